This design comes from an exercise in tuning for small area on the open sky130 flow, not from production work. Where RTL was checked, it was by simulation tests only, not by an equivalence proof against the original. Order is by start time. A run may have started before the one above it ended, and the first run may already hold edits. The series may have gaps, and a smaller design here may also do less where the tests do not look. Only the layout flow was run in runs 1 and 2; the RTL was not checked for function there. Power is estimated from default activity; no workload was simulated.

===== flow/run.sh =====
#!/bin/bash
# synth_recipe.tcl (not shown) runs the flow's synth.tcl, then flattens the netlist and writes it again
# the make line also repeats each setting of config.mk as NAME=value (left out here)
make -C /OpenROAD-flow-scripts/flow DESIGN_CONFIG=/design/flow/config.mk WORK_HOME=/design/flow/orfs CLKGATE_MAP_FILE= SYNTH_SCRIPT=/design/flow/synth_recipe.tcl finish

===== flow/config.mk =====
export PLATFORM = sky130hd
export DESIGN_NAME = pool_writeback
export DESIGN_NICKNAME = pool_writeback
export VERILOG_FILES = /design/flow/design.v
export SDC_FILE = /design/flow/constraint.sdc
export NUM_CORES = 4
export LEC_CHECK = 0
export CAP_MARGIN = 20
export CORE_MARGIN = 2
export CORE_UTILIZATION = 40
export SLEW_MARGIN = 20

===== flow/constraint.sdc =====
create_clock -name core_clock -period 10.0 [get_ports {clk}]
set_input_delay 2.0000 -clock core_clock [delete_from_list [all_inputs] [get_ports {clk}]]
set_output_delay 2.0000 -clock core_clock [all_outputs]
set_load 0.01 [all_outputs]

===== flow/design.v =====
module pool_writeback #(
    parameter int ADDR_W = 16,
    parameter int DEPTH  = 4
) (
    input  logic              clk,
    input  logic              rst,
    input  logic              start,
    input  logic              layer1,
    input  logic [15:0]       out_cols,
    input  logic [15:0]       out_rows,
    input  logic [ADDR_W-1:0] base_addr,
    input  logic              in_valid,
    input  logic [255:0]      in_data,
    input  logic              in_end,
    output logic              mem_we,
    output logic [ADDR_W-1:0] mem_addr,
    output logic [255:0]      mem_wdata,
    input  logic              mem_ready,
    output logic              busy,
    output logic              done,
    output logic              short_frame,
    output logic              overflow
);
    localparam int PW = $clog2(DEPTH);
    typedef enum logic [1:0] {IDLE, RUN, DRAIN, DONE} state_t;
    state_t state, state_nxt;
    logic              cfg_l1;
    logic [15:0]       cfg_cols, cfg_rows;
    logic [ADDR_W-1:0] cfg_base;
    logic [31:0]       total, accepted, wr_count;
    logic [15:0]       col, row;
    logic [255:0]      fifo [DEPTH];
    logic [PW:0]       wr_ptr, rd_ptr, count;
    logic              empty, full;
    logic              active, pop, push, drop, last_xfer, drain_empty, end_hit;
    logic [255:0]      push_data;
    assign total     = 32'(cfg_rows) * 32'(cfg_cols);
    assign count     = wr_ptr - rd_ptr;
    assign empty     = (wr_ptr == rd_ptr);
    assign full      = (count == (PW+1)'(DEPTH));
    assign push_data = cfg_l1 ? in_data : {128'b0, in_data[127:0]};
    always_comb begin
        active      = (state == RUN) || (state == DRAIN);
        mem_we      = active && !empty;
        pop         = mem_we && mem_ready;
        push        = (state == RUN) && in_valid && (accepted < total) && (!full || pop);
        drop        = (state == RUN) && in_valid && !push;
        last_xfer   = pop && (col == cfg_cols - 16'd1) && (row == cfg_rows - 16'd1);
        drain_empty = empty || ((count == (PW+1)'(1)) && pop);
        end_hit     = (state == RUN) && in_end && !last_xfer;
    end
    always_comb begin
        state_nxt = state;
        case (state)
            IDLE:  if (start) state_nxt = (out_cols == 16'd0 || out_rows == 16'd0) ? DONE : RUN;
            RUN:   if (last_xfer) state_nxt = DONE;
                   else if (in_end) state_nxt = DRAIN;
            DRAIN: if (last_xfer || drain_empty) state_nxt = DONE;
            DONE:  state_nxt = IDLE;
            default: state_nxt = IDLE;
        endcase
    end
    always_ff @(posedge clk or posedge rst) begin
        if (rst) begin
            state       <= IDLE;
            cfg_l1      <= 1'b0;
            cfg_cols    <= '0;
            cfg_rows    <= '0;
            cfg_base    <= '0;
            accepted    <= '0;
            wr_count    <= '0;
            col         <= '0;
            row         <= '0;
            wr_ptr      <= '0;
            rd_ptr      <= '0;
            short_frame <= 1'b0;
            overflow    <= 1'b0;
        end else begin
            state <= state_nxt;
            if (state == IDLE && start) begin
                cfg_l1      <= layer1;
                cfg_cols    <= out_cols;
                cfg_rows    <= out_rows;
                cfg_base    <= base_addr;
                accepted    <= '0;
                wr_count    <= '0;
                col         <= '0;
                row         <= '0;
                wr_ptr      <= '0;
                rd_ptr      <= '0;
                short_frame <= 1'b0;
                overflow    <= 1'b0;
            end else begin
                if (push) begin
                    wr_ptr   <= wr_ptr + 1'b1;
                    accepted <= accepted + 32'd1;
                end
                if (pop) begin
                    rd_ptr   <= rd_ptr + 1'b1;
                    wr_count <= wr_count + 32'd1;
                    if (col == cfg_cols - 16'd1) begin
                        col <= '0;
                        row <= row + 16'd1;
                    end else begin
                        col <= col + 16'd1;
                    end
                end
                if (drop)    overflow    <= 1'b1;
                if (end_hit) short_frame <= 1'b1;
            end
        end
    end
    always_ff @(posedge clk) begin
        if (push) fifo[wr_ptr[PW-1:0]] <= push_data;
    end
    assign mem_addr  = cfg_base + ADDR_W'(wr_count);
    assign mem_wdata = mem_we ? fifo[rd_ptr[PW-1:0]] : '0;
    assign busy      = (state != IDLE);
    assign done      = (state == DONE);
endmodule

==> results.txt, run 1 <==
- Status: finished clean
- Largest net degree at the start of global routing: 194
- Setup ws final: 1.071 ns
- Worst Hold Class: reg -> reg
- CTS tree: built
- IO Count: 588
- Multi-input gate area: 20900 µm²
- Synth Area per Inst: 14.90 µm²
- Crit-path max cell delay: 0.83 ns
- Post-synth design cell area: 56740 µm²
- 1st-iter DRT viols: 2309
- Commonest non-fill, non-tap cell in the layout: edfxtp_1
- CP max stage cell: dfrtp_1
- CTS sink count: 1163
- GPL Wtd Cong: 0.9077
- Layout Cells excl Fill: 6393
- Antenna-violating nets left: 0
- Critical path endpoint category: register
- Warnings from Yosys: 1
- Initial antenna violation count: 26
- Number of synthesized flops with an enable pin: 1024
- DR vias/cell: 5.181
- Total negative slack: 0 ns
- CTS HTree Levels: 3
- Final HPWL DP: 103800 µm
- Startpoint types: register
- Setup violators final: 0
- First-pass GRT wire length: 225800 µm
- # fillers: 12220
- Die area: 144900 µm²
- Seq/Total Area, Yosys: 60.32%
- R2r setup slk: 1.07 ns
- Most frequent cells in the layout: edfxtp_1 (1024), clkdlybuf4s50_1 (587), and2_1 (500)
- CP Data Arrival Time: 9.26 ns
- Period utilisation layout: 89.29%
- Final Cell Area: 69150 µm²
- Fraction of layout cells with a size suffix above 1: 12.02%
- Final worst clock skew: 0.08303 ns
- Tmin final: 8.929 ns
- GRT Overall Usage: 20.68%
- Setup Fix Bufs, Post-CTS: 0
- Post-DP Area: 65280 µm²
- Area Overhead vs Synth: 21.87%
- Max frequency: 112.0 MHz
- Worst r2r path cells: 29
- Post-route DRC: 0
- Root Buffer Master: clkbuf_16
- Register bit total from synthesis: 1163
- Worst-Skew Late Latency: 0.77 ns
- Vias in the first global route: 34570
- Most used cell, CP: fa_1
- Initial Util: 40.17%
- DR vias: 33120
- Slew Viols, Final: 0
- Gate Count Post-Synth: 3807
- WP data required: 10.33 ns
- Max Fanout on Critical Path: 26
- Hold path cells: 2
- Nets: 5068
- Worst Max-Slew Pin Slew: 1.213 ns
- DR WL/cell: 23.50 µm
- CTS Buf Count: 121
- Die H: 380.6 µm
- Crit Path Class: reg -> reg
- Cell variety after synth: 65
- RSZ-0062 raised after global routing: false
- DIE WIDTH: 380.6 µm
- Core Area: 141200 µm²
- Count of input and output buffers: 587
- CTS resizes: 0
- Drt total wl: 150200 µm
- Final Hold Fails: 0
- Grt ovf: 0
- Placed cells: 6160
- Post-Syn Nets: 4482
- Max Cap Viol: 0
- Clk pin slew, worst setup/hold paths: 0.06 ns
- Hold_buf cts: 0
- Async set-reset flop share out of synthesis: 11.95%
- Max transition margin: 19.16%
- # rows: 138
- Maximum root-to-sink buffer count: 3
- Pre-CTS WS: 1.067 ns
- FF+latch area: 34240 µm²
- Dominant synthesized flop cell: edfxtp_1
- DRT Pass-1 Iters: 5
[path summary, 6_finish.rpt]
kind                              startpoint           end
worst max register to register   cfg_rows[6]  fifo[1][108]
worst min-delay path            cfg_base[11]  cfg_base[11]
max in group asynchronous                rst  cfg_cols[13]
worst min register to register  cfg_base[11]  cfg_base[11]
min in group asynchronous                rst     wr_ptr[1]
worst max-delay path             cfg_rows[6]  fifo[1][108]
[metrics by stage]
stage	hold slack [ns]	utilization [%]
after floorplan	0.4523	-
after global placement	0.4670	46.22
after detailed placement	0.4694	46.22
after CTS	0.4840	48.94
after global routing	0.5086	48.94
final	0.4829	48.96
[flip-flops by register name (all words and copies together) (netlist names)]
register / flops
accepted: 32
cfg_base: 16
cfg_cols: 16
cfg_l1: 1
cfg_rows: 16
col: 16
fifo: 1024
overflow: 1
rd_ptr: 3
row: 16
short_frame: 1
state: 2
wr_count: 16
wr_ptr: 3
[metal layers]
| metal | part of all wire (%) | global-route usage [%] |
|---|---|---|
| met5 | 0.16 | 0 |
| met4 | 2.6 | 5.409 |
| met3 | 7.3 | 5.678 |
| met2 | 48 | 33.35 |
| met1 | 42 | 27.70 |
[layout make-up]
| type | count | area share (%) |
|---|---|---|
| flip-flops and latches | 1163 | 49.52 |
| multi-input cells | 2179 | 30.23 |
| repair buffers | 661 | 9.789 |
| clock buffers | 144 | 4.565 |
| well taps | 1890 | 3.420 |
| inverters | 267 | 1.457 |
| clock inverters | 80 | 0.9934 |
| diodes | 9 | 0.03257 |
[cells by family after synthesis]
kind of cell | share of synthesized area [%]
and+or+nand+nor | 10.86
DFF | 60.32
buffers and inverters | 3.085
adders and majority gates | 10.62
AOI/OAI and AO/OA | 2.999
muxes | 10.29
xor gates and xnor gates | 1.821
[critical path, delay by kind of cell (launching register included)]
| family | cells | cell delay (ns) |
|---|---|---|
| buffers and inverters | 4 | 0.62 |
| flip-flops | 1 | 0.83 |
| adder cells (fa/ha/maj) | 8 | 3.36 |
| XOR/XNOR | 1 | 0.16 |
| AO/OA/AOI/OAI | 11 | 2.45 |
| AND/OR/NAND/NOR | 5 | 1.06 |
[synthesized netlist by cell type (15+ instances only)]
library cell	number	share of area [%]
buf_1	27	0.18
and3_1	22	0.24
ha_1	168	3.7
dfrtp_1	139	6.1
or3_1	19	0.21
nor3_1	33	0.29
nor2_1	102	0.67
fa_1	196	6.9
xnor2_1	67	1.0
o31ai_1	15	0.20
o21ai_0	71	0.63
inv_1	267	1.8
nor4_1	17	0.19
nand3_1	32	0.28
edfxtp_1	1024	54
xor2_1	51	0.79
nand2_1	361	2.4
a21oi_1	60	0.53
nand4_1	23	0.25
mux4_2	256	10
and2_1	507	5.6
clkbuf_1	167	1.1
a21o_1	29	0.38
Power of run 1 is not shown: default switching activity piles up to over one toggle a cycle in this logic, so the estimate is an artifact.
==> run 2, diff against run 1 <==
==> flow/design.v (replaced) <==
module pool_writeback #(
    parameter int ADDR_W = 16,
    parameter int DEPTH  = 4
) (
    input  logic              clk,
    input  logic              rst,
    input  logic              start,
    input  logic              layer1,
    input  logic [15:0]       out_cols,
    input  logic [15:0]       out_rows,
    input  logic [ADDR_W-1:0] base_addr,
    input  logic              in_valid,
    input  logic [255:0]      in_data,
    input  logic              in_end,
    output logic              mem_we,
    output logic [ADDR_W-1:0] mem_addr,
    output logic [255:0]      mem_wdata,
    input  logic              mem_ready,
    output logic              busy,
    output logic              done,
    output logic              short_frame,
    output logic              overflow
);
    localparam int NB = DEPTH - 1;           
    localparam int CW = $clog2(DEPTH + 1);   
    typedef enum logic [1:0] {IDLE, RUN, DRAIN, DONE} state_t;
    state_t state, state_nxt;
    logic              cfg_l1;
    logic [15:0]       cfg_cols, acol, arow;
    logic              acc_done;
    logic [ADDR_W-1:0] addr;
    logic [CW-1:0]     cnt;
    logic [NB-1:0]     rd_oh, wr_oh;
    logic [255:0]      head;
    logic [255:0]      buf_q [NB];
    logic go, run, active, empty, full, pop, push, drop, last_xfer, drain_empty, end_hit;
    logic cnt_le1, cnt_eq1;
    logic head_in, head_buf, head_hold, buf_wr;
    logic acol_one, arow_one;
    assign go      = (state == IDLE) && start;
    assign run     = (state == RUN);
    assign active  = (state == RUN) || (state == DRAIN);
    assign empty   = (cnt == '0);
    assign full    = (cnt == CW'(DEPTH));
    assign cnt_eq1 = (cnt == CW'(1));
    assign cnt_le1 = empty || cnt_eq1;
    assign mem_we      = active && !empty;
    assign pop         = mem_we && mem_ready;
    assign push        = run && in_valid && !acc_done && (!full || pop);
    assign drop        = run && in_valid && !push;
    assign last_xfer   = pop && acc_done && cnt_eq1;
    assign drain_empty = empty || (cnt_eq1 && pop);
    assign end_hit     = run && in_end && !last_xfer;
    assign head_in   = push && (empty || (cnt_eq1 && pop));
    assign head_buf  = pop && !cnt_le1;
    assign head_hold = !head_in && !head_buf;
    assign buf_wr    = push && !head_in;
    always_comb begin
        state_nxt = state;
        case (state)
            IDLE:  if (start) begin
                       if (out_cols == 16'd0 || out_rows == 16'd0) state_nxt = DONE;
                       else state_nxt = RUN;
                   end
            RUN:   if (last_xfer) state_nxt = DONE;
                   else if (in_end) state_nxt = DRAIN;
            DRAIN: if (drain_empty) state_nxt = DONE;
            DONE:  state_nxt = IDLE;
            default: state_nxt = IDLE;
        endcase
    end
    always_ff @(posedge clk or posedge rst) begin
        if (rst) begin
            state       <= IDLE;
            short_frame <= 1'b0;
            overflow    <= 1'b0;
        end else begin
            state <= state_nxt;
            if (go) begin
                short_frame <= 1'b0;
                overflow    <= 1'b0;
            end else begin
                if (drop)    overflow    <= 1'b1;
                if (end_hit) short_frame <= 1'b1;
            end
        end
    end
    assign acol_one = (acol == 16'd1);
    assign arow_one = (arow == 16'd1);
    always_ff @(posedge clk) begin
        if (go) begin
            cfg_l1   <= layer1;
            cfg_cols <= out_cols;
            acol     <= out_cols;
            arow     <= out_rows;
            acc_done <= 1'b0;
            addr     <= base_addr;
            cnt      <= '0;
            rd_oh    <= NB'(1);
            wr_oh    <= NB'(1);
        end else begin
            if (push) begin
                if (acol_one) begin
                    acol <= cfg_cols;
                    if (arow_one) acc_done <= 1'b1;
                    else          arow     <= arow - 16'd1;
                end else begin
                    acol <= acol - 16'd1;
                end
            end
            if (pop) addr <= addr + 1'b1;
            cnt <= cnt + CW'(push) - CW'(pop);
            if (head_buf) rd_oh <= {rd_oh[NB-2:0], rd_oh[NB-1]};
            if (buf_wr)   wr_oh <= {wr_oh[NB-2:0], wr_oh[NB-1]};
        end
    end
    logic [255:0] head_d;
    logic [NB-1:0] sel_buf;
    logic [4:0]    sel_lo, sel_hi;
    assign sel_buf = {NB{head_buf}} & rd_oh;
    assign sel_lo  = {sel_buf, head_hold, head_in};
    assign sel_hi  = sel_lo & {5{cfg_l1}};
    pool_writeback_sel5 #(.W(128)) u_sel_lo (
        .sel(sel_lo), .d0(in_data[127:0]), .d1(head[127:0]),
        .d2(buf_q[0][127:0]), .d3(buf_q[1][127:0]), .d4(buf_q[2][127:0]),
        .y(head_d[127:0])
    );
    pool_writeback_sel5 #(.W(128)) u_sel_hi (
        .sel(sel_hi), .d0(in_data[255:128]), .d1(head[255:128]),
        .d2(buf_q[0][255:128]), .d3(buf_q[1][255:128]), .d4(buf_q[2][255:128]),
        .y(head_d[255:128])
    );
    always_ff @(posedge clk) head <= head_d;
    for (genvar k = 0; k < NB; k++) begin : g_buf
        always_ff @(posedge clk) if (buf_wr && wr_oh[k]) buf_q[k] <= in_data;
    end
    assign mem_addr  = addr;
    assign mem_wdata = head;
    assign busy      = (state != IDLE);
    assign done      = (state == DONE);
endmodule
module pool_writeback_sel5 #(
    parameter int W = 128
) (
    input  logic [4:0]   sel,
    input  logic [W-1:0] d0, d1, d2, d3, d4,
    output logic [W-1:0] y
);
    assign y = (d0 & {W{sel[0]}}) | (d1 & {W{sel[1]}}) | (d2 & {W{sel[2]}})
             | (d3 & {W{sel[3]}}) | (d4 & {W{sel[4]}});
endmodule
--- a/flow/config.mk
+++ b/flow/config.mk
@@ -9,3 +9,4 @@
 export CORE_MARGIN = 2
 export CORE_UTILIZATION = 40
 export SLEW_MARGIN = 20
+export SYNTH_HIERARCHICAL = 1
==> results.txt, run 2 <==
- Max transition margin: 10.33%
- Psw: 4.050 mW
- Post-route DRC: 0
- Final HPWL DP: 62200 µm
- Most frequent cells in the layout: edfxtp_1 (833), clkdlybuf4s50_1 (587), nand2_1 (307)
- CTS HTree Levels: 3
- Hold path cells: 2
- DRT Pass-1 Iters: 13
- Synth Area per Inst: 16.41 µm²
- Warnings from Yosys: 9
- Area Overhead vs Synth: 26.46%
- Max Cap Viol: 0
- Initial antenna violation count: 35
- DIE WIDTH: 317.3 µm
- Critical path endpoint category: register
- Tmin final: 5.065 ns
- Die area: 100700 µm²
- Grt ovf: 0
- Register bit total from synthesis: 1103
- Slew Viols, Final: 0
- Seq/Total Area, Yosys: 77.54%
- Crit Path Class: in -> reg
- Post-synth top area cell: edfxtp_1
- Final Hold Fails: 0
- Top cell type's share of synthesized area: 63.72%
- Commonest cells in the netlist: edfxtp_1 (833), nand2_1 (307), dfxtp_1 (266), a22oi_1 (257), a222oi_1 (256)
- # rows: 114
- Clk pin slew, worst setup/hold paths: 0.06 ns
- Worst-Skew Late Latency: 0.70 ns
- Total negative slack: 0 ns
- Maximum root-to-sink buffer count: 3
- Worst Max-Slew Pin Slew: 1.345 ns
- CTS resizes: 0
- Max FFs per register: 768
- Initial Util: 40.47%
- Period utilisation layout: 50.65%
- Clock power share: 30.0%
- Max frequency: 197.4 MHz
- Max Fanout on Critical Path: 76
- Setup Fix Bufs, Post-CTS: 0
- Vias in the first global route: 24680
- CTS Buf Count: 112
- Comb power frac: 24.6%
- First-pass GRT wire length: 155000 µm
- RSZ-0062 raised after global routing: false
- Sequential power share: 45.4%
- Setup ws final: 4.935 ns
- Cell variety after synth: 59
- Dominant synthesized flop cell: edfxtp_1
- Setup violators final: 0
- Worst IR drop on VDD: 165.0 µV
- Status: finished clean
- Die H: 317.3 µm
- Nets: 3277
- Number of synthesized flops with an enable pin: 833
- Antenna-violating nets left: 0
- Drt total wl: 106100 µm
- 1st-iter DRT viols: 3107
- DR WL/cell: 24.42 µm
- Commonest non-fill, non-tap cell in the layout: edfxtp_1
- Core Area: 96990 µm²
- Worst r2r path cells: 8
- Fraction of layout cells with a size suffix above 1: 7.634%
- CP Data Arrival Time: 5.70 ns
- Most frequent cell after synthesis: edfxtp_1
- WP data required: 10.63 ns
- Final worst clock skew: 0.02409 ns
- Pint: 9.871 mW
- Post-Syn Nets: 2716
- DR vias: 24880
- CTS sink count: 1103
- Root Buffer Master: clkbuf_16
- GPL Wtd Cong: 0.8242
- Count of input and output buffers: 587
- Hold_buf cts: 0
- Post-synth design cell area: 39250 µm²
- Startpoint types: input pin
- Pwr per Cell Area: 280.4 nW/µm²
- GRT Overall Usage: 20.10%
- CTS tree: built
- Largest net degree at the start of global routing: 136
- Async set-reset flop share out of synthesis: 0.3626%
- DR vias/cell: 5.726
- Gate Count Post-Synth: 2392
- IO Count: 588
- Switch share: 29.09%
- LEAKAGE: 17.00 nW
- Pre-CTS WS: 4.234 ns
- Worst Hold Class: reg -> reg
- Area contributors post-synth: edfxtp_1 (64%), dfxtp_1 (14%), a222oi_1 (6.5%)
run 2: cell types whose count changed after synthesis, moves of 156 or more:
cell      change
a22oi_1     +256
mux4_2      -256
ha_1        -156
and2_1      -495
inv_1       -253
edfxtp_1    -191
dfxtp_1     +266
a222oi_1    +256
fa_1        -195
run 2: stage by stage:
step / hold WS (ns) / cells / util (%) / total power [mW] / area [µm²]
6_report: 0.4436 / 4345 / 51.18 / 13.92 / 49640
5_1_grt: 0.4690 / 4341 / 51.17 / 14.57 / 49630
4_1_cts: 0.4491 / 4328 / 51.14 / 14.08 / 49600
3_5_place_dp: 0.4397 / 4115 / 47.27 / 9.869 / 45850
3_3_place_gp: 0.4340 / 4115 / 47.27 / 9.773 / 45850
2_1_floorplan: 0.4308 / 2392 / - / 8.116 / 39250
run 2: critical path: stages:
cell and delay (ns):
clkdlybuf4s50_1 0.54, nand2_1 0.10, nor2b_1 0.79, and3_4 0.81, buf_4 0.88, a222oi_1 0.24, nand2_1 0.12
run 2: kinds of logic after synthesis:
kind of cell,Yosys count,share of synthesized area [%]
xor+xnor,26,0.5801
flops,1103,77.54
mux,8,0.2072
fa+ha+maj,13,0.4335
buf+inv,176,3.044
simple gates,458,5.189
compound gates,608,13.00
run 2: cell type report:
class | count | area, µm²
Fill cell | 8052 | 47350
Sequential cell | 1103 | 30440
Multi-Input combinational cell | 1113 | 7672
Timing Repair Buffer | 609 | 6091
Clock buffer | 164 | 3251
Tap cell | 1276 | 1597
Clock inverter | 49 | 496.7
Inverter | 14 | 52.55
Antenna cell | 17 | 42.54
run 2: layer usage:
layer  part of all wire [%]  global-route usage [%]
met1                     40                   25.89
met2                     47                   31.19
met3                     10                   7.291
met4                    3.1                   7.426
met5                   0.25                       0
run 2: final timing paths:
kind	start	endpoint	slack [ns]
worst max register to register	state[0]	head[246]	5.89
min in group asynchronous	rst	short_frame	1.49
worst min register to register	buf_q[0][86]	head[86]	0.44
worst min-delay path	buf_q[0][86]	head[86]	0.44
worst max-delay path	mem_ready	head[246]	4.93
max in group asynchronous	rst	state[0]	8.37
run 2: power groups by stage:
stage	Sequential, mW	Clock, mW	Combinational (mW)
after CTS	6.33	4.27	3.48
after floorplan	6.59	0	1.53
final	6.32	4.17	3.43
after global placement	6.38	0	3.40
after global routing	6.41	4.44	3.72
after detailed placement	6.41	0	3.46
==> run 3, diff against run 2 <==
--- a/flow/design.v
+++ b/flow/design.v
@@ -132,7 +132,13 @@
     );
     always_ff @(posedge clk) head <= head_d;
     for (genvar k = 0; k < NB; k++) begin : g_buf
-        always_ff @(posedge clk) if (buf_wr && wr_oh[k]) buf_q[k] <= in_data;
+        logic         ld;
+        logic [255:0] buf_d;
+        assign ld = buf_wr && wr_oh[k];
+        pool_writeback_sel2 #(.W(256)) u_sel (
+            .sel({!ld, ld}), .d0(in_data), .d1(buf_q[k]), .y(buf_d)
+        );
+        always_ff @(posedge clk) buf_q[k] <= buf_d;
     end
     assign mem_addr  = addr;
     assign mem_wdata = head;
@@ -149,3 +155,12 @@
     assign y = (d0 & {W{sel[0]}}) | (d1 & {W{sel[1]}}) | (d2 & {W{sel[2]}})
              | (d3 & {W{sel[3]}}) | (d4 & {W{sel[4]}});
 endmodule
+module pool_writeback_sel2 #(
+    parameter int W = 256
+) (
+    input  logic [1:0]   sel,
+    input  logic [W-1:0] d0, d1,
+    output logic [W-1:0] y
+);
+    assign y = (d0 & {W{sel[0]}}) | (d1 & {W{sel[1]}});
+endmodule
==> results.txt, run 3 <==
- 1st-iter DRT viols: 3663
- DR vias: 30980
- XOR/XNOR Fraction of Synth Area: 0.6186%
- Initial antenna violation count: 40
- Worst-Skew Late Latency: 0.70 ns
- Die H: 318.8 µm
- Post-synth design cell area: 39650 µm²
- CTS resizes: 0
- Worst Max-Slew Pin Slew: 1.121 ns
- Register bit total from synthesis: 1103
- CP Data Arrival Time: 5.77 ns
- Count of input and output buffers: 587
- Complex-gate fraction of the synthesized area: 29.84%
- Final Cell Area: 49140 µm²
- Synth Area per Inst: 11.90 µm²
- First-pass GRT wire length: 187700 µm
- Status: finished clean
- Final worst clock skew: 0.01930 ns
- Placed cells: 4910
- Commonest cells in the netlist: dfxtp_1 (1034), a22o_1 (768), nand2_1 (306), a222oi_1 (256), a22oi_1 (256)
- Worst Hold Class: reg -> reg
- Crit Path Class: in -> reg
- CTS Buf Count: 114
- Top cell type's share of synthesized area: 52.21%
- Root Buffer Master: clkbuf_16
- Nets: 4063
- GRT Overall Usage: 23.25%
- Maximum root-to-sink buffer count: 3
- WP data required: 10.64 ns
- Vias in the first global route: 29970
- Post-Syn Nets: 3655
- Final Hold Fails: 0
- Warnings from Yosys: 9
- Period utilisation layout: 51.35%
- Initial Util: 40.34%
- Hold Slack: 0.4620 ns
- DR vias/cell: 6.018
- Gate Count Post-Synth: 3331
- Post-route DRC: 0
- Max transition margin: 25.28%
- Max Fanout on Critical Path: 55
- Async set-reset flop share out of synthesis: 0.3626%
- DR WL/cell: 24.17 µm
- Post-synthesis adder-cell area fraction: 0.4292%
- RSZ-0062 raised after global routing: false
- Layout Cells excl Fill: 5147
- Setup ws final: 4.865 ns
- Startpoint types: input pin
- Drt total wl: 124400 µm
- Antenna-violating nets left: 0
- # fillers: 8774
- Area Overhead vs Synth: 23.95%
- GPL Wtd Cong: 0.8192
- Crit-path max cell delay: 0.74 ns
- Grt ovf: 0
- Tmin final: 5.135 ns
- Fraction of layout cells with a size suffix above 1: 6.906%
- LEAKAGE: 19.88 nW
- Commonest non-fill, non-tap cell in the layout: dfxtp_1
- Max FFs per register: 768
- Worst IR drop on VDD: 205.6 µV
- Critical path endpoint category: register
- Total negative slack: 0 ns
- Pre-CTS WS: 4.221 ns
- Post-DP Area: 45030 µm²
- Simple logic cell fraction of the synthesized area: 5.021%
- Hold_buf cts: 0
- Most frequent cell after synthesis: dfxtp_1
- DIE WIDTH: 318.8 µm
- Max frequency: 194.7 MHz
- # rows: 115
- CTS HTree Levels: 3
- Slew Viols, Final: 0
- Largest net degree at the start of global routing: 159
- CTS sink count: 1103
- Post-synth top area cell: dfxtp_1
- Max Cap Viol: 0
- CP cell instances: clkdlybuf4s50_1, nand2_1, nor2b_1, and2_4, buf_4, buf_4, a222oi_1, nand2_1
- Setup Fix Bufs, Post-CTS: 0
- Mux share of post-synthesis cell area: 0.2398%
- CTS tree: built
- Pwr per Cell Area: 313.5 nW/µm²
- IO Count: 588
- CP max stage cell: nor2b_1
- Final HPWL DP: 70190 µm
- Cell variety after synth: 59
- Core Area: 98280 µm²
- Setup violators final: 0
- Largest family of logic cells by synthesized area: compound AO/OA/AOI/OAI gates
- Die area: 101700 µm²
- Clk pin slew, worst setup/hold paths: 0.06 ns
- Most frequent cells in the layout: dfxtp_1 (1034), a22o_1 (768), clkdlybuf4s50_1 (587)
- Dominant synthesized flop cell: dfxtp_1
- Number of synthesized flops with an enable pin: 65
- DRT Pass-1 Iters: 9
- Area contributors post-synth: dfxtp_1 (52%), a22o_1 (17%), a222oi_1 (6.5%)
- Seq/Total Area, Yosys: 57.39%
## run 3: cell types whose count changed after synthesis, sizes merged, moves of 6 or more
cell,before,now
a22o,0,768
buf,146,306
clkbuf,16,24
dfxtp,266,1034
edfxtp,833,65
inv,14,20
nor2,39,29
nor3,12,18
xnor2,10,18
xor2,16,10
## run 3: cell type report
| class | instances | area, µm² | share of cell area, % |
|---|---|---|---|
| Clock buffer | 166 | 3393 | 6.905 |
| Clock inverter | 48 | 655.6 | 1.334 |
| Multi-Input combinational cell | 1878 | 14400 | 29.30 |
| Tap cell | 1287 | 1610 | 3.277 |
| Timing Repair Buffer | 622 | 6176 | 12.57 |
| Sequential cell | 1103 | 22750 | 46.30 |
| Inverter | 20 | 97.59 | 0.1986 |
| Antenna cell | 23 | 57.56 | 0.1171 |
## run 3: worst paths after layout
| path | endpoint | slack, ns | cells after the start | startpoint |
|---|---|---|---|---|
| setup / recovery | head[28] | 4.87 | 8 | mem_ready |
| hold / removal | head[111] | 0.46 | 2 | buf_q[2][111] |
| setup reg to reg | head[28] | 5.78 | 9 | state[1] |
| hold reg to reg | head[111] | 0.46 | 2 | buf_q[2][111] |
| max in group asynchronous | state[0] | 8.34 | 2 | rst |
| min in group asynchronous | short_frame | 1.50 | 2 | rst |
## run 3: cells by family after synthesis
logic type / after synthesis
AO/OA/AOI/OAI: 1378
XOR/XNOR: 28
adder cells (fa/ha/maj): 13
buffers and inverters: 350
flip-flops: 1103
multiplexers: 9
AND/OR/NAND/NOR: 450
## run 3: power by group
| group | total (mW) | internal, mW | switching, mW | leakage [nW] |
|---|---|---|---|---|
| Sequential | 6.89 | 6.02 | 0.870 | 9.19 |
| Clock | 4.53 | 2.71 | 1.81 | 2.01 |
| Combinational | 3.99 | 2.01 | 1.98 | 8.68 |
## run 3: per-stage QoR
stage                     utilization (%)  power [mW]
after CTS                           49.94       15.48
after global placement              45.82       10.85
after detailed placement            45.82       10.90
after global routing                49.99       16.16
after floorplan                         -       9.293
final                               50.00       15.40
## run 3: per-layer routing
layer / vias to the layer above / part of all wire [%] / global-route usage [%]
met4: 34 / 3.1 / 8.984
met1: 15280 / 44 / 31.67
met5: - / 0.17 / 0
met2: 1302 / 45 / 35.46
met3: 230 / 7.9 / 5.677
li1: 14130 / - / -
## run 3: worst max-delay path: cells and delay by family
family | cells | cell delay, ns
buf+inv | 3 | 1.87
simple gates | 4 | 1.59
compound gates | 1 | 0.17
==> run 4, diff against run 3 <==
==> flow/flow/run.sh (new file) <==
#!/bin/bash
# Own layout flow: the standard ORFS flow (standard synthesis unchanged),
# with two layout knobs changed:
#  * port buffers use the smallest buffer cell (buf_1) instead of the
#    resizer's default choice;
#  * clock tree built from small clock buffers, without dummy loads.
# Each tool's full output stays in orfs/logs/...; make's output in make.log.
set -euo pipefail
cd "$(dirname "$0")/.."
bash standard.sh \
  "BUFFER_PORTS_ARGS=-buffer_cell sky130_fd_sc_hd__buf_1" \
  "CTS_ARGS=-sink_clustering_enable -repair_clock_nets -dont_use_dummy_load -buf_list {sky130_fd_sc_hd__clkbuf_4 sky130_fd_sc_hd__clkbuf_8}" \
  finish > make.log 2>&1
==> flow/standard.sh (new file) <==
#!/bin/bash
# synth_recipe.tcl (not shown) runs the flow's synth.tcl, then flattens the netlist and writes it again
# the make line also repeats each setting of config.mk as NAME=value (left out here)
make -C /OpenROAD-flow-scripts/flow DESIGN_CONFIG=/design/flow/config.mk WORK_HOME=/design/flow/orfs CLKGATE_MAP_FILE= SYNTH_SCRIPT=/design/flow/synth_recipe.tcl "${@:-finish}"
removed: flow/run.sh
==> results.txt, run 4 <==
- First-pass GRT wire length: 185500 µm
- DR vias: 31030
- Worst Hold Class: reg -> reg
- Cell variety after synth: 59
- CP cell instances: buf_1, a21boi_0, o21ba_2, nand2_4, buf_4, buf_4, buf_4, a22o_1
- Synth Area per Inst: 11.90 µm²
- Psw: 4.419 mW
- DR WL/cell: 23.94 µm
- DR vias/cell: 6.082
- Top cell type's share of synthesized area: 52.21%
- LEAKAGE: 17.64 nW
- Area contributors post-synth: dfxtp_1 (52%), a22o_1 (17%), a222oi_1 (6.5%)
- CTS Buf Count: 180
- Setup Fix Bufs, Post-CTS: 0
- CTS sink count: 1103
- Hold_buf cts: 0
- Fraction of layout cells with a size suffix above 1: 6.481%
- Initial antenna violation count: 29
- Clk pin slew, worst setup/hold paths: 0.05 ns
- R2r setup slk: 5.55 ns
- Max Cap Viol: 0
- Gate Count Post-Synth: 3331
- Register bit total from synthesis: 1103
- Drt total wl: 122100 µm
- DRT Pass-1 Iters: 7
- Core Area: 98280 µm²
- Most frequent cell after synthesis: dfxtp_1
- Count of input and output buffers: 587
- Layout Cells excl Fill: 5101
- Crit path depth: 8
- Worst r2r path cells: 9
- Max FFs per register: 768
- Critical path's top delay family: buffers and inverters
- Worst Max-Slew Pin Slew: 1.316 ns
- # rows: 115
- Most frequent cells in the layout: dfxtp_1 (1034), a22o_1 (768), buf_1 (587)
- FF+latch area: 22750 µm²
- CTS HTree Levels: 4
- Grt ovf: 0
- Status: finished clean
- RSZ-0062 raised after global routing: false
- Area Overhead vs Synth: 10.61%
- Commonest cells in the netlist: dfxtp_1 (1034), a22o_1 (768), nand2_1 (306), a222oi_1 (256), a22oi_1 (256)
- Max frequency: 202.9 MHz
- Vias in the first global route: 30310
- Final Hold Fails: 0
- Commonest non-fill, non-tap cell in the layout: dfxtp_1
- Die H: 318.8 µm
- Max Fanout on Critical Path: 70
- RR Endpoint: buf_q[0][251]
- Pwr per Cell Area: 308.4 nW/µm²
- Placed cells: 4903
- GPL Wtd Cong: 0.7908
- Worst IR drop on VDD: 304.6 µV
- Most used cell, CP: buf_4
- WP data required: 10.68 ns
- Total negative slack: 0 ns
- 1st-iter DRT viols: 3510
- Worst path buffer plus inverter count: 4
- Hold Path Sink: head[61]
- Setup violators final: 0
- FF-to-FF Start: state[1]
- Worst hold path startpoint: buf_q[2][61]
- Switch share: 32.67%
- Nets: 4122
- Post-route DRC: 0
- CP startpoint: mem_ready
- Post-Syn Nets: 3655
- Startpoint types: input pin
- Initial Util: 40.34%
- Crit-path max cell delay: 0.87 ns
- Slew Viols, Final: 0
- CTS tree: built
- Period utilisation layout: 49.28%
- Dominant synthesized flop cell: dfxtp_1
- # fillers: 9405
- Worst-Skew Late Latency: 0.81 ns
- GRT Overall Usage: 22.92%
- Root Buffer Master: clkbuf_8
- Async set-reset flop share out of synthesis: 0.3626%
- Critical path endpoint category: register
- Max transition margin: 12.27%
- Largest net degree at the start of global routing: 168
- Post-synth design cell area: 39650 µm²
- CTS resizes: 0
- Hold path cells: 2
- Clock power share: 23.5%
- CP max stage cell: buf_4
- Final HPWL DP: 68520 µm
- Maximum root-to-sink buffer count: 3
- DIE WIDTH: 318.8 µm
- Die area: 101700 µm²
- Tmin final: 4.928 ns
- Comb power frac: 25.7%
- Final worst clock skew: 0.07848 ns
- Antenna-violating nets left: 0
- Number of synthesized flops with an enable pin: 65
- IO Count: 588
- Multi-input gate area: 14410 µm²
- Sequential power share: 50.8%
- Pint: 9.107 mW
- CP Data Arrival Time: 5.61 ns
- Seq/Total Area, Yosys: 57.39%
- Crit Path Class: in -> reg
- Post-synth top area cell: dfxtp_1
- Warnings from Yosys: 9
[run 4: cell counts after synthesis]
No cell type changed its count.
[run 4: logic make-up (layout without fill, tap and decap cells)]
logic type	after synthesis	in the layout	synth area share [%]
fa+ha+maj	13	13	0.4292
simple gates	450	450	5.021
flops	1103	1103	57.39
buf+inv	350	815	6.466
other cells	0	18	0
mux	9	9	0.2398
compound gates	1378	1378	29.84
xor+xnor	28	28	0.6185
[run 4: metrics by stage]
stage	hold WS, ns	setup slack [ns]	utilization, %	total power, mW	area [µm²]
final	0.4029	5.072	44.62	13.53	43850
after global routing	0.4440	4.971	44.62	14.30	43850
after CTS	0.4100	5.232	44.58	13.60	43810
after detailed placement	0.4521	4.361	42.06	10.38	41330
after global placement	0.4509	4.447	42.06	10.29	41330
after floorplan	0.4388	5.924	-	9.293	39650
[run 4: tightest hold or removal path: stages, from the launching register on]
cell and delay (ns):
dfxtp_1 0.32, a222oi_1 0.06, nand2_1 0.06
[run 4: layout make-up]
class | instances | share of cell area, %
Clock buffer | 180 | 5.649
Inverter | 20 | 0.2225
Antenna cell | 18 | 0.1027
Tap cell | 1287 | 3.672
Sequential cell | 1103 | 51.88
Multi-Input combinational cell | 1878 | 32.85
Timing Repair Buffer | 615 | 5.618
[run 4: layer usage]
layer  up-vias  GRT usage [%]  share of wire (%)
li1      14110              -                  -
met5         -              0               0.15
met3       233          6.611                8.7
met2      1317          34.67                 45
met4        28          8.720                2.7
met1     15340          30.88                 44
[run 4: how the worst max path moves through the flow]
stage,endpoint,slack (ns)
after floorplan,arow[0],5.92
after global placement,buf_q[0][252],4.45
after detailed placement,buf_q[0][236],4.36
after CTS,buf_q[0][128],5.23
after global routing,buf_q[0][251],4.97
final,buf_q[0][251],5.07
[run 4: power by group through the flow]
stage               registers [mW]  clock network, mW  logic [mW]
floorplan                     6.88                  0        2.41
global placement              6.91                  0        3.38
detailed placement            6.91                  0        3.47
CTS                           6.86               3.26        3.48
global route                  7.04               3.45        3.81
finish                        6.87               3.18        3.47
==> run 5, diff against run 4 <==
--- a/flow/design.v
+++ b/flow/design.v
@@ -87,6 +87,8 @@
     end
     assign acol_one = (acol == 16'd1);
     assign arow_one = (arow == 16'd1);
+    logic [15:0] dec;
+    assign dec = (acol_one ? arow : acol) - 16'd1;
     always_ff @(posedge clk) begin
         if (go) begin
             cfg_l1   <= layer1;
@@ -103,9 +105,9 @@
                 if (acol_one) begin
                     acol <= cfg_cols;
                     if (arow_one) acc_done <= 1'b1;
-                    else          arow     <= arow - 16'd1;
+                    else          arow     <= dec;
                 end else begin
-                    acol <= acol - 16'd1;
+                    acol <= dec;
                 end
             end
             if (pop) addr <= addr + 1'b1;
--- a/flow/flow/run.sh
+++ b/flow/flow/run.sh
@@ -9,5 +9,5 @@
 cd "$(dirname "$0")/.."
 bash standard.sh \
   "BUFFER_PORTS_ARGS=-buffer_cell sky130_fd_sc_hd__buf_1" \
-  "CTS_ARGS=-sink_clustering_enable -repair_clock_nets -dont_use_dummy_load -buf_list {sky130_fd_sc_hd__clkbuf_4 sky130_fd_sc_hd__clkbuf_8}" \
+  "CTS_ARGS=-sink_clustering_enable -repair_clock_nets -dont_use_dummy_load -buf_list {sky130_fd_sc_hd__clkbuf_4} -sink_clustering_size 10 -sink_clustering_max_diameter 40" \
   finish > make.log 2>&1
--- a/flow/config.mk
+++ b/flow/config.mk
@@ -7,6 +7,6 @@
 export LEC_CHECK = 0
 export CAP_MARGIN = 20
 export CORE_MARGIN = 2
-export CORE_UTILIZATION = 40
+export CORE_UTILIZATION = 60
 export SLEW_MARGIN = 20
 export SYNTH_HIERARCHICAL = 1
==> results.txt, run 5 <==
- Cell variety after synth: 53
- Worst Hold Class: reg -> reg
- CTS sink count: 1103
- Top cell type's share of synthesized area: 52.35%
- DR WL/cell: 25.74 µm
- CP cell instances: buf_1, and2_1, nor3_1, a211o_1, a21oi_1, nand2_4, inv_8, buf_4, a22o_1
- Final HPWL DP: 71400 µm
- Initial Util: 60.35%
- Period utilisation layout: 51.94%
- GPL Wtd Cong: 0.8627
- Slew Viols, Final: 0
- Initial antenna violation count: 40
- Post-synth design cell area: 39540 µm²
- LEAKAGE: 16.97 nW
- Core Area: 65510 µm²
- Post-route DRC: 0
- 1st-iter DRT viols: 3997
- DIE WIDTH: 260.7 µm
- Commonest cells in the netlist: dfxtp_1 (1034), a22o_1 (768), nand2_1 (321), a222oi_1 (256), a22oi_1 (256)
- Max frequency: 192.5 MHz
- Final Cell Area: 41800 µm²
- Max FFs per register: 768
- Final worst clock skew: 0.06883 ns
- CP Data Arrival Time: 6.08 ns
- Crit Path Class: in -> reg
- Vias in the first global route: 30790
- Worst r2r path cells: 10
- Status: finished clean
- # fillers: 5305
- Setup violators final: 0
- Hold_buf cts: 0
- Pwr per Cell Area: 309.4 nW/µm²
- Startpoint types: input pin
- FF-to-FF Start: state[0]
- Worst-Skew Late Latency: 1.00 ns
- Grt ovf: 0
- Tmin final: 5.194 ns
- # rows: 94
- DR vias/cell: 6.862
- DRT Pass-1 Iters: 7
- Largest net degree at the start of global routing: 123
- Most frequent cell after synthesis: dfxtp_1
- Async set-reset flop share out of synthesis: 0.3626%
- CTS resizes: 0
- Antenna-violating nets left: 0
- Setup Fix Bufs, Post-CTS: 0
- Clk pin slew, worst setup/hold paths: 0.10 ns
- Total negative slack: 0 ns
- Root Buffer Master: clkbuf_4
- Register bit total from synthesis: 1103
- WP data required: 10.88 ns
- Dominant synthesized flop cell: dfxtp_1
- Commonest non-fill, non-tap cell in the layout: dfxtp_1
- Max Fanout on Critical Path: 122
- Maximum root-to-sink buffer count: 3
- Max Cap Viol: 0
- Pre-CTS WS: 3.906 ns
- Worst Max-Slew Pin Slew: 1.139 ns
- Post-synth top area cell: dfxtp_1
- R2r setup slk: 5.01 ns
- DR vias: 31960
- Worst IR drop on VDD: 156.9 µV
- Die area: 67970 µm²
- Number of synthesized flops with an enable pin: 65
- Nets: 4091
- Area contributors post-synth: dfxtp_1 (52%), a22o_1 (17%), a222oi_1 (6.5%)
- Crit-path max cell delay: 0.91 ns
- Synth Area per Inst: 11.85 µm²
- CTS Buf Count: 144
- Fraction of layout cells with a size suffix above 1: 5.361%
- Count of input and output buffers: 587
- Die H: 260.7 µm
- CP startpoint: mem_ready
- Warnings from Yosys: 9
- Max transition margin: 24.07%
- Seq/Total Area, Yosys: 57.54%
- Hold Slack: 0.4502 ns
- Drt total wl: 119900 µm
- RR Endpoint: buf_q[0][189]
- IO Count: 588
- Gate Count Post-Synth: 3336
- Critical path endpoint category: register
- CP max stage cell: buf_4
- Setup ws final: 4.806 ns
- Area Overhead vs Synth: 5.731%
- CTS tree: built
- Crit path capture: buf_q[0][189]
- RSZ-0062 raised after global routing: false
- First-pass GRT wire length: 180100 µm
- GRT Overall Usage: 33.63%
- Post-DP Area: 40650 µm²
- Final Hold Fails: 0
- Most frequent cells in the layout: dfxtp_1 (1034), a22o_1 (768), buf_1 (587)
- CTS HTree Levels: 4
- Post-Syn Nets: 3657
[run 5: changes by cell type after synthesis, sizes merged, moves of 5 or more]
cell	previous run	this run
a21oi	14	38
inv	20	13
nand2	306	321
nor2	29	45
nor3	18	12
nor4	21	13
o31ai	12	4
or2	7	2
[run 5: worst min path at each step]
| stage | from | to | slack (ns) | cells past startpoint |
|---|---|---|---|---|
| floorplan | wr_oh[1] | wr_oh[1] | 0.44 | 2 |
| global placement | buf_q[2][246] | head[246] | 0.45 | 2 |
| detailed placement | buf_q[1][197] | buf_q[1][197] | 0.45 | 1 |
| CTS | buf_q[2][103] | head[103] | 0.45 | 2 |
| global route | buf_q[1][91] | buf_q[1][91] | 0.48 | 1 |
| finish | buf_q[1][103] | head[103] | 0.45 | 2 |
[run 5: critical path, delay by kind of cell]
family                 cells  cell delay (ns)
buffers and inverters      3             1.83
AND/OR/NAND/NOR            3             0.78
AO/OA/AOI/OAI              3             1.23
[run 5: layer usage]
layer	vias up	share of wire, %	GRT usage, %
li1	14090	-	-
met4	42	4.1	16.27
met1	15850	40	44.65
met2	1678	46	50.60
met3	297	10	9.450
met5	-	0.22	0
[run 5: final cells by class]
class	count	area (µm²)	area share (%)
sequential	1103	22750	54.43
multi-input combinational	1890	14310	34.24
timing repair buffer	618	2444	5.845
clock buffer	144	1081	2.586
tap	864	1081	2.586
inverter	13	71.32	0.1706
antenna	25	62.56	0.1497
[run 5: logic make-up (layout without fill, tap and decap cells)]
group                    count (synthesis)  in the layout  synth area share [%]
AO/OA/AOI/OAI                         1387           1387                 29.93
adder cells (fa/ha/maj)                 10             10                0.3355
multiplexers                             4              4                0.1013
AND/OR/NAND/NOR                        455            455                 4.883
other                                    0             25                     0
flip-flops                            1103           1103                 57.54
buffers and inverters                  343            775                 6.449
XOR/XNOR                                34             34                0.7532
[run 5: through the flow]
step	power, mW	util, %	std cells
6_report	12.93	63.81	4657
3_5_place_dp	10.90	62.06	4488
2_1_floorplan	9.708	-	3336
5_1_grt	13.63	63.78	4649
4_1_cts	12.93	63.71	4632
3_3_place_gp	10.67	62.06	4488
[run 5: where the power goes]
part / switching (mW) / leakage, nW / total, mW / internal (mW)
Combinational: 2.06 / 7.11 / 3.67 / 1.61
Sequential: 1.00 / 9.19 / 7.22 / 6.22
Clock: 1.38 / 0.663 / 2.05 / 0.664
==> run 6, diff against run 5 <==
--- a/flow/design.v
+++ b/flow/design.v
@@ -36,7 +36,7 @@
     logic go, run, active, empty, full, pop, push, drop, last_xfer, drain_empty, end_hit;
     logic cnt_le1, cnt_eq1;
     logic head_in, head_buf, head_hold, buf_wr;
-    logic acol_one, arow_one;
+    logic arow_one;
     assign go      = (state == IDLE) && start;
     assign run     = (state == RUN);
     assign active  = (state == RUN) || (state == DRAIN);
@@ -85,15 +85,16 @@
             end
         end
     end
-    assign acol_one = (acol == 16'd1);
+    logic [15:0] acol_inc;
+    logic        row_end;
+    assign acol_inc = acol + 16'd1;
+    assign row_end  = (acol_inc == cfg_cols);
     assign arow_one = (arow == 16'd1);
-    logic [15:0] dec;
-    assign dec = (acol_one ? arow : acol) - 16'd1;
     always_ff @(posedge clk) begin
         if (go) begin
             cfg_l1   <= layer1;
             cfg_cols <= out_cols;
-            acol     <= out_cols;
+            acol     <= '0;
             arow     <= out_rows;
             acc_done <= 1'b0;
             addr     <= base_addr;
@@ -102,12 +103,12 @@
             wr_oh    <= NB'(1);
         end else begin
             if (push) begin
-                if (acol_one) begin
-                    acol <= cfg_cols;
+                if (row_end) begin
+                    acol <= '0;
                     if (arow_one) acc_done <= 1'b1;
-                    else          arow     <= dec;
+                    else          arow     <= arow - 16'd1;
                 end else begin
-                    acol <= dec;
+                    acol <= acol_inc;
                 end
             end
             if (pop) addr <= addr + 1'b1;
--- a/flow/flow/run.sh
+++ b/flow/flow/run.sh
@@ -9,5 +9,5 @@
 cd "$(dirname "$0")/.."
 bash standard.sh \
   "BUFFER_PORTS_ARGS=-buffer_cell sky130_fd_sc_hd__buf_1" \
-  "CTS_ARGS=-sink_clustering_enable -repair_clock_nets -dont_use_dummy_load -buf_list {sky130_fd_sc_hd__clkbuf_4} -sink_clustering_size 10 -sink_clustering_max_diameter 40" \
+  "CTS_ARGS=-sink_clustering_enable -repair_clock_nets -dont_use_dummy_load -buf_list {sky130_fd_sc_hd__clkbuf_4} -sink_clustering_size 8 -sink_clustering_max_diameter 40" \
   finish > make.log 2>&1
==> results.txt, run 6 <==
- DIE WIDTH: 260.5 µm
- Core Area: 65390 µm²
- Worst Hold Class: reg -> reg
- Commonest cells in the netlist: dfxtp_1 (1050), a22o_1 (769), nand2_1 (321), a222oi_1 (256), a22oi_1 (256)
- Worst hold path startpoint: buf_q[2][83]
- DR vias: 31790
- Final HPWL DP: 70210 µm
- Grt ovf: 0
- Worst path buffer plus inverter count: 3
- CTS resizes: 0
- Setup violators final: 0
- Pint: 8.440 mW
- Number of synthesized flops with an enable pin: 49
- Pre-CTS WS: 3.970 ns
- # rows: 94
- Fraction of layout cells with a size suffix above 1: 5.697%
- Area Overhead vs Synth: 6.092%
- Multi-input gate area: 14400 µm²
- Hold path cells: 2
- Critical path's top delay family: buffers and inverters
- CTS tree: built
- CP cell instances: buf_1, nand2_1, a31o_2, nor2_1, nand2_4, inv_8, buf_4, a22o_1
- RSZ-0062 raised after global routing: false
- Hold_buf cts: 0
- Root Buffer Master: clkbuf_4
- Tmin final: 5.090 ns
- CTS Buf Count: 162
- Worst-Skew Late Latency: 1.04 ns
- Vias in the first global route: 31250
- Total negative slack: 0 ns
- Critical path endpoint category: register
- Worst Max-Slew Pin Slew: 1.159 ns
- Register bit total from synthesis: 1103
- Area contributors post-synth: dfxtp_1 (53%), a22o_1 (17%), a222oi_1 (6.5%)
- Max transition margin: 22.75%
- Antenna-violating nets left: 0
- RR Endpoint: buf_q[0][226]
- Die area: 67860 µm²
- First-pass GRT wire length: 183800 µm
- DR vias/cell: 6.806
- Nets: 4098
- Final Core Density: 64.04%
- Crit-path max cell delay: 0.94 ns
- FF-to-FF Start: state[0]
- Max FFs per register: 768
- Post-synth design cell area: 39480 µm²
- Post-Syn Nets: 3647
- Clock power share: 16.9%
- Final Hold Fails: 0
- Cell variety after synth: 59
- GRT Overall Usage: 34.39%
- Period utilisation layout: 50.90%
- Setup ws final: 4.910 ns
- DR WL/cell: 26.11 µm
- Synth Area per Inst: 11.87 µm²
- Psw: 4.397 mW
- Worst IR drop on VDD: 217.1 µV
- CTS HTree Levels: 4
- Initial Util: 60.37%
- Async set-reset flop share out of synthesis: 0.3626%
- Initial antenna violation count: 44
- Post-route DRC: 0
- Status: finished clean
- Switch share: 34.25%
- Most frequent cell after synthesis: dfxtp_1
- Drt total wl: 122000 µm
- # fillers: 5350
- Slew Viols, Final: 0
- Gate Count Post-Synth: 3325
- CP Data Arrival Time: 6.04 ns
- Most frequent cells in the layout: dfxtp_1 (1050), a22o_1 (769), buf_1 (587)
- LEAKAGE: 16.99 nW
- IO Count: 588
- Die H: 260.5 µm
- Dominant synthesized flop cell: dfxtp_1
- Setup Fix Bufs, Post-CTS: 0
- Hold Path Sink: head[83]
- R2r setup slk: 5.20 ns
- Sequential power share: 55.2%
- Worst r2r path cells: 9
- Max Cap Viol: 0
- FF+latch area: 22590 µm²
- Largest net degree at the start of global routing: 201
- Commonest non-fill, non-tap cell in the layout: dfxtp_1
- DRT Pass-1 Iters: 9
- Warnings from Yosys: 9
- Count of input and output buffers: 587
- GPL Wtd Cong: 0.8734
- Max Fanout on Critical Path: 114
- WP data required: 10.95 ns
- CTS sink count: 1103
- CP max stage cell: buf_4
- Seq/Total Area, Yosys: 57.23%
- Post-synth top area cell: dfxtp_1
- Total chip power: 12.84 mW
- Clk pin slew, worst setup/hold paths: 0.09 ns
- Pwr per Cell Area: 306.5 nW/µm²
- Crit Path Class: in -> reg
- Maximum root-to-sink buffer count: 3
- Max frequency: 196.4 MHz
- Final worst clock skew: 0.08480 ns
- Startpoint types: input pin
- Comb power frac: 27.9%
- Top cell type's share of synthesized area: 53.25%
- 1st-iter DRT viols: 3984
-- run 6: cell types whose count changed after synthesis, sizes merged, moves of 8 or more --
cell and change:
nor2 -8, xnor2 +17, dfxtp +16, o21ai -11, xor2 +12, a21oi -31
edfxtp -16, nor3 +14
-- run 6: cells by family (layout without fill, tap and decap cells) --
logic type      after synthesis  after routing  share of synthesized area [%]
flops                      1103           1103                          57.23
buf+inv                     342            791                          6.456
fa+ha+maj                    11             11                         0.3677
compound gates             1341           1341                          29.39
simple gates                459            459                          5.008
mux                           6              6                         0.1553
other cells                   0             33                              0
xor+xnor                     63             63                          1.398
-- run 6: per-stage QoR --
stage	area [µm²]	cells	hold slack [ns]
after CTS	41800	4638	0.4145
after detailed placement	40580	4476	0.4527
after floorplan	39480	3325	0.4366
final	41880	4671	0.4205
after global placement	40580	4476	0.4492
after global routing	41860	4663	0.4470
-- run 6: power groups by stage --
stage | combinational, mW | sequential [mW] | clock (mW)
global route | 3.88 | 7.26 | 2.39
CTS | 3.56 | 7.06 | 2.21
floorplan | 2.45 | 7.06 | 0
finish | 3.58 | 7.09 | 2.17
detailed placement | 3.54 | 7.14 | 0
global placement | 3.40 | 7.06 | 0
-- run 6: worst reg2reg max path: cells and delay by family (launching register included) --
kind,cells,cell delay [ns]
adder cells (fa/ha/maj),1,0.33
AO/OA/AOI/OAI,2,0.76
buffers and inverters,3,1.99
flip-flops,1,0.43
AND/OR/NAND/NOR,3,1.23
-- run 6: metal layers --
layer / GRT usage (%) / routed length [µm] / part of all wire [%] / up-vias
met2: 53.52 / 56290 / 46 / 1655
met5: 0 / 210 / 0.17 / -
li1: - / - / - / 14070
met3: 10.14 / 11880 / 9.7 / 306
met4: 17.40 / 5350 / 4.4 / 32
met1: 43.56 / 48250 / 40 / 15730
-- run 6: layout make-up --
cell class | instances | share of cell area (%)
Sequential cell | 1103 | 53.94
Multi-Input combinational cell | 1880 | 34.39
Timing Repair Buffer | 613 | 5.787
Clock buffer | 162 | 2.904
Tap cell | 864 | 2.581
Inverter | 16 | 0.1972
Antenna cell | 33 | 0.1972
-- run 6: how the worst max path moves through the flow --
stage	from	to	slack, ns	cells after the start
after CTS	mem_ready	buf_q[0][236]	5.09	8
after global placement	mem_ready	buf_q[0][215]	4.09	8
after floorplan	start	arow[0]	5.99	5
after detailed placement	mem_ready	buf_q[0][254]	3.97	8
final	mem_ready	buf_q[0][226]	4.91	8
after global routing	mem_ready	buf_q[0][88]	4.85	8
==> run 7, diff against run 6 <==
==> flow/run.sh (new file) <==
#!/bin/bash
# synth_recipe.tcl (not shown) runs the flow's synth.tcl, then flattens the netlist and writes it again
# the make line also repeats each setting of config.mk as NAME=value (left out here)
make -C /OpenROAD-flow-scripts/flow DESIGN_CONFIG=/design/flow/config.mk WORK_HOME=/design/flow/orfs CLKGATE_MAP_FILE= SYNTH_SCRIPT=/design/flow/synth_recipe.tcl finish
--- a/flow/config.mk
+++ b/flow/config.mk
@@ -8,5 +8,8 @@
 export CAP_MARGIN = 20
 export CORE_MARGIN = 2
 export CORE_UTILIZATION = 60
+export CTS_BUF_LIST = sky130_fd_sc_hd__clkbuf_4
+export CTS_CLUSTER_DIAMETER = 40
+export CTS_CLUSTER_SIZE = 8
 export SLEW_MARGIN = 20
 export SYNTH_HIERARCHICAL = 1
removed: flow/flow/run.sh
removed: flow/standard.sh
==> results.txt, run 7 <==
- Met2 usage: 54.05%
- IO Count: 588
- Switch share: 32.98%
- Fraction of layout cells with a size suffix above 1: 6.785%
- GPL Wtd Cong: 0.8550
- Vias in the first global route: 31950
- Synth Area per Inst: 11.87 µm²
- Setup ws final: 4.825 ns
- Pint: 9.190 mW
- Hold Path Sink: head[104]
- LEAKAGE: 18.74 nW
- Dominant synthesized flop cell: dfxtp_1
- Die area: 67860 µm²
- GR Layer Usage met3: 10.81%
- Max FFs per register: 768
- Initial Util: 60.37%
- Slew Viols, Final: 0
- Grt peak-use layer: met2
- RR Endpoint: buf_q[0][211]
- DR WL/cell: 26.09 µm
- Critical path endpoint category: register
- Post-Syn Nets: 3647
- Post-synth design cell area: 39480 µm²
- Most frequent cells in the layout: dfxtp_1 (1050), a22o_1 (769), clkdlybuf4s50_1 (587)
- Startpoint types: input pin
- Top cell type's share of synthesized area: 53.25%
- # rows: 94
- Drt total wl: 123500 µm
- Setup Fix Bufs, Post-CTS: 0
- RSZ-0062 raised after global routing: false
- Placed cells: 4475
- Setup violators final: 0
- CP max stage cell: inv_8
- Maximum root-to-sink buffer count: 3
- Hold path cells: 2
- Comb power frac: 29.9%
- Most frequent cell after synthesis: dfxtp_1
- Max Cap Viol: 0
- DR vias/cell: 6.750
- Total negative slack: 0 ns
- DR vias: 31950
- Commonest cells in the netlist: dfxtp_1 (1050), a22o_1 (769), nand2_1 (321), a222oi_1 (256), a22oi_1 (256)
- Count of input and output buffers: 587
- Grt ovf: 0
- Period utilisation layout: 51.75%
- Largest net degree at the start of global routing: 161
- CTS tree: built
- Warnings from Yosys: 9
- # fillers: 4848
- Gate Count Post-Synth: 3325
- CTS HTree Levels: 4
- Pwr per Cell Area: 298.0 nW/µm²
- FF-to-FF Start: state[0]
- Max Fanout on Critical Path: 144
- Seq/Total Area, Yosys: 57.23%
- R2r setup slk: 5.40 ns
- Sequential power share: 51.9%
- CP Data Arrival Time: 6.11 ns
- Die H: 260.5 µm
- Post-synth top area cell: dfxtp_1
- Hold_buf cts: 0
- Final HPWL DP: 71280 µm
- Tmin final: 5.175 ns
- CTS sink count: 1103
- Antenna-violating nets left: 0
- Status: finished clean
- Layout Cells excl Fill: 4733
- CTS resizes: 0
- Worst Hold Class: reg -> reg
- GRT Overall Usage: 34.72%
- Worst IR drop on VDD: 172.7 µV
- Final worst clock skew: 0.06518 ns
- Crit Path Class: in -> reg
- Area contributors post-synth: dfxtp_1 (53%), a22o_1 (17%), a222oi_1 (6.5%)
- Async set-reset flop share out of synthesis: 0.3626%
- Pre-CTS WS: 3.859 ns
- 1st-iter DRT viols: 4182
- Area Overhead vs Synth: 16.59%
- Final Hold Fails: 0
- Total chip power: 13.71 mW
- Clock power share: 18.2%
- WP data required: 10.94 ns
- Cell variety after synth: 59
- Initial antenna violation count: 47
- Worst-Skew Late Latency: 1.04 ns
- Commonest non-fill, non-tap cell in the layout: dfxtp_1
- First-pass GRT wire length: 185000 µm
- Psw: 4.523 mW
- Max frequency: 193.3 MHz
- Root Buffer Master: clkbuf_4
- Worst r2r path cells: 9
- CTS Buf Count: 164
- DRT Pass-1 Iters: 7
- Post-route DRC: 0
- CP cell instances: clkdlybuf4s50_1, nand2_1, a31o_2, nor2_1, nand2_4, inv_8, buf_4, a22o_1
- DIE WIDTH: 260.5 µm
- Number of synthesized flops with an enable pin: 49
- GR Util met1: 42.53%
- Clk pin slew, worst setup/hold paths: 0.10 ns
- Worst Max-Slew Pin Slew: 1.197 ns
- Crit-path max cell delay: 0.94 ns
- Core Area: 65390 µm²
- Register bit total from synthesis: 1103
- Max transition margin: 20.20%
- Worst hold path startpoint: buf_q[2][104]
- Nets: 4099
## run 7: cell types whose count changed in the layout (fill, tap and decap cells not counted), sizes merged, moves of 4 or more
| cell | change |
|---|---|
| clkinv | +20 |
| bufinv | +4 |
| inv | +4 |
| clkdlybuf4s50 | +587 |
| clkbuf | +29 |
| buf | -588 |
| diode | +4 |
## run 7: cells by family after synthesis
kind of cell / Yosys count / share of synthesized area [%]
AOI/OAI and AO/OA: 1341 / 29.39
DFF: 1103 / 57.23
and+or+nand+nor: 459 / 5.008
buffers and inverters: 342 / 6.456
xor gates and xnor gates: 63 / 1.398
adders and majority gates: 11 / 0.3677
muxes: 6 / 0.1553
## run 7: how the worst max path moves through the flow
stage / end / slack (ns) / from
2_1_floorplan: arow[0] / 5.99 / start
3_3_place_gp: buf_q[0][120] / 3.83 / mem_ready
3_5_place_dp: buf_q[0][228] / 3.86 / mem_ready
4_1_cts: buf_q[0][211] / 4.95 / mem_ready
5_1_grt: buf_q[0][124] / 4.73 / mem_ready
6_report: buf_q[0][211] / 4.83 / mem_ready
## run 7: worst max-delay path: cells and delay by family
family / cells / cell delay [ns]
AOI/OAI and AO/OA: 2 / 0.65
buffers and inverters: 3 / 2.27
and+or+nand+nor: 3 / 1.11
## run 7: metrics by stage
stage	util (%)	cell area (µm²)	hold WS (ns)
detailed placement	67.68	44260	0.4515
floorplan	-	39480	0.4366
global placement	67.68	44260	0.4496
CTS	70.24	45930	0.4527
global route	70.34	46000	0.4858
finish	70.38	46020	0.4655
## run 7: metal layers
metal,vias to the layer above,wire [µm]
li1,14100,-
met3,335,12080
met2,1693,57130
met1,15790,47870
met4,26,6216
met5,-,176
## run 7: power by group through the flow
stage	clock network [mW]	logic (mW)	registers, mW
floorplan	0	2.45	7.06
global placement	0	3.90	7.05
detailed placement	0	4.05	7.15
CTS	2.55	4.07	7.08
global route	2.73	4.39	7.27
finish	2.50	4.10	7.11
## run 7: final cells by class
cell class / count / area [µm²] / area share [%]
Antenna cell: 37 / 92.59 / 0.2012
Clock buffer: 191 / 1434 / 3.116
Clock inverter: 30 / 237.7 / 0.5165
Inverter: 16 / 82.58 / 0.1794
Multi-Input combinational cell: 1880 / 14400 / 31.29
Sequential cell: 1103 / 22590 / 49.09
Tap cell: 864 / 1081 / 2.349
Timing Repair Buffer: 612 / 6101 / 13.26
==> run 8, diff against run 7 <==
--- a/flow/design.v
+++ b/flow/design.v
@@ -85,33 +85,44 @@
             end
         end
     end
-    logic [15:0] acol_inc;
-    logic        row_end;
-    assign acol_inc = acol + 16'd1;
-    assign row_end  = (acol_inc == cfg_cols);
-    assign arow_one = (arow == 16'd1);
+    logic [15:0] acol_inc, arow_dec, addr_inc;
+    logic        row_end, acol_step, arow_step;
+    assign acol_inc  = acol + 16'd1;
+    assign arow_dec  = arow - 16'd1;
+    assign addr_inc  = addr + 1'b1;
+    assign row_end   = (acol_inc == cfg_cols);
+    assign arow_one  = (arow == 16'd1);
+    assign acol_step = push && !row_end;
+    assign arow_step = push && row_end;
+    logic [15:0] cfg_cols_d, acol_d, arow_d;
+    logic [ADDR_W-1:0] addr_d;
+    pool_writeback_aomux #(.W(16), .N(2)) u_cols_d (
+        .sel({!go, go}), .d({cfg_cols, out_cols}), .y(cfg_cols_d)
+    );
+    pool_writeback_aomux #(.W(16), .N(2)) u_acol_d (
+        .sel({!go && !push, !go && acol_step}), .d({acol, acol_inc}), .y(acol_d)
+    );
+    pool_writeback_aomux #(.W(16), .N(3)) u_arow_d (
+        .sel({!go && !arow_step, !go && arow_step, go}), .d({arow, arow_dec, out_rows}), .y(arow_d)
+    );
+    pool_writeback_aomux #(.W(ADDR_W), .N(3)) u_addr_d (
+        .sel({!go && !pop, !go && pop, go}), .d({addr, addr_inc, base_addr}), .y(addr_d)
+    );
+    always_ff @(posedge clk) begin
+        cfg_cols <= cfg_cols_d;
+        acol     <= acol_d;
+        arow     <= arow_d;
+        addr     <= addr_d;
+    end
     always_ff @(posedge clk) begin
         if (go) begin
             cfg_l1   <= layer1;
-            cfg_cols <= out_cols;
-            acol     <= '0;
-            arow     <= out_rows;
             acc_done <= 1'b0;
-            addr     <= base_addr;
             cnt      <= '0;
             rd_oh    <= NB'(1);
             wr_oh    <= NB'(1);
         end else begin
-            if (push) begin
-                if (row_end) begin
-                    acol <= '0;
-                    if (arow_one) acc_done <= 1'b1;
-                    else          arow     <= arow - 16'd1;
-                end else begin
-                    acol <= acol_inc;
-                end
-            end
-            if (pop) addr <= addr + 1'b1;
+            if (arow_step && arow_one) acc_done <= 1'b1;
             cnt <= cnt + CW'(push) - CW'(pop);
             if (head_buf) rd_oh <= {rd_oh[NB-2:0], rd_oh[NB-1]};
             if (buf_wr)   wr_oh <= {wr_oh[NB-2:0], wr_oh[NB-1]};
@@ -167,3 +178,16 @@
 );
     assign y = (d0 & {W{sel[0]}}) | (d1 & {W{sel[1]}});
 endmodule
+module pool_writeback_aomux #(
+    parameter int W = 16,
+    parameter int N = 2
+) (
+    input  logic [N-1:0]   sel,
+    input  logic [N*W-1:0] d,
+    output logic [W-1:0]   y
+);
+    always_comb begin
+        y = '0;
+        for (int k = 0; k < N; k++) y = y | (d[k*W +: W] & {W{sel[k]}});
+    end
+endmodule
==> flow/flow/run.sh (new file) <==
#!/bin/bash
# Own layout flow: the standard ORFS flow (standard synthesis unchanged),
# with two layout knobs changed:
#  * port buffers use the smallest buffer cell (buf_1) instead of the
#    resizer's default choice;
#  * clock tree built from small clock buffers, without dummy loads.
# Each tool's full output stays in orfs/logs/...; make's output in make.log.
set -euo pipefail
cd "$(dirname "$0")/.."
bash standard.sh \
  "BUFFER_PORTS_ARGS=-buffer_cell sky130_fd_sc_hd__buf_1" \
  "CTS_ARGS=-sink_clustering_enable -repair_clock_nets -dont_use_dummy_load -buf_list {sky130_fd_sc_hd__clkbuf_4} -sink_clustering_size 8 -sink_clustering_max_diameter 40" \
  finish > make.log 2>&1
==> flow/standard.sh (new file) <==
#!/bin/bash
# synth_recipe.tcl (not shown) runs the flow's synth.tcl, then flattens the netlist and writes it again
# the make line also repeats each setting of config.mk as NAME=value (left out here)
make -C /OpenROAD-flow-scripts/flow DESIGN_CONFIG=/design/flow/config.mk WORK_HOME=/design/flow/orfs CLKGATE_MAP_FILE= SYNTH_SCRIPT=/design/flow/synth_recipe.tcl "${@:-finish}"
--- a/flow/config.mk
+++ b/flow/config.mk
@@ -8,8 +8,5 @@
 export CAP_MARGIN = 20
 export CORE_MARGIN = 2
 export CORE_UTILIZATION = 60
-export CTS_BUF_LIST = sky130_fd_sc_hd__clkbuf_4
-export CTS_CLUSTER_DIAMETER = 40
-export CTS_CLUSTER_SIZE = 8
 export SLEW_MARGIN = 20
 export SYNTH_HIERARCHICAL = 1
removed: flow/run.sh
==> results.txt, run 8 <==
- RSZ-0062 raised after global routing: false
- Seq/Total Area, Yosys: 55.95%
- Status: finished clean
- Grt ovf: 0
- DR WL/cell: 25.36 µm
- RR Endpoint: buf_q[1][107]
- Core Area: 65510 µm²
- Commonest non-fill, non-tap cell in the layout: dfxtp_1
- Initial Util: 60.33%
- Drt total wl: 119200 µm
- CTS sink count: 1103
- # rows: 94
- Post-synth top area cell: dfxtp_1
- Period utilisation layout: 56.36%
- Top cell type's share of synthesized area: 55.62%
- Setup Fix Bufs, Post-CTS: 0
- CP Data Arrival Time: 6.54 ns
- Number of synthesized flops with an enable pin: 1
- IO Count: 588
- Async set-reset flop share out of synthesis: 0.3626%
- Final HPWL DP: 69770 µm
- Setup violators final: 0
- Max frequency: 177.4 MHz
- Post-route DRC: 0
- Max Fanout on Critical Path: 79
- GRT Overall Usage: 33.35%
- Final Hold Fails: 0
- Count of input and output buffers: 587
- Max Cap Viol: 0
- CTS tree: built
- Max transition margin: 21.48%
- Final Cell Area: 41840 µm²
- Area contributors post-synth: dfxtp_1 (56%), a22o_1 (17%), a222oi_1 (7.3%)
- Worst IR drop on VDD: 155.1 µV
- Largest net degree at the start of global routing: 195
- Most frequent cell after synthesis: dfxtp_1
- Post-DP Area: 40530 µm²
- Cell variety after synth: 62
- Synth Area per Inst: 11.78 µm²
- Most frequent cells in the layout: dfxtp_1 (1098), a22o_1 (788), buf_1 (587)
- Root Buffer Master: clkbuf_4
- Area Overhead vs Synth: 5.854%
- Crit Path Class: in -> reg
- DR vias: 32070
- Hold Path Sink: head[11]
- Hold_buf cts: 0
- Worst r2r path cells: 11
- Slew Viols, Final: 0
- Startpoint types: input pin
- CTS HTree Levels: 4
- Worst Max-Slew Pin Slew: 1.178 ns
- Commonest cells in the netlist: dfxtp_1 (1098), a22o_1 (788), nand2_1 (293), a222oi_1 (288), a22oi_1 (256)
- Worst Hold Class: reg -> reg
- Hold path cells: 2
- Worst-Skew Late Latency: 0.98 ns
- LEAKAGE: 17.45 nW
- Tmin final: 5.636 ns
- Dominant synthesized flop cell: dfxtp_1
- First-pass GRT wire length: 179200 µm
- CP startpoint: mem_ready
- Total negative slack: 0 ns
- DIE WIDTH: 260.7 µm
- Initial antenna violation count: 54
- Die area: 67940 µm²
- Worst hold path startpoint: buf_q[2][11]
- Maximum root-to-sink buffer count: 3
- Vias in the first global route: 31180
- 1st-iter DRT viols: 4176
- Nets: 4128
- Register bit total from synthesis: 1103
- Gate Count Post-Synth: 3355
- DRT Pass-1 Iters: 13
- CTS Buf Count: 163
- Max FFs per register: 768
- WP data required: 10.90 ns
- DR vias/cell: 6.825
- Post-synth design cell area: 39520 µm²
- # fillers: 5310
- Critical path endpoint category: register
- R2r setup slk: 4.61 ns
- CTS resizes: 0
- Final worst clock skew: 0.05505 ns
- Pre-CTS WS: 3.452 ns
- Die H: 260.7 µm
- Fraction of layout cells with a size suffix above 1: 6.204%
- Antenna-violating nets left: 0
- Pwr per Cell Area: 309.3 nW/µm²
- Post-Syn Nets: 3677
- Warnings from Yosys: 11
- GPL Wtd Cong: 0.8821
- Setup ws final: 4.364 ns
- Clk pin slew, worst setup/hold paths: 0.09 ns
- FF-to-FF Start: state[0]
## run 8: cell count changes after synthesis, sizes merged, moves of 5 or more
| cell | previous run | this run |
|---|---|---|
| edfxtp | 49 | 1 |
| a222oi | 256 | 288 |
| buf | 310 | 326 |
| nor3 | 26 | 11 |
| a22o | 769 | 800 |
| o21ai | 30 | 8 |
| dfxtp | 1050 | 1098 |
| clkbuf | 16 | 5 |
| inv | 15 | 54 |
| and2 | 7 | 12 |
| nand2 | 321 | 293 |
| nor2 | 37 | 31 |
## run 8: metrics by stage
step           cells  power, mW  util (%)  hold slack, ns
3_3_place_gp    4504      10.55     61.85          0.4444
2_1_floorplan   3355      9.640         -          0.4319
6_report        4699      12.94     63.86          0.4416
3_5_place_dp    4505      10.78     61.87          0.4520
5_1_grt         4694      13.65     63.84          0.4546
4_1_cts         4668      12.94     63.74          0.4415
## run 8: how the worst max path moves through the flow
stage / to / slack (ns)
6_report: buf_q[1][107] / 4.36
2_1_floorplan: arow[8] / 6.15
3_5_place_dp: buf_q[1][173] / 3.45
4_1_cts: buf_q[1][149] / 4.53
5_1_grt: buf_q[1][148] / 4.24
3_3_place_gp: buf_q[1][174] / 3.48
## run 8: critical path: stages
cell and delay, ns:
buf_1 0.11, and2_1 0.21, nor3_1 0.21, a211oi_1 0.22
and2_1 0.29, nand2_4 0.58, buf_4 0.78, buf_4 0.93
buf_4 0.85, a22o_1 0.24
## run 8: cells by family (layout without fill, tap and decap cells)
family	Yosys count	count (layout)	share of synthesized area (%)
XOR/XNOR	59	59	1.342
multiplexers	1	1	0.02533
flip-flops	1103	1103	55.95
other	0	31	0
adder cells (fa/ha/maj)	12	12	0.3926
buffers and inverters	385	834	7.114
AO/OA/AOI/OAI	1382	1382	30.58
AND/OR/NAND/NOR	413	413	4.603
## run 8: layout make-up
| type | instances | area, µm² | area share, % |
|---|---|---|---|
| multi-input combinational | 1867 | 14670 | 35.06 |
| inverter | 54 | 227.7 | 0.5443 |
| timing repair buffer | 617 | 2445 | 5.844 |
| antenna | 31 | 77.57 | 0.1854 |
| sequential | 1103 | 22110 | 52.85 |
| clock buffer | 163 | 1224 | 2.925 |
| tap | 864 | 1081 | 2.584 |
## run 8: per-layer routing
| metal | share of wire [%] | GRT usage (%) | vias up | routed length [µm] |
|---|---|---|---|---|
| met5 | 0.27 | 0 | - | 319 |
| met4 | 4.5 | 18.11 | 48 | 5304 |
| met3 | 10 | 10.76 | 315 | 11950 |
| met2 | 46 | 50.52 | 1666 | 54760 |
| met1 | 39 | 42.29 | 15840 | 46830 |
| li1 | - | - | 14200 | - |
## run 8: report_power, final
group	switching [mW]	internal, mW
registers	0.998	6.09
logic	2.04	1.65
clock network	1.41	0.749

==> afterwards: timing with drivers on the ports <==
The flow's constraints put no driver on any port. The routed layouts listed below were extracted and timed again, unchanged, in two steps.
Step 1 sets driving cells, clkbuf_16 on the clock port and buf_2 on the other inputs (assumed; they add their load-dependent delay and slew).
Step 2, shift: input delay + t, output delay - t, t = (earliest + latest rising clock arrival at the registers) / 2. This alone moves slack from input paths to output paths.
a / b / c = ideal ports / drivers / drivers and shift; a / b = the first two.
run | shift t [ns] | setup slack, ns | worst register clock-pin slew, ns | worst slew at a driven data input, ns
run 1 | 0.804 | 1.071 / 1.071 / 1.071 | 0.07 / 0.07 | 0.15
run 2 | 0.754 | 4.935 / 4.968 / 4.214 | 0.07 / 0.07 | 0.15
run 3 | 0.756 | 4.865 / 4.888 / 4.132 | 0.07 / 0.07 | 0.14
run 4 | 0.852 | 5.072 / 5.112 / 4.261 | 0.07 / 0.07 | 0.12
run 5 | 1.026 | 4.806 / 4.804 / 3.778 | 0.12 / 0.12 | 0.14
run 6 | 1.065 | 4.910 / 4.952 / 3.888 | 0.09 / 0.09 | 0.15
run 7 | 1.079 | 4.825 / 4.853 / 3.775 | 0.10 / 0.10 | 0.13
run 8 | 1.034 | 4.364 / 4.399 / 3.365 | 0.09 / 0.09 | 0.15
After both steps setup and hold are still met in every run listed. The setup slack of run 7, which loses most, moves by +0.028 ns with the drivers and by -1.050 ns with both steps.
